From an optimization exercise on the open Yosys and OpenROAD flow, aimed at small area, a short achievable clock period and few clock cycles per item; shortcuts taken in it are not production practice.
RTL that was checked went through simulation tests only; none was proved equivalent to the original.
The runs stand in the order in which they began. Some may have run side by side, so a run need not build on the results above it, and the first need not be the original design.
Some runs may be left out. An edit can pass the tests and still lose a function that they never use.
No functional check of the RTL was part of run 2.
Power is estimated from default activity; no workload was simulated.

==> flow/design.v <==
`default_nettype none
package bfbp_pkg;
   localparam int unsigned WeightWidth = 16;
   localparam int unsigned IndexWidth  = 7;
   localparam int unsigned CountWidth  = 8;
   localparam int unsigned StatusWidth = 2;
   typedef enum logic [StatusWidth-1:0] {
      STATUS_PLACED     = 2'd0,
      STATUS_OVERWEIGHT = 2'd1,
      STATUS_FULL       = 2'd2
   } status_type;
   typedef struct packed {
      logic [WeightWidth-1:0] item_weight;
      logic                   last_item;
   } req_payload_type;
   typedef struct packed {
      logic [IndexWidth-1:0]  bin_index;
      logic                   opened_new;
      logic [CountWidth-1:0]  bins_in_use;
      logic [StatusWidth-1:0] status;
      logic                   set_done;
   } rsp_payload_type;
endpackage
`default_nettype wire
`default_nettype none
module best_fit_bin_packer #(
   parameter int unsigned MAX_BINS = 128
) (
   input  wire logic              clock,
   input  wire logic              reset,
   input  wire logic              req_valid,
   output wire logic              req_ready,
   input  wire logic [15:0]       req_item_weight,
   input  wire logic              req_last_item,
   output wire logic              rsp_valid,
   input  wire logic              rsp_ready,
   output wire logic [6:0]        rsp_bin_index,
   output wire logic              rsp_opened_new,
   output wire logic [7:0]        rsp_bins_in_use,
   output wire logic [1:0]        rsp_status,
   output wire logic              rsp_set_done,
   input  wire logic              csr_wr_en,
   input  wire logic [15:0]       csr_wr_data
);
   localparam int unsigned AW = (MAX_BINS > 1) ? $clog2(MAX_BINS) : 1;
   localparam int unsigned CW = $clog2(MAX_BINS + 1);
   localparam int unsigned WW = bfbp_pkg::WeightWidth;
   localparam int unsigned IW = bfbp_pkg::IndexWidth;
   localparam int unsigned NW = bfbp_pkg::CountWidth;
   localparam logic [CW-1:0] MaxCount = CW'(MAX_BINS);
   typedef enum logic [2:0] {
      ST_IDLE   = 3'b001,
      ST_SCAN   = 3'b010,
      ST_FINISH = 3'b100
   } state_type;
   state_type       state_ff, state_in;
   logic [WW-1:0]   cap_ff, cap_in;
   logic [WW-1:0]   weight_ff, weight_in;
   logic            last_ff, last_in;
   logic            over_ff, over_in;
   logic [CW-1:0]   addr_ff, addr_in;
   logic            pend_ff, pend_in;
   logic [AW-1:0]   pend_idx_ff, pend_idx_in;
   logic            found_ff, found_in;
   logic [AW-1:0]   best_ff, best_in;
   logic [WW-1:0]   best_slack_ff, best_slack_in;
   logic [CW-1:0]   count_ff, count_in;
   logic            rsp_valid_ff, rsp_valid_in;
   bfbp_pkg::rsp_payload_type rsp_data_ff, rsp_data_in;
   logic [WW-1:0]   space_mem [MAX_BINS];
   logic [WW-1:0]   rd_data_ff;
   logic            rd_en;
   logic            wr_en;
   logic [AW-1:0]   wr_addr;
   logic [WW-1:0]   wr_data;
   logic            req_fire;
   logic            out_free;
   logic            fits;
   logic [WW-1:0]   slack;
   logic            finish_go;
   logic [AW-1:0]   res_idx;
   logic [CW-1:0]   res_count;
   logic [AW+IW-1:0] idx_ext;
   logic [CW+NW-1:0] count_ext;
   assign req_fire       = req_valid && req_ready;
   assign out_free       = !rsp_valid_ff || rsp_ready;
   assign req_ready      = (state_ff == ST_IDLE);
   assign rsp_valid       = rsp_valid_ff;
   assign rsp_bin_index   = rsp_data_ff.bin_index;
   assign rsp_opened_new  = rsp_data_ff.opened_new;
   assign rsp_bins_in_use = rsp_data_ff.bins_in_use;
   assign rsp_status      = rsp_data_ff.status;
   assign rsp_set_done    = rsp_data_ff.set_done;
   assign fits  = rd_data_ff >= weight_ff;
   assign slack = rd_data_ff - weight_ff;
   assign rd_en     = (state_ff == ST_SCAN) && (addr_ff < count_ff);
   assign finish_go = (state_ff == ST_FINISH) && out_free;
   always_comb begin
      wr_en     = 1'b0;
      wr_addr   = best_ff;
      wr_data   = best_slack_ff;
      res_idx   = '0;
      res_count = count_ff;
      rsp_data_in.opened_new = 1'b0;
      rsp_data_in.status     = bfbp_pkg::STATUS_PLACED;
      if (over_ff) begin
         rsp_data_in.status = bfbp_pkg::STATUS_OVERWEIGHT;
      end else if (found_ff) begin
         wr_en   = finish_go;
         res_idx = best_ff;
      end else if (count_ff == MaxCount) begin
         rsp_data_in.status = bfbp_pkg::STATUS_FULL;
      end else begin
         wr_en     = finish_go;
         wr_addr   = count_ff[AW-1:0];
         wr_data   = cap_ff - weight_ff;
         res_idx   = count_ff[AW-1:0];
         res_count = count_ff + CW'(1);
         rsp_data_in.opened_new = 1'b1;
      end
      idx_ext   = {{IW{1'b0}}, res_idx};
      count_ext = {{NW{1'b0}}, res_count};
      rsp_data_in.bin_index   = idx_ext[IW-1:0];
      rsp_data_in.bins_in_use = count_ext[NW-1:0];
      rsp_data_in.set_done    = last_ff;
   end
   always_comb begin
      state_in      = state_ff;
      cap_in        = csr_wr_en ? csr_wr_data : cap_ff;
      weight_in     = weight_ff;
      last_in       = last_ff;
      over_in       = over_ff;
      addr_in       = addr_ff;
      pend_in       = pend_ff;
      pend_idx_in   = pend_idx_ff;
      found_in      = found_ff;
      best_in       = best_ff;
      best_slack_in = best_slack_ff;
      count_in      = count_ff;
      rsp_valid_in  = rsp_valid_ff && !rsp_ready;
      unique case (state_ff)
         ST_IDLE: begin
            if (req_fire) begin
               weight_in = req_item_weight;
               last_in   = req_last_item;
               over_in   = req_item_weight > cap_ff;
               addr_in   = '0;
               pend_in   = 1'b0;
               found_in  = 1'b0;
               state_in  = (req_item_weight > cap_ff) ? ST_FINISH : ST_SCAN;
            end
         end
         ST_SCAN: begin
            if (pend_ff && fits && (!found_ff || slack < best_slack_ff)) begin
               found_in      = 1'b1;
               best_in       = pend_idx_ff;
               best_slack_in = slack;
            end
            if (rd_en) begin
               pend_in     = 1'b1;
               pend_idx_in = addr_ff[AW-1:0];
               addr_in     = addr_ff + CW'(1);
            end else begin
               pend_in = 1'b0;
               if (!pend_ff) begin
                  state_in = ST_FINISH;
               end
            end
         end
         ST_FINISH: begin
            if (out_free) begin
               rsp_valid_in = 1'b1;
               count_in     = last_ff ? '0 : res_count;
               state_in     = ST_IDLE;
            end
         end
         default: begin
            state_in = ST_IDLE;
         end
      endcase
   end
   always_ff @(posedge clock) begin
      if (reset) begin
         state_ff     <= ST_IDLE;
         cap_ff       <= '1;
         count_ff     <= '0;
         rsp_valid_ff <= 1'b0;
      end else begin
         state_ff     <= state_in;
         cap_ff       <= cap_in;
         count_ff     <= count_in;
         rsp_valid_ff <= rsp_valid_in;
      end
   end
   always_ff @(posedge clock) begin
      weight_ff     <= weight_in;
      last_ff       <= last_in;
      over_ff       <= over_in;
      addr_ff       <= addr_in;
      pend_ff       <= pend_in;
      pend_idx_ff   <= pend_idx_in;
      found_ff      <= found_in;
      best_ff       <= best_in;
      best_slack_ff <= best_slack_in;
      if (finish_go) begin
         rsp_data_ff <= rsp_data_in;
      end
   end
   always_ff @(posedge clock) begin
      if (rd_en) begin
         rd_data_ff <= space_mem[addr_ff[AW-1:0]];
      end
      if (wr_en) begin
         space_mem[wr_addr] <= wr_data;
      end
   end
endmodule
`default_nettype wire
==> flow/run.sh <==
#!/bin/bash
# synth_recipe.tcl (not shown) runs the flow's synth.tcl, then flattens the netlist and writes it again
# the make line also repeats each setting of config.mk as NAME=value (left out here)
make -C /OpenROAD-flow-scripts/flow DESIGN_CONFIG=/design/flow/config.mk WORK_HOME=/design/flow/orfs CLKGATE_MAP_FILE= SYNTH_SCRIPT=/design/flow/synth_recipe.tcl finish
==> flow/config.mk <==
export PLATFORM = sky130hd
export DESIGN_NAME = best_fit_bin_packer
export DESIGN_NICKNAME = best_fit_bin_packer
export VERILOG_FILES = /design/flow/design.v
export SDC_FILE = /design/flow/constraint.sdc
export NUM_CORES = 4
export LEC_CHECK = 0
export CAP_MARGIN = 20
export CORE_MARGIN = 2
export CORE_UTILIZATION = 40
export SLEW_MARGIN = 20
==> flow/constraint.sdc <==
create_clock -name core_clock -period 6.0 [get_ports {clock}]
set_input_delay 1.2000 -clock core_clock [delete_from_list [all_inputs] [get_ports {clock}]]
set_output_delay 1.2000 -clock core_clock [all_outputs]
set_load 0.01 [all_outputs]
==> qor.tcl, run 1 <==
set qor(yosysSeqAreaShare) 0.757
set qor(synth_flop_cell) {sky130_fd_sc_hd__edfxtp_1}
set qor(grt_overflow_total) 0
set qor(synth-adder-area-share) 0.0111
set qor(grt_util_all_layers) 0.205
set qor(worstHoldEndpoint) {best_ff[2]}
set qor(layout_area_growth_over_synthesis_pct) 14.2
set qor(share_clk_of_total_power) 0.360
set qor(pwr-share-seq) 0.495
set qor(worstPathCellList) {buf_4, buf_4, mux4_2, a221oi_1, o21ai_0, buf_4, a211oi_1, nor2_1}
set qor(synthXorXnorAreaFrac) 0.00317
set qor(clockRootBuffer) {sky130_fd_sc_hd__clkbuf_16}
set qor(syn-mean-instance-area_sq_um) 19.8
set qor(mappedNetlistNets) 4431
set qor(route.final.wire_length_um) 226000
set qor(via_count) 44124
set qor(outcome) {complete, no violations}
set qor(avgRoutedWirePerCell_um) 29.7
set qor(synth.top_cell.area_share) 0.751
set qor(rr_startpoint) {addr_ff[0]}
set qor(cp_num_buf_inv) 3
set qor(synth_compound_gate_area_share) 0.0450
set qor(h-tree-depth) 4
set qor(io_buffers) 58
set qor(post_synth_num_cell_types) 78
set qor(avgViaCountPerCell) 5.80
set qor(dp.final_hpwl_um) 137000
set qor(worst_clock_skew_ns) 0.0522
set qor(fp.dieArea_sq_um) 218000
set qor(detailed_place.area_sq_um) 91100
set qor(worst-path-max-fanout) 23
set qor(synth_comb_area_leader) {multiplexers}
set qor(ant_nets) 0
set qor(ios) 59
set qor(worst_ep_required_time_ns) 6.55
set qor(post_synth_most_frequent_cells) {2141 x sky130_fd_sc_hd__edfxtp_1, 427 x sky130_fd_sc_hd__mux4_2, 260 x sky130_fd_sc_hd__mux2i_1}
set qor(setup.worst_path.class) {reg -> reg}
set qor(cts.reportedPaths.clkPinSlew_ns) 0.06
set qor(power_density_nw_per_um2) 364
set qor(worst_setup_path_end_kind) {flop}
set qor(combPwrFrac) 0.145
set qor(fin_setup_tns_ns) 0
set qor(worst_hold_slack_ns) 0.423
set qor(post_cts_resized) 0
set qor(grt_pass1_vias) 43385
set qor(worst_ir_drop_vdd_mv) 0.328
set qor(synth_simple_gate_area_frac) 0.0256
set qor(max_slew.worst_pin.slew_ns) 1.12
set qor(grt_start_max_net_pins) 149
set qor(power.share.switching) 0.259
set qor(yosysWarningCount) 1
set qor(die-width_um) 467
set qor(reg2reg_setup_slack_ns) 1.40
set qor(relSlewSlack) 0.243
set qor(grt_antenna_before_repair) 9
set qor(worst_path_dominant_cell_family) {compound AO/OA/AOI/OAI gates}
set qor(critPathSlowestCell) {sky130_fd_sc_hd__edfxtp_1}
set qor(final_hold_viol_count) 0
set qor(clock_insertion_delay_worst_skew_ns) 0.87
set qor(synth.largest_area_cell) {sky130_fd_sc_hd__edfxtp_1}
set qor(core-area_sq_um) 213000
set qor(cap_viol_max_count) 0
set qor(pre_cts_slack_ns) 1.44
set qor(biggest_area_contributors_in_the_synthesized_netlist) {sky130_fd_sc_hd__edfxtp_1 75%, sky130_fd_sc_hd__mux4_2 11%, sky130_fd_sc_hd__mux2i_1 3.0%, sky130_fd_sc_hd__a221oi_1 1.3%, sky130_fd_sc_hd__ha_1 1.1%}
set qor(maxSlewViolCount) 0
set qor(grt_pass1_wl_um) 321000
set qor(portion_of_netlist_area_occupied_by_mux_cells) 0.143
set qor(finalNetCount) 4722
set qor(min_delay_path_depth) 0
set qor(cts_hold_repair.buffers) 0
set qor(worst_r2r_endpoint) {rd_data_ff[0]}
set qor(most_common_cell_in_the_synthesized_netlist) {sky130_fd_sc_hd__edfxtp_1}
set qor(worst-r2r-cell-count) 8
set qor(cts_max_path_buffers) 3
set qor(final.period_utilization) 0.766
set qor(worst_ep_arrival_time_ns) 5.15
set qor(ys_async_sr_fraction) 0
set qor(cell_internal_pwr_mw) 26.4
set qor(chipHeight_um) 467
set qor(numCtsBuffers) 212
set qor(drt-initial-drc-count) 6078
set qor(final_layout_size_suffix_gt1_frac) 0.212
set qor(initial_cell_density_of_the_core) 0.403
set qor(setup_viol) 0
set qor(number_of_enable_flip_flop_cells_after_synthesis) 2141
set qor(min-delay-start) {pend_idx_ff[2]}
set qor(min-delay-path-class) {reg -> reg}
set qor(routabilityCongestion) 0.928
set qor(ys_ff_latch) 2169
set qor(cell_area_synth_sq_um) 85700
set qor(final.min_clock_period_ns) 4.60
set qor(worst_path_most_repeated_cell) {sky130_fd_sc_hd__buf_4}
set qor(tritoncts_clock_tree) {done}
set qor(synthCells) 4318
set qor(startpoint_type) {flop}
set qor(placement_rows) 169
set qor(achievable-frequency_mhz) 218
set qor(max_stage_delay_ns) 1.08
set qor(p_switching_mw) 9.23
set qor(drt-pass1-iter-count) 6
set qor(drt_drc_violations_left) 0
set qor(post-cts-setup-buffers) 0
set qor(cts.sink_count) 2169
set qor(grt_setup_unrepaired) {no}
set qor(final.setup.worst_slack_ns) 1.40
set qor(final_area_sq_um) 97800
set qor(p_leak_nw) 31.3
[area by class of cell]
type	instances	area, sq um
timing repair buffer	316	2770
clock buffer	272	5700
clock inverter	117	922
tap	2821	3530
antenna	3	7.51
sequential	2169	64900
fill	17719	115000
inverter	74	283
multi-input combinational	1836	19700
[kinds of logic after synthesis]
kind of cell | Yosys count
buffers and inverters | 313
adders and majority gates | 75
AOI/OAI and AO/OA | 555
xor gates and xnor gates | 31
and+or+nand+nor | 487
DFF | 2169
muxes | 688
[cells in the final DEF, fill, tap and decap left out, types with 26 or more instances in the layout]
cell type and n:
sky130_fd_sc_hd__inv_1 72, sky130_fd_sc_hd__o21ai_0 117, sky130_fd_sc_hd__nand2_1 112, sky130_fd_sc_hd__edfxtp_1 2141, sky130_fd_sc_hd__mux4_2 427, sky130_fd_sc_hd__ha_1 73
sky130_fd_sc_hd__a211oi_1 35, sky130_fd_sc_hd__a221oi_1 125, sky130_fd_sc_hd__clkinv_2 26, sky130_fd_sc_hd__nor2_1 233, sky130_fd_sc_hd__mux2i_1 260, sky130_fd_sc_hd__clkbuf_16 219
sky130_fd_sc_hd__nand3_1 36, sky130_fd_sc_hd__clkdlybuf4s50_1 57, sky130_fd_sc_hd__a22oi_1 39, sky130_fd_sc_hd__dfxtp_1 28, sky130_fd_sc_hd__o211ai_1 67, sky130_fd_sc_hd__clkbuf_1 51
sky130_fd_sc_hd__clkinv_1 66, sky130_fd_sc_hd__a21oi_1 68, sky130_fd_sc_hd__buf_4 235
[worst reg2reg max path, stage by stage (launching register included)]
cell and delay [ns]:
sky130_fd_sc_hd__edfxtp_1 1.08, sky130_fd_sc_hd__buf_4 0.58, sky130_fd_sc_hd__buf_4 0.30, sky130_fd_sc_hd__mux4_2 0.50, sky130_fd_sc_hd__a221oi_1 0.53, sky130_fd_sc_hd__o21ai_0 0.19, sky130_fd_sc_hd__buf_4 0.21, sky130_fd_sc_hd__a211oi_1 0.84
sky130_fd_sc_hd__nor2_1 0.07
[power by group through the flow]
stage / registers, mW / logic (mW) / clock network (mW)
global route: 17.6 / 5.44 / 13.6
floorplan: 18.1 / 2.89 / 0
detailed placement: 17.9 / 5.18 / 0
global placement: 17.9 / 5.09 / 0
CTS: 17.6 / 5.18 / 13.0
finish: 17.6 / 5.17 / 12.8
[per-layer routing]
| layer | routed length [um] | up-vias | track usage |
|---|---|---|---|
| met3 | 18300 | 305 | 0.0346 |
| met2 | 105000 | 2015 | 0.318 |
| met1 | 96100 | 23345 | 0.297 |
| li1 | - | 18455 | - |
| met4 | 6990 | 4 | 0.0653 |
| met5 | 25 | - | 0 |
[state kept, by name (all words and copies together) (netlist names), 3 cells and up]
| name | flops |
|---|---|
| rsp_data_ff | 19 |
| state_ff | 3 |
| rd_data_ff | 16 |
| weight_ff | 16 |
| best_ff | 7 |
| space_mem | 2048 |
| pend_idx_ff | 7 |
| addr_ff | 8 |
| best_slack_ff | 16 |
| count_ff | 8 |
| cap_ff | 16 |
[metrics by stage]
stage,total power [mW],cells,utilization
6_report,35.6,7608,0.460
5_1_grt,36.6,7607,0.460
4_1_cts,35.8,7602,0.460
3_5_place_dp,23.1,7213,0.429
3_3_place_gp,23.0,7210,0.429
2_1_floorplan,21.0,4318,-
[how the worst max path moves through the flow]
stage	startpoint	to	slack, ns	cells past startpoint
after floorplan	count_ff[0]	space_mem[0][5]	-1.65	8
after detailed placement	rsp_ready	space_mem[41][15]	1.44	9
final	addr_ff[0]	rd_data_ff[0]	1.40	8
after global routing	addr_ff[0]	rd_data_ff[0]	1.23	8
after CTS	addr_ff[0]	rd_data_ff[0]	1.44	8
after global placement	rsp_ready	space_mem[41][14]	1.42	9
Testbench counts, summed over its fixed seeds: cycles 381,531, items 19,013.
==> run 2: changes to the inputs <==
==> flow/design.v (replaced) <==
`default_nettype none
package bfbp_pkg;
   localparam int unsigned WeightWidth = 16;
   localparam int unsigned IndexWidth  = 7;
   localparam int unsigned CountWidth  = 8;
   localparam int unsigned StatusWidth = 2;
   typedef enum logic [StatusWidth-1:0] {
      STATUS_PLACED     = 2'd0,
      STATUS_OVERWEIGHT = 2'd1,
      STATUS_FULL       = 2'd2
   } status_type;
   typedef struct packed {
      logic [WeightWidth-1:0] item_weight;
      logic                   last_item;
   } req_payload_type;
   typedef struct packed {
      logic [IndexWidth-1:0]  bin_index;
      logic                   opened_new;
      logic [CountWidth-1:0]  bins_in_use;
      logic [StatusWidth-1:0] status;
      logic                   set_done;
   } rsp_payload_type;
endpackage
`default_nettype wire
`default_nettype none
module best_fit_bin_packer #(
   parameter int unsigned MAX_BINS = 128
) (
   input  wire logic              clock,
   input  wire logic              reset,
   input  wire logic              req_valid,
   output wire logic              req_ready,
   input  wire logic [15:0]       req_item_weight,
   input  wire logic              req_last_item,
   output wire logic              rsp_valid,
   input  wire logic              rsp_ready,
   output wire logic [6:0]        rsp_bin_index,
   output wire logic              rsp_opened_new,
   output wire logic [7:0]        rsp_bins_in_use,
   output wire logic [1:0]        rsp_status,
   output wire logic              rsp_set_done,
   input  wire logic              csr_wr_en,
   input  wire logic [15:0]       csr_wr_data
);
   localparam int unsigned N  = MAX_BINS;
   localparam int unsigned AW = $clog2(MAX_BINS);      
   localparam int unsigned CW = $clog2(MAX_BINS + 1);  
   localparam int unsigned WW = 16;
   localparam int unsigned KW = WW + AW;               
   typedef enum logic [1:0] {
      ST_IDLE = 2'd0,
      ST_A    = 2'd1,
      ST_B    = 2'd2
   } state_type;
   function automatic logic lt_key(input logic [KW-1:0] a, input logic [KW-1:0] b);
      logic [31:0] gt, ls;
      gt = 32'(a & ~b);
      ls = 32'(~a & b);
      for (int s = 1; s < 32; s = s * 2) begin
         for (int k = 0; k < 32; k = k + 2 * s) begin
            ls[k] = ls[k+s] | (~gt[k+s] & ls[k]);
            gt[k] = gt[k+s] | (~ls[k+s] & gt[k]);
         end
      end
      lt_key = ls[0];
   endfunction
   state_type       state_ff;
   logic [WW-1:0]   cap_ff;
   logic [WW-1:0]   weight_ff;
   logic            last_ff;
   logic            over_ff;
   logic [CW-1:0]   count_ff;
   logic            rsp_valid_ff;
   logic [6:0]      rsp_idx_ff;
   logic            rsp_new_ff;
   logic [7:0]      rsp_cnt_ff;
   logic [1:0]      rsp_st_ff;
   logic            rsp_done_ff;
   logic [N-1:0]    slot_v;
   logic [KW-1:0]   slot_k [N];
   logic [N-1:0]    fit_ff;
   logic            found_ff;
   logic [KW-1:0]   best_ff;
   logic out_free, req_fire, commit;
   assign out_free  = !rsp_valid_ff || rsp_ready;
   assign req_ready = (state_ff == ST_IDLE) || ((state_ff == ST_B) && out_free);
   assign req_fire  = req_valid && req_ready;
   assign commit    = (state_ff == ST_B) && out_free;
   assign rsp_valid       = rsp_valid_ff;
   assign rsp_bin_index   = rsp_idx_ff;
   assign rsp_opened_new  = rsp_new_ff;
   assign rsp_bins_in_use = rsp_cnt_ff;
   assign rsp_status      = rsp_st_ff;
   assign rsp_set_done    = rsp_done_ff;
   logic            full;
   logic            do_write;
   logic            opened;
   logic [CW-1:0]   res_count;
   logic [1:0]      status;
   logic [KW-1:0]   new_key;
   logic [AW-1:0]   res_idx;
   assign full = (count_ff == CW'(N));
   always_comb begin
      do_write  = 1'b0;
      opened    = 1'b0;
      res_count = count_ff;
      status    = 2'd0;
      res_idx   = '0;
      new_key   = {best_ff[KW-1:AW] - weight_ff, best_ff[AW-1:0]};
      if (over_ff) begin
         status = 2'd1;
      end else if (found_ff) begin
         do_write = 1'b1;
         res_idx  = best_ff[AW-1:0];
      end else if (full) begin
         status = 2'd2;
      end else begin
         do_write  = 1'b1;
         opened    = 1'b1;
         res_count = count_ff + CW'(1);
         res_idx   = count_ff[AW-1:0];
         new_key   = {cap_ff - weight_ff, count_ff[AW-1:0]};
      end
   end
   logic [KW-1:0]   cmp_key;
   logic [N-1:0]    cmp_lt;
   logic [N-1:0]    fit;
   logic [N-1:0]    first;
   logic [KW-1:0]   best;
   assign cmp_key = (state_ff == ST_A) ? {weight_ff, {AW{1'b0}}} : new_key;
   for (genvar p = 0; p < N; p++) begin : g_cmp
      assign cmp_lt[p] = lt_key(slot_k[p], cmp_key);
      assign fit[p]    = slot_v[p] && !cmp_lt[p];
      if (p == 0) begin : g_f0
         assign first[p] = fit[p];
      end else begin : g_fp
         assign first[p] = fit[p] && !fit[p-1];
      end
   end
   always_comb begin
      best = '0;
      for (int p = 0; p < N; p++) begin
         best = best | ({KW{first[p]}} & slot_k[p]);
      end
   end
   logic [N-1:0]    lt;
   logic [N-1:0]    in_range;    
   logic [N-1:0]    load_new;
   logic [N-1:0]    shift_up;
   assign lt = slot_v & cmp_lt;
   for (genvar p = 0; p < N; p++) begin : g_mv
      if (p == 0) begin : g_m0
         assign in_range[p] = 1'b1;
         assign load_new[p] = !lt[p];
         assign shift_up[p] = 1'b0;
      end else begin : g_mp
         assign in_range[p] = found_ff ? !fit_ff[p-1] : slot_v[p-1];
         assign load_new[p] = !lt[p] && lt[p-1] && in_range[p];
         assign shift_up[p] = !lt[p-1] && in_range[p];
      end
   end
   always_ff @(posedge clock) begin
      if (reset) begin
         state_ff     <= ST_IDLE;
         cap_ff       <= '1;
         count_ff     <= '0;
         slot_v       <= '0;
         rsp_valid_ff <= 1'b0;
      end else begin
         if (csr_wr_en) cap_ff <= csr_wr_data;
         if (rsp_ready) rsp_valid_ff <= 1'b0;
         case (state_ff)
            ST_IDLE: if (req_fire) state_ff <= ST_A;
            ST_A:    state_ff <= ST_B;
            ST_B:    if (commit) state_ff <= req_fire ? ST_A : ST_IDLE;
            default: state_ff <= ST_IDLE;
         endcase
         if (commit) begin
            rsp_valid_ff <= 1'b1;
            if (last_ff) begin
               count_ff <= '0;
               slot_v   <= '0;
            end else if (opened) begin
               count_ff <= res_count;
               slot_v   <= {slot_v[N-2:0], 1'b1};
            end
         end
      end
   end
   always_ff @(posedge clock) begin
      if (req_fire) begin
         weight_ff <= req_item_weight;
         last_ff   <= req_last_item;
         over_ff   <= req_item_weight > cap_ff;
      end
      if (state_ff == ST_A) begin
         fit_ff   <= fit;
         found_ff <= |fit;
         best_ff  <= best;
      end
      if (commit) begin
         rsp_idx_ff  <= 7'(res_idx);
         rsp_new_ff  <= opened;
         rsp_cnt_ff  <= 8'(res_count);
         rsp_st_ff   <= status;
         rsp_done_ff <= last_ff;
      end
   end
   for (genvar p = 0; p < N; p++) begin : g_slot
      always_ff @(posedge clock) begin
         if (commit && do_write) begin
            if (load_new[p]) begin
               slot_k[p] <= new_key;
            end else if (shift_up[p]) begin
               if (p > 0) slot_k[p] <= slot_k[(p > 0) ? p - 1 : 0];
            end
         end
      end
   end
endmodule
`default_nettype wire
==> qor.tcl, run 2 <==
set qor(grt_util_all_layers) 0.958
set qor(routabilityCongestion) 1.57 ;# +70%
set qor(synth_compound_gate_area_share) 0.302 ;# +0.257
set qor(portion_of_netlist_area_occupied_by_mux_cells) 0.0144 ;# -0.128
set qor(cts.sink_count) 3287 ;# +52%
set qor(detailed_place.area_sq_um) 276000 ;# +200%
set qor(most_common_cell_in_the_synthesized_netlist) {sky130_fd_sc_hd__edfxtp_1}
set qor(yosysWarningCount) 2 ;# +1
set qor(grt_start_max_net_pins) 66
set qor(dp.final_hpwl_um) 1930000 ;# +1300%
set qor(synth_simple_gate_area_frac) 0.149 ;# +0.123
set qor(io_buffers) 58 ;# unchanged
set qor(post_synth_num_cell_types) 134 ;# +72%
set qor(cts_hold_repair.buffers) 0 ;# unchanged
set qor(outcome) {did not finish}
set qor(grt_overflow_total) 16529
set qor(toolErrorMsg) {[ERROR GRT-0116] Global routing finished with congestion. Check the congestion regions in the DRC Viewer.}
set qor(grt_pass1_wl_um) 3570000
set qor(pre_cts_slack_ns) -3.86 ;# -5.30 ns
set qor(placement_rows) 268 ;# +59%
set qor(clockRootBuffer) {sky130_fd_sc_hd__clkbuf_16}
set qor(chipHeight_um) 735 ;# +57%
set qor(cts_max_path_buffers) 4 ;# +1
set qor(yosysSeqAreaShare) 0.455 ;# -0.302
set qor(ys_async_sr_fraction) 0 ;# unchanged
set qor(initial_cell_density_of_the_core) 0.401 ;# -0.00180
set qor(ys_ff_latch) 3287 ;# +52%
set qor(synth-adder-area-share) 0.0208 ;# +0.00963
set qor(synthXorXnorAreaFrac) 0.000861 ;# -0.00231
set qor(biggest_area_contributors_in_the_synthesized_netlist) {sky130_fd_sc_hd__edfxtp_1 44%, sky130_fd_sc_hd__o21ai_0 6.2%, sky130_fd_sc_hd__nand2_1 5.1%, sky130_fd_sc_hd__a21oi_1 4.8%, sky130_fd_sc_hd__nor2_1 3.5%}
set qor(synth_comb_area_leader) {compound AO/OA/AOI/OAI gates}
set qor(stop_stage) {global routing}
set qor(synth.largest_area_cell) {sky130_fd_sc_hd__edfxtp_1}
set qor(cell_area_synth_sq_um) 214000 ;# +150%
set qor(number_of_enable_flip_flop_cells_after_synthesis) 3132 ;# +46%
set qor(ios) 59 ;# unchanged
set qor(h-tree-depth) 5 ;# +1
set qor(syn-mean-instance-area_sq_um) 9.03 ;# -55%
set qor(synthCells) 23662 ;# +450%
set qor(post_synth_most_frequent_cells) {3132 x sky130_fd_sc_hd__edfxtp_1, 2926 x sky130_fd_sc_hd__nand2_1, 2659 x sky130_fd_sc_hd__o21ai_0}
set qor(mappedNetlistNets) 23751 ;# +440%
set qor(synth_flop_cell) {sky130_fd_sc_hd__edfxtp_1}
set qor(synth.top_cell.area_share) 0.440 ;# -0.310
set qor(numCtsBuffers) 407 ;# +92%
set qor(place.detailed.instances) 34724 ;# +380%
set qor(grt_pass1_vias) 317019
set qor(die-width_um) 735 ;# +57%
==> run 2: changes by cell type after synthesis, sizes merged, moves of 427 or more <==
cell    delta
a21oi   +1993
buf      +770
nor2    +1743
a22oi    +634
edfxtp   +991
inv      +556
nand2   +2816
o21ai   +2566
o22ai    +502
mux4     -427
clkbuf  +1255
==> run 2: power groups by stage <==
stage	sequential, mW	clock, mW	combinational, mW
3_5_place_dp	25.9	0	23.1
3_3_place_gp	25.9	0	23.0
2_1_floorplan	25.6	0	8.51
4_1_cts	25.4	26.5	24.5
==> run 2: layer usage <==
| layer | GRT overflow | GRT usage |
|---|---|---|
| met5 | 268 | 0.820 |
| met4 | 3776 | 0.938 |
| met3 | 1935 | 0.909 |
| met2 | 8530 | 1.03 |
| met1 | 2020 | 0.946 |
==> run 2: timing repair <==
| item | in CTS |
|---|---|
| resized for setup | 896 |
| cloned | 11 |
| setup buffers | 222 |
| endpoints found under the setup margin | 4329 |
| hold endpoints to repair | 0 |
| pin swaps | 252 |
==> run 2: kinds of logic after synthesis <==
kind of cell,after synthesis
flip-flops,3287
adder cells (fa/ha/maj),428
multiplexers,273
buffers and inverters,2897
AND/OR/NAND/NOR,7034
AO/OA/AOI/OAI,9722
XOR/XNOR,21
==> run 2: worst max-delay path by stage <==
stage | from | to | slack [ns] | depth (start not counted)
global placement | over_ff | best_ff[14] | -5.09 | 31
CTS | best_ff[8] | best_ff[11] | -2.33 | 31
floorplan | weight_ff[7] | slot_k[61][0] | 0.006 | 24
detailed placement | over_ff | best_ff[11] | -3.86 | 31
==> run 3: changes to the inputs <==
==> flow/design.v (replaced) <==
`default_nettype none
package bfbp_pkg;
   localparam int unsigned WeightWidth = 16;
   localparam int unsigned IndexWidth  = 7;
   localparam int unsigned CountWidth  = 8;
   localparam int unsigned StatusWidth = 2;
   typedef enum logic [StatusWidth-1:0] {
      STATUS_PLACED     = 2'd0,
      STATUS_OVERWEIGHT = 2'd1,
      STATUS_FULL       = 2'd2
   } status_type;
   typedef struct packed {
      logic [WeightWidth-1:0] item_weight;
      logic                   last_item;
   } req_payload_type;
   typedef struct packed {
      logic [IndexWidth-1:0]  bin_index;
      logic                   opened_new;
      logic [CountWidth-1:0]  bins_in_use;
      logic [StatusWidth-1:0] status;
      logic                   set_done;
   } rsp_payload_type;
endpackage
`default_nettype wire
`default_nettype none
module bfbp_lt #(
   parameter int unsigned W = 16
) (
   input  wire logic [W-1:0] a,
   input  wire logic [W-1:0] b,
   output wire logic         lt
);
   localparam int unsigned L = $clog2(W);
   logic [W-1:0] gt_l [L+1];
   logic [W-1:0] ls_l [L+1];
   assign gt_l[0] = a & ~b;
   assign ls_l[0] = ~a & b;
   for (genvar l = 0; l < L; l++) begin : g_l
      for (genvar k = 0; k < W; k++) begin : g_k
         if ((k % (2 << l)) == 0 && (k + (1 << l)) < W) begin : g_m
            assign ls_l[l+1][k] = ls_l[l][k+(1<<l)] | (~gt_l[l][k+(1<<l)] & ls_l[l][k]);
            assign gt_l[l+1][k] = gt_l[l][k+(1<<l)] | (~ls_l[l][k+(1<<l)] & gt_l[l][k]);
         end else begin : g_p
            assign ls_l[l+1][k] = ls_l[l][k];
            assign gt_l[l+1][k] = gt_l[l][k];
         end
      end
   end
   assign lt = ls_l[L][0];
endmodule
module best_fit_bin_packer #(
   parameter int unsigned MAX_BINS = 128
) (
   input  wire logic              clock,
   input  wire logic              reset,
   input  wire logic              req_valid,
   output wire logic              req_ready,
   input  wire logic [15:0]       req_item_weight,
   input  wire logic              req_last_item,
   output wire logic              rsp_valid,
   input  wire logic              rsp_ready,
   output wire logic [6:0]        rsp_bin_index,
   output wire logic              rsp_opened_new,
   output wire logic [7:0]        rsp_bins_in_use,
   output wire logic [1:0]        rsp_status,
   output wire logic              rsp_set_done,
   input  wire logic              csr_wr_en,
   input  wire logic [15:0]       csr_wr_data
);
   localparam int unsigned N     = MAX_BINS;
   localparam int unsigned AW    = $clog2(MAX_BINS);      
   localparam int unsigned CW    = $clog2(MAX_BINS + 1);  
   localparam int unsigned WW    = 16;
   localparam int unsigned LANES = 16;
   localparam int unsigned LB    = $clog2(LANES);         
   localparam int unsigned ROWS  = N / LANES;             
   localparam int unsigned RB    = AW - LB;               
   localparam int unsigned G1    = LANES / 4;             
   typedef enum logic [1:0] {
      ST_IDLE = 2'd0,
      ST_SCAN = 2'd1,
      ST_FIN  = 2'd2
   } state_type;
   state_type       state_ff;
   logic [WW-1:0]   cap_ff;
   logic [WW-1:0]   weight_ff;
   logic            last_ff;
   logic            over_ff;
   logic [CW-1:0]   count_ff;
   logic            rsp_valid_ff;
   logic [WW-1:0]   newsp_ff;
   logic [6:0]      rsp_idx_ff;
   logic            rsp_new_ff;
   logic [7:0]      rsp_cnt_ff;
   logic [1:0]      rsp_st_ff;
   logic            rsp_done_ff;
   logic [WW-1:0]   space_mem [N];
   logic [RB:0]     rd_row;         
   logic            rd_v;
   logic [RB-1:0]   rd_base;
   logic [WW-1:0]   rd_data [LANES];
   logic            t1_v;
   logic            t1_cv [G1];
   logic [WW-1:0]   t1_cs [G1];
   logic [AW-1:0]   t1_ci [G1];
   logic            best_v;
   logic [WW-1:0]   best_s;
   logic [AW-1:0]   best_i;
   logic out_free, req_fire, commit;
   logic [RB:0]     rows_needed;
   assign out_free    = !rsp_valid_ff || rsp_ready;
   assign req_ready   = (state_ff == ST_IDLE) || ((state_ff == ST_FIN) && out_free);
   assign req_fire    = req_valid && req_ready;
   assign commit      = (state_ff == ST_FIN) && out_free;
   assign rows_needed = (RB+1)'((count_ff + CW'(LANES - 1)) >> LB);
   assign rsp_valid       = rsp_valid_ff;
   assign rsp_bin_index   = rsp_idx_ff;
   assign rsp_opened_new  = rsp_new_ff;
   assign rsp_bins_in_use = rsp_cnt_ff;
   assign rsp_status      = rsp_st_ff;
   assign rsp_set_done    = rsp_done_ff;
   logic            l_v [LANES];
   for (genvar l = 0; l < LANES; l++) begin : g_lane
      logic below;
      logic [AW-1:0] idx;
      assign idx = {rd_base, LB'(l)};
      bfbp_lt #(.W(WW)) u_fit (.a(rd_data[l]), .b(weight_ff), .lt(below));
      assign l_v[l] = (CW'(idx) < count_ff) && !below;
   end
   logic            n1_v [LANES/2];
   logic [WW-1:0]   n1_s [LANES/2];
   logic [AW-1:0]   n1_i [LANES/2];
   for (genvar k = 0; k < LANES / 2; k++) begin : g_n1
      logic less, sel;
      bfbp_lt #(.W(WW)) u_c (.a(rd_data[2*k+1]), .b(rd_data[2*k]), .lt(less));
      assign sel     = l_v[2*k+1] && (!l_v[2*k] || less);
      assign n1_v[k] = l_v[2*k] || l_v[2*k+1];
      assign n1_s[k] = sel ? rd_data[2*k+1] : rd_data[2*k];
      assign n1_i[k] = {rd_base, LB'(2*k + (sel ? 1 : 0))};
   end
   logic            n2_v [G1];
   logic [WW-1:0]   n2_s [G1];
   logic [AW-1:0]   n2_i [G1];
   for (genvar k = 0; k < G1; k++) begin : g_n2
      logic less, sel;
      bfbp_lt #(.W(WW)) u_c (.a(n1_s[2*k+1]), .b(n1_s[2*k]), .lt(less));
      assign sel     = n1_v[2*k+1] && (!n1_v[2*k] || less);
      assign n2_v[k] = n1_v[2*k] || n1_v[2*k+1];
      assign n2_s[k] = sel ? n1_s[2*k+1] : n1_s[2*k];
      assign n2_i[k] = sel ? n1_i[2*k+1] : n1_i[2*k];
   end
   logic            n3_v [2];
   logic [WW-1:0]   n3_s [2];
   logic [AW-1:0]   n3_i [2];
   for (genvar k = 0; k < 2; k++) begin : g_n3
      logic less, sel;
      bfbp_lt #(.W(WW)) u_c (.a(t1_cs[2*k+1]), .b(t1_cs[2*k]), .lt(less));
      assign sel     = t1_cv[2*k+1] && (!t1_cv[2*k] || less);
      assign n3_v[k] = t1_cv[2*k] || t1_cv[2*k+1];
      assign n3_s[k] = sel ? t1_cs[2*k+1] : t1_cs[2*k];
      assign n3_i[k] = sel ? t1_ci[2*k+1] : t1_ci[2*k];
   end
   logic            r_v;
   logic [WW-1:0]   r_s;
   logic [AW-1:0]   r_i;
   logic            r_less, r_sel;
   bfbp_lt #(.W(WW)) u_r (.a(n3_s[1]), .b(n3_s[0]), .lt(r_less));
   assign r_sel = n3_v[1] && (!n3_v[0] || r_less);
   assign r_v   = n3_v[0] || n3_v[1];
   assign r_s   = r_sel ? n3_s[1] : n3_s[0];
   assign r_i   = r_sel ? n3_i[1] : n3_i[0];
   logic            m_less, take;
   bfbp_lt #(.W(WW)) u_m (.a(r_s), .b(best_s), .lt(m_less));
   assign take = t1_v && r_v && (!best_v || m_less);
   logic            full;
   logic            do_write;
   logic [AW-1:0]   wr_idx;
   logic [WW-1:0]   wr_data;
   logic            opened;
   logic [CW-1:0]   res_count;
   logic [1:0]      status;
   assign full = (count_ff == CW'(N));
   always_comb begin
      do_write  = 1'b0;
      wr_idx    = best_i;
      wr_data   = best_s - weight_ff;
      opened    = 1'b0;
      res_count = count_ff;
      status    = 2'd0;
      if (over_ff) begin
         status = 2'd1;
      end else if (best_v) begin
         do_write = 1'b1;
      end else if (full) begin
         status = 2'd2;
      end else begin
         do_write  = 1'b1;
         wr_idx    = count_ff[AW-1:0];
         wr_data   = newsp_ff;
         opened    = 1'b1;
         res_count = count_ff + CW'(1);
      end
   end
   logic scan_done;
   assign scan_done = (rd_row >= rows_needed) && !rd_v;
   always_ff @(posedge clock) begin
      if (reset) begin
         state_ff     <= ST_IDLE;
         cap_ff       <= '1;
         count_ff     <= '0;
         rsp_valid_ff <= 1'b0;
      end else begin
         if (csr_wr_en) cap_ff <= csr_wr_data;
         if (rsp_ready) rsp_valid_ff <= 1'b0;
         case (state_ff)
            ST_IDLE: if (req_fire) state_ff <= (req_item_weight > cap_ff) ? ST_FIN : ST_SCAN;
            ST_SCAN: if (scan_done) state_ff <= ST_FIN;
            ST_FIN:  if (commit) begin
                        if (!req_fire) state_ff <= ST_IDLE;
                        else state_ff <= (req_item_weight > cap_ff) ? ST_FIN : ST_SCAN;
                     end
            default: state_ff <= ST_IDLE;
         endcase
         if (commit) begin
            rsp_valid_ff <= 1'b1;
            if (last_ff) count_ff <= '0;
            else         count_ff <= res_count;
         end
      end
   end
   always_ff @(posedge clock) begin
      if (req_fire) begin
         weight_ff <= req_item_weight;
         last_ff   <= req_last_item;
         over_ff   <= req_item_weight > cap_ff;
         rd_row    <= (RB+1)'(1);
         rd_v      <= 1'b1;
         rd_base   <= '0;
         for (int l = 0; l < LANES; l++) begin
            if (commit && do_write && (wr_idx == AW'(l))) begin
               rd_data[l] <= wr_data;
            end else begin
               rd_data[l] <= space_mem[l];
            end
         end
         t1_v      <= 1'b0;
         best_v    <= 1'b0;
      end else if (state_ff == ST_SCAN) begin
         newsp_ff <= cap_ff - weight_ff;
         rd_v <= 1'b0;
         if (rd_row < rows_needed) begin
            rd_v    <= 1'b1;
            rd_base <= rd_row[RB-1:0];
            rd_row  <= rd_row + (RB+1)'(1);
            for (int l = 0; l < LANES; l++) begin
               rd_data[l] <= space_mem[{rd_row[RB-1:0], LB'(l)}];
            end
         end
         t1_v <= rd_v;
         for (int k = 0; k < G1; k++) begin
            t1_cv[k] <= rd_v && n2_v[k];
            t1_cs[k] <= n2_s[k];
            t1_ci[k] <= n2_i[k];
         end
         if (take) begin
            best_v <= 1'b1;
            best_s <= r_s;
            best_i <= r_i;
         end
      end
      if (commit) begin
         rsp_idx_ff  <= (status == 2'd0) ? 7'(wr_idx) : 7'd0;
         rsp_new_ff  <= opened;
         rsp_cnt_ff  <= 8'(res_count);
         rsp_st_ff   <= status;
         rsp_done_ff <= last_ff;
      end
   end
   always_ff @(posedge clock) begin
      if (commit && do_write) begin
         space_mem[wr_idx] <= wr_data;
      end
   end
endmodule
`default_nettype wire
==> qor.tcl, run 3 <==
set qor(outcome) {complete, no violations}
set qor(syn-mean-instance-area_sq_um) 15.8 ;# +76%
set qor(area_of_all_sequential_standard_cells_sq_um) 74700
set qor(relSlewSlack) 0.253
set qor(setup_viol) 0
set qor(achievable-frequency_mhz) 169
set qor(biggest_regs) {space_mem x2048, rd_data x256, t1_cs x64}
set qor(cts.reportedPaths.clkPinSlew_ns) 0.07
set qor(grt_pass1_wl_um) 488000
set qor(yosysWarningCount) 32 ;# +30
set qor(most_common_cell_in_the_synthesized_netlist) {sky130_fd_sc_hd__edfxtp_1}
set qor(clock_insertion_delay_worst_skew_ns) 0.92
set qor(place.detailed.instances) 10815 ;# -69%
set qor(drt-pass1-iter-count) 8
set qor(fin_setup_tns_ns) 0
set qor(worst_r2r_endpoint) {t1_cs[3][12]}
set qor(ys_async_sr_fraction) 0 ;# unchanged
set qor(reg2reg_setup_slack_ns) 0.09
set qor(route.final.wire_length_um) 349000
set qor(worst_ir_drop_vdd_mv) 0.290
set qor(mappedNetlistNets) 7078 ;# -70%
set qor(ys_ff_latch) 2499 ;# -24%
set qor(largest_register) {space_mem}
set qor(final.period_utilization) 0.985
set qor(worstHoldEndpoint) {best_i[6]}
set qor(chipHeight_um) 530 ;# -28%
set qor(cts_max_path_buffers) 4 ;# unchanged
set qor(grt_start_max_net_pins) 146
set qor(grt_setup_unrepaired) {no}
set qor(grt_overflow_total) 0
set qor(io_buffers) 58 ;# unchanged
set qor(yosysSeqAreaShare) 0.675 ;# +0.220
set qor(multiInputGateArea_sq_um) 33500
set qor(final_hold_viol_count) 0
set qor(worst-r2r-cell-count) 21
set qor(placement_rows) 193 ;# -28%
set qor(cell_area_synth_sq_um) 111000 ;# -48%
set qor(final-instance-count-excl-fill) 11280
set qor(number_of_enable_flip_flop_cells_after_synthesis) 2459 ;# -21%
set qor(die-width_um) 530 ;# -28%
set qor(p_leak_nw) 40.9
set qor(max_slew.worst_pin.slew_ns) 1.11
set qor(initial_cell_density_of_the_core) 0.401 ;# about the same
set qor(synth.largest_area_cell) {sky130_fd_sc_hd__edfxtp_1}
set qor(layout.cells.most_common_list) {2459 x sky130_fd_sc_hd__edfxtp_1, 537 x sky130_fd_sc_hd__nor2_1, 512 x sky130_fd_sc_hd__mux4_2, 402 x sky130_fd_sc_hd__buf_4, 381 x sky130_fd_sc_hd__mux2i_1}
set qor(cts_hold_repair.buffers) 0 ;# unchanged
set qor(grt_pass1_vias) 63771
set qor(routabilityCongestion) 0.996 ;# -37%
set qor(startpoint_type) {flop}
set qor(power_density_nw_per_um2) 319
set qor(min-delay-path-class) {reg -> reg}
set qor(worst_hold_slack_ns) 0.469
set qor(min-delay-start) {t1_ci[1][6]}
set qor(synthCells) 6981 ;# -70%
set qor(ant_nets) 0
set qor(pre_cts_slack_ns) -0.0442 ;# +3.82 ns
set qor(avgViaCountPerCell) 5.91
set qor(setup.worst_path.class) {reg -> reg}
set qor(numCtsBuffers) 247 ;# -39%
set qor(largest_register_ffs) 2048
set qor(drt_drc_violations_left) 0
set qor(avgRoutedWirePerCell_um) 31.0
set qor(worst_clock_skew_ns) 0.0472
set qor(dp.final_hpwl_um) 228000 ;# -88%
set qor(drt-initial-drc-count) 9330
set qor(biggest_area_contributors_in_the_synthesized_netlist) {sky130_fd_sc_hd__edfxtp_1 67%, sky130_fd_sc_hd__mux4_2 10%, sky130_fd_sc_hd__mux2i_1 3.5%, sky130_fd_sc_hd__maj3_1 2.0%, sky130_fd_sc_hd__nor2_1 1.9%}
set qor(post_synth_num_cell_types) 100 ;# -25%
set qor(maxSlewViolCount) 0
set qor(mostFrequentLayoutCell) {sky130_fd_sc_hd__edfxtp_1}
set qor(finalNetCount) 7464
set qor(worst_setup_path_end_kind) {flop}
set qor(tritoncts_clock_tree) {done}
set qor(grt_antenna_before_repair) 36
set qor(post_synth_most_frequent_cells) {2459 x sky130_fd_sc_hd__edfxtp_1, 548 x sky130_fd_sc_hd__nor2_1, 512 x sky130_fd_sc_hd__mux4_2}
set qor(final.min_clock_period_ns) 5.91
set qor(cap_viol_max_count) 0
set qor(h-tree-depth) 4 ;# -1
set qor(worst-path-max-fanout) 10
set qor(worst_ep_required_time_ns) 6.64
set qor(grt_util_all_layers) 0.245
set qor(layout_area_growth_over_synthesis_pct) 14.7
set qor(clockRootBuffer) {sky130_fd_sc_hd__clkbuf_16}
set qor(final.setup.worst_slack_ns) 0.0906
set qor(synth.top_cell.area_share) 0.668 ;# +0.227
set qor(postLayoutCoreUtil) 0.460
set qor(final_layout_size_suffix_gt1_frac) 0.199
set qor(fill_cells) 23780
set qor(fp.dieArea_sq_um) 281000
set qor(rr_startpoint) {weight_ff[6]}
set qor(core-area_sq_um) 276000
set qor(worst_ep_arrival_time_ns) 6.55
set qor(synth_flop_cell) {sky130_fd_sc_hd__edfxtp_1}
set qor(via_count) 66647
set qor(ios) 59 ;# unchanged
set qor(min_delay_path_depth) 0
set qor(cts.sink_count) 2499 ;# -24%
-- run 3: repair_timing --
item / CTS / global route
setup buffers: 0 / 5
pin swaps: 0 / 2
endpoints found under the setup margin: 15 / 38
cloned: 0 / 0
resized for setup: 1 / 14
-- run 3: layout make-up --
type / instances / share of cell area
inverter: 287 / 0.00888
tap: 3705 / 0.0365
clock inverter: 159 / 0.0124
antenna: 10 / 0.000197
sequential: 2499 / 0.589
multi-input combinational: 3804 / 0.264
timing repair buffer: 528 / 0.0390
clock buffer: 288 / 0.0499
-- run 3: routing by layer --
metal	routed length [um]	global-route usage
met1	149000	0.361
met4	11700	0.0743
met5	41	0
met3	31500	0.0402
met2	157000	0.373
-- run 3: through the flow --
stage | power (mW) | area [sq um]
floorplan | 22.9 | 111000
global placement | 25.3 | 119000
detailed placement | 25.4 | 119000
CTS | 40.7 | 127000
global route | 41.6 | 127000
finish | 40.5 | 127000
-- run 3: worst max-delay path by stage --
stage                      start            end  slack (ns)  depth (start not counted)
floorplan            count_ff[2]  rd_data[0][0]        0.02                         12
global placement     t1_cs[2][0]      best_s[0]       -0.11                         20
detailed placement   t1_cs[2][0]      best_s[0]       -0.04                         20
CTS                  t1_cs[1][2]      best_s[0]        0.05                         21
global route        weight_ff[7]    t1_cs[2][2]        0.02                         18
finish              weight_ff[6]   t1_cs[3][12]        0.09                         21
-- run 3: cells by family (layout without fill, tap and decap cells) --
family / count (synthesis) / count (layout) / synth area share
AO/OA/AOI/OAI: 1290 / 1290 / 0.0766
XOR/XNOR: 28 / 28 / 0.00222
adder cells (fa/ha/maj): 292 / 292 / 0.0281
multiplexers: 941 / 941 / 0.144
AND/OR/NAND/NOR: 1253 / 1253 / 0.0502
flip-flops: 2499 / 2499 / 0.675
other: 0 / 10 / 0
buffers and inverters: 678 / 1262 / 0.0242
-- run 3: critical path, stage by stage (launching register included) --
cell                        delay (ns)
sky130_fd_sc_hd__edfxtp_1         0.65
sky130_fd_sc_hd__inv_1            0.26
sky130_fd_sc_hd__buf_4            0.26
sky130_fd_sc_hd__maj3_1           0.37
sky130_fd_sc_hd__maj3_1           0.40
sky130_fd_sc_hd__a41o_1           0.23
sky130_fd_sc_hd__a221oi_2         0.18
sky130_fd_sc_hd__o21ai_1          0.12
sky130_fd_sc_hd__maj3_2           0.32
sky130_fd_sc_hd__o211ai_2         0.27
sky130_fd_sc_hd__a31oi_4          0.10
sky130_fd_sc_hd__buf_4            0.23
sky130_fd_sc_hd__mux2i_1          0.13
sky130_fd_sc_hd__maj3_2           0.31
sky130_fd_sc_hd__maj3_2           0.32
sky130_fd_sc_hd__a21o_1           0.18
sky130_fd_sc_hd__a221oi_1         0.33
sky130_fd_sc_hd__o21bai_1         0.13
sky130_fd_sc_hd__o2111ai_2        0.14
sky130_fd_sc_hd__buf_4            0.18
sky130_fd_sc_hd__a21oi_1          0.06
sky130_fd_sc_hd__a31oi_1          0.46
-- run 3: report_power, final --
group | total [mW] | switching (mW) | internal [mW]
Clock | 15.4 | 6.70 | 8.66
Combinational | 4.56 | 3.40 | 1.16
Sequential | 20.6 | 0.321 | 20.3
Total | 40.5 | 10.4 | 30.1
Testbench counts for the RTL of run 3, summed over its fixed seeds: cycles 67,711, items 19,013.
==> run 4: changes to the inputs <==
==> flow/design.v (replaced) <==
`default_nettype none
package bfbp_pkg;
   localparam int unsigned WeightWidth = 16;
   localparam int unsigned IndexWidth  = 7;
   localparam int unsigned CountWidth  = 8;
   localparam int unsigned StatusWidth = 2;
   typedef enum logic [StatusWidth-1:0] {
      STATUS_PLACED     = 2'd0,
      STATUS_OVERWEIGHT = 2'd1,
      STATUS_FULL       = 2'd2
   } status_type;
   typedef struct packed {
      logic [WeightWidth-1:0] item_weight;
      logic                   last_item;
   } req_payload_type;
   typedef struct packed {
      logic [IndexWidth-1:0]  bin_index;
      logic                   opened_new;
      logic [CountWidth-1:0]  bins_in_use;
      logic [StatusWidth-1:0] status;
      logic                   set_done;
   } rsp_payload_type;
endpackage
`default_nettype wire
`default_nettype none
module bfbp_lt #(
   parameter int unsigned W = 16
) (
   input  wire logic [W-1:0] a,
   input  wire logic [W-1:0] b,
   output wire logic         lt
);
   localparam int unsigned L = $clog2(W);
   logic [W-1:0] gt_l [L+1];
   logic [W-1:0] ls_l [L+1];
   assign gt_l[0] = a & ~b;
   assign ls_l[0] = ~a & b;
   for (genvar l = 0; l < L; l++) begin : g_l
      for (genvar k = 0; k < W; k++) begin : g_k
         if ((k % (2 << l)) == 0 && (k + (1 << l)) < W) begin : g_m
            assign ls_l[l+1][k] = ls_l[l][k+(1<<l)] | (~gt_l[l][k+(1<<l)] & ls_l[l][k]);
            assign gt_l[l+1][k] = gt_l[l][k+(1<<l)] | (~ls_l[l][k+(1<<l)] & gt_l[l][k]);
         end else begin : g_p
            assign ls_l[l+1][k] = ls_l[l][k];
            assign gt_l[l+1][k] = gt_l[l][k];
         end
      end
   end
   assign lt = ls_l[L][0];
endmodule
module best_fit_bin_packer #(
   parameter int unsigned MAX_BINS = 128
) (
   input  wire logic              clock,
   input  wire logic              reset,
   input  wire logic              req_valid,
   output wire logic              req_ready,
   input  wire logic [15:0]       req_item_weight,
   input  wire logic              req_last_item,
   output wire logic              rsp_valid,
   input  wire logic              rsp_ready,
   output wire logic [6:0]        rsp_bin_index,
   output wire logic              rsp_opened_new,
   output wire logic [7:0]        rsp_bins_in_use,
   output wire logic [1:0]        rsp_status,
   output wire logic              rsp_set_done,
   input  wire logic              csr_wr_en,
   input  wire logic [15:0]       csr_wr_data
);
   localparam int unsigned N     = MAX_BINS;
   localparam int unsigned AW    = $clog2(MAX_BINS);      
   localparam int unsigned CW    = $clog2(MAX_BINS + 1);  
   localparam int unsigned WW    = 16;
   localparam int unsigned LANES = 16;
   localparam int unsigned LB    = $clog2(LANES);         
   localparam int unsigned RB    = AW - LB;               
   localparam int unsigned G1    = LANES / 4;             
   logic [WW-1:0]   cap_ff;
   logic [CW-1:0]   count_ff;
   logic            rsp_valid_ff;
   logic [6:0]      rsp_idx_ff;
   logic            rsp_new_ff;
   logic [7:0]      rsp_cnt_ff;
   logic [1:0]      rsp_st_ff;
   logic            rsp_done_ff;
   logic [WW-1:0]   space_mem [N];
   logic            sc_busy;
   logic [WW-1:0]   weight_ff;
   logic            last_ff;
   logic            over_ff;
   logic [RB:0]     rd_row;         
   logic            rd_done;        
   logic            rd_v;
   logic [RB-1:0]   rd_base;
   logic [WW-1:0]   rd_data [LANES];
   logic [LANES-1:0] rd_fit;
   logic            t1_v;
   logic            t1_cv [G1];
   logic [WW-1:0]   t1_cs [G1];
   logic [AW-1:0]   t1_ci [G1];
   logic            best_v;
   logic [WW-1:0]   best_s;
   logic [AW-1:0]   best_i;
   logic            fin_v;
   logic            fin_en;         
   logic            fin_open;       
   logic [AW-1:0]   fin_idx;        
   logic [WW-1:0]   fin_data;       
   logic [CW-1:0]   fin_cnt;        
   logic [1:0]      fin_status;
   logic            fin_last;
   logic            out_free, commit;
   logic            fw_en;
   logic [AW-1:0]   fw_idx;
   logic [WW-1:0]   fw_data;
   logic [CW-1:0]   count_eff;      
   assign out_free  = !rsp_valid_ff || rsp_ready;
   assign commit    = fin_v && out_free;
   assign fw_en     = fin_v && fin_en;
   assign fw_idx    = fin_idx;
   assign fw_data   = fin_data;
   assign count_eff = count_ff;     
   logic            req_fire, scan_done, fin_free, sc_free;
   logic [RB:0]     rows_needed;
   assign rows_needed = (RB+1)'((count_eff + CW'(LANES - 1)) >> LB);
   assign scan_done   = sc_busy && !rd_v && (rd_done || (rd_row >= rows_needed));
   assign fin_free    = !fin_v || commit;
   assign sc_free     = !sc_busy || (scan_done && fin_free);
   assign req_ready   = sc_free;
   assign req_fire    = req_valid && req_ready;
   assign rsp_valid       = rsp_valid_ff;
   assign rsp_bin_index   = rsp_idx_ff;
   assign rsp_opened_new  = rsp_new_ff;
   assign rsp_bins_in_use = rsp_cnt_ff;
   assign rsp_status      = rsp_st_ff;
   assign rsp_set_done    = rsp_done_ff;
   logic            do_read;
   logic [WW-1:0]   rdat  [LANES];
   logic [WW-1:0]   rleft [LANES];
   logic [LANES-1:0] rfit;
   assign do_read = req_fire || (sc_busy && !rd_done && (rd_row < rows_needed));
   for (genvar l = 0; l < LANES; l++) begin : g_rd
      logic [WW:0] d_new, d_cur;
      assign rdat[l]  = (fw_en && (fw_idx == {rd_row[RB-1:0], LB'(l)})) ? fw_data
                        : space_mem[{rd_row[RB-1:0], LB'(l)}];
      assign d_new    = {1'b0, rdat[l]} - {1'b0, req_item_weight};
      assign d_cur    = {1'b0, rdat[l]} - {1'b0, weight_ff};
      assign rleft[l] = req_fire ? d_new[WW-1:0] : d_cur[WW-1:0];
      assign rfit[l]  = req_fire ? !d_new[WW] : !d_cur[WW];
   end
   logic [WW:0]     fw_d;
   logic            fw_row;
   logic            x_v;
   assign fw_d   = {1'b0, fw_data} - {1'b0, weight_ff};
   assign fw_row = fw_en && (fw_idx[AW-1:LB] == rd_base);
   assign x_v    = rd_v && fw_row && !fw_d[WW] && (CW'(fw_idx) < count_eff);
   logic            l_v [LANES];
   logic [WW-1:0]   l_s [LANES];
   for (genvar l = 0; l < LANES; l++) begin : g_lane
      logic hit;
      assign hit    = fw_row && (fw_idx[LB-1:0] == LB'(l));
      assign l_s[l] = rd_data[l];
      assign l_v[l] = (CW'({rd_base, LB'(l)}) < count_eff) && rd_fit[l] && !hit;
   end
   logic            n1_v [LANES/2];
   logic [WW-1:0]   n1_s [LANES/2];
   logic [AW-1:0]   n1_i [LANES/2];
   for (genvar k = 0; k < LANES / 2; k++) begin : g_n1
      logic less, sel;
      bfbp_lt #(.W(WW)) u_c (.a(l_s[2*k+1]), .b(l_s[2*k]), .lt(less));
      assign sel     = l_v[2*k+1] && (!l_v[2*k] || less);
      assign n1_v[k] = l_v[2*k] || l_v[2*k+1];
      assign n1_s[k] = sel ? l_s[2*k+1] : l_s[2*k];
      assign n1_i[k] = {rd_base, LB'(2*k + (sel ? 1 : 0))};
   end
   logic            n2_v [G1];
   logic [WW-1:0]   n2_s [G1];
   logic [AW-1:0]   n2_i [G1];
   for (genvar k = 0; k < G1; k++) begin : g_n2
      logic less, sel;
      bfbp_lt #(.W(WW)) u_c (.a(n1_s[2*k+1]), .b(n1_s[2*k]), .lt(less));
      assign sel     = n1_v[2*k+1] && (!n1_v[2*k] || less);
      assign n2_v[k] = n1_v[2*k] || n1_v[2*k+1];
      assign n2_s[k] = sel ? n1_s[2*k+1] : n1_s[2*k];
      assign n2_i[k] = sel ? n1_i[2*k+1] : n1_i[2*k];
   end
   logic            n3_v [2];
   logic [WW-1:0]   n3_s [2];
   logic [AW-1:0]   n3_i [2];
   for (genvar k = 0; k < 2; k++) begin : g_n3
      logic less, sel;
      bfbp_lt #(.W(WW)) u_c (.a(t1_cs[2*k+1]), .b(t1_cs[2*k]), .lt(less));
      assign sel     = t1_cv[2*k+1] && (!t1_cv[2*k] || less);
      assign n3_v[k] = t1_cv[2*k] || t1_cv[2*k+1];
      assign n3_s[k] = sel ? t1_cs[2*k+1] : t1_cs[2*k];
      assign n3_i[k] = sel ? t1_ci[2*k+1] : t1_ci[2*k];
   end
   logic            r_v;
   logic [WW-1:0]   r_s;
   logic [AW-1:0]   r_i;
   logic            r_less, r_sel;
   bfbp_lt #(.W(WW)) u_r (.a(n3_s[1]), .b(n3_s[0]), .lt(r_less));
   assign r_sel = n3_v[1] && (!n3_v[0] || r_less);
   assign r_v   = n3_v[0] || n3_v[1];
   assign r_s   = r_sel ? n3_s[1] : n3_s[0];
   assign r_i   = r_sel ? n3_i[1] : n3_i[0];
   logic            found_n, full, open_n;
   logic [CW-1:0]   count_inc;
   logic [WW-1:0]   newsp;
   assign full      = (count_ff == CW'(N));
   assign found_n   = nb_v;
   assign open_n    = !over_ff && !found_n && !full;
   assign count_inc = count_ff + CW'(1);
   assign newsp     = cap_ff - weight_ff;
   logic            rb_less, xb_less, xr_less, take, take_x, rv_ok;
   logic            nb_v;
   logic [WW-1:0]   nb_s;
   logic [AW-1:0]   nb_i;
   bfbp_lt #(.W(WW+AW)) u_rb (.a({r_s, r_i}), .b({best_s, best_i}), .lt(rb_less));
   bfbp_lt #(.W(WW+AW)) u_xb (.a({fw_d[WW-1:0], fw_idx}), .b({best_s, best_i}), .lt(xb_less));
   bfbp_lt #(.W(WW+AW)) u_xr (.a({fw_d[WW-1:0], fw_idx}), .b({r_s, r_i}), .lt(xr_less));
   assign rv_ok  = t1_v && r_v;
   assign take_x = x_v && (!best_v || xb_less) && (!rv_ok || xr_less);
   assign take   = !take_x && rv_ok && (!best_v || rb_less);
   assign nb_v   = take_x || take || best_v;
   assign nb_s   = take_x ? fw_d[WW-1:0] : take ? r_s : best_s;
   assign nb_i   = take_x ? fw_idx : take ? r_i : best_i;
   always_ff @(posedge clock) begin
      if (reset) begin
         cap_ff       <= '1;
         count_ff     <= '0;
         rsp_valid_ff <= 1'b0;
         sc_busy      <= 1'b0;
         fin_v        <= 1'b0;
         rd_row       <= '0;
         rd_done      <= 1'b1;
      end else begin
         if (csr_wr_en) cap_ff <= csr_wr_data;
         if (rsp_ready) rsp_valid_ff <= 1'b0;
         if (commit) rsp_valid_ff <= 1'b1;
         if (scan_done && fin_free) begin
            if (last_ff)      count_ff <= '0;
            else if (open_n)  count_ff <= count_inc;
         end
         if (scan_done && fin_free) fin_v <= 1'b1;
         else if (commit) fin_v <= 1'b0;
         if (req_fire) sc_busy <= 1'b1;
         else if (scan_done && fin_free) sc_busy <= 1'b0;
         if (req_fire) begin
            rd_row  <= (RB+1)'(1);
            rd_done <= 1'b0;
         end else if (sc_busy && !rd_done) begin
            if (rd_row < rows_needed && (rd_row + (RB+1)'(1)) < rows_needed) begin
               rd_row <= rd_row + (RB+1)'(1);
            end else begin
               rd_row  <= '0;
               rd_done <= 1'b1;
            end
         end
      end
   end
   always_ff @(posedge clock) begin
      rd_v    <= do_read;
      rd_base <= rd_row[RB-1:0];
      rd_fit  <= rfit;
      for (int l = 0; l < LANES; l++) rd_data[l] <= rleft[l];
      if (req_fire) begin
         weight_ff <= req_item_weight;
         last_ff   <= req_last_item;
         over_ff   <= req_item_weight > cap_ff;
      end
      t1_v <= rd_v;
      for (int k = 0; k < G1; k++) begin
         t1_cv[k] <= rd_v && n2_v[k];
         t1_cs[k] <= n2_s[k];
         t1_ci[k] <= n2_i[k];
      end
      if (req_fire) begin
         best_v <= 1'b0;
      end else begin
         best_v <= nb_v;
         best_s <= nb_s;
         best_i <= nb_i;
      end
      if (scan_done && fin_free) begin
         fin_en     <= !over_ff && (found_n || !full);
         fin_open   <= open_n;
         fin_idx    <= nb_v ? nb_i : count_ff[AW-1:0];
         fin_data   <= nb_v ? nb_s : newsp;
         fin_cnt    <= open_n ? count_inc : count_ff;
         fin_status <= over_ff ? 2'd1 : (!found_n && full) ? 2'd2 : 2'd0;
         fin_last   <= last_ff;
      end
      if (commit) begin
         rsp_idx_ff  <= fin_en ? 7'(fin_idx) : 7'd0;
         rsp_new_ff  <= fin_open;
         rsp_cnt_ff  <= 8'(fin_cnt);
         rsp_st_ff   <= fin_status;
         rsp_done_ff <= fin_last;
      end
   end
   always_ff @(posedge clock) begin
      if (commit && fw_en) begin
         space_mem[fw_idx] <= fw_data;
      end
   end
endmodule
`default_nettype wire
==> qor.tcl, run 4 <==
set qor(avgRoutedWirePerCell_um) 27.9 ;# -9.9%
set qor(finalNetCount) 10757 ;# +44%
set qor(clockRootBuffer) {sky130_fd_sc_hd__clkbuf_16}
set qor(synth.largest_area_cell) {sky130_fd_sc_hd__edfxtp_1}
set qor(synth.top_cell.area_share) 0.515 ;# -0.153
set qor(post_synth_most_frequent_cells) {2144 x sky130_fd_sc_hd__edfxtp_1, 676 x sky130_fd_sc_hd__nor2_1, 675 x sky130_fd_sc_hd__a21oi_1}
set qor(worst_hold_slack_ns) 0.419 ;# -0.0496 ns
set qor(fp.dieArea_sq_um) 317000 ;# +13%
set qor(grt_start_max_net_pins) 145 ;# -0.68%
set qor(initial_cell_density_of_the_core) 0.402 ;# +0.000540
set qor(worst_setup_path_end_kind) {flop}
set qor(dp.final_hpwl_um) 267000 ;# +17%
set qor(critPathSlowestCell) {sky130_fd_sc_hd__dfxtp_1}
set qor(worst_path_most_repeated_cell) {sky130_fd_sc_hd__buf_4}
set qor(outcome) {complete, no violations}
set qor(design_power_total_mw) 49.5 ;# +22%
set qor(number_of_enable_flip_flop_cells_after_synthesis) 2144 ;# -13%
set qor(post_synth_num_cell_types) 103 ;# +3.0%
set qor(biggest_regs) {space_mem x2048, rd_data x256, t1_cs x64}
set qor(mappedNetlistNets) 10117 ;# +43%
set qor(route.final.wire_length_um) 404000 ;# +16%
set qor(h-tree-depth) 5 ;# +1
set qor(drt_drc_violations_left) 0 ;# unchanged
set qor(reg2reg_setup_slack_ns) 0.12 ;# +0.02 ns
set qor(syn-mean-instance-area_sq_um) 13.2 ;# -17%
set qor(most_common_cell_in_the_synthesized_netlist) {sky130_fd_sc_hd__edfxtp_1}
set qor(startpoint_type) {flop}
set qor(worst_ep_required_time_ns) 6.81 ;# +0.17 ns
set qor(clock_insertion_delay_worst_skew_ns) 0.92 ;# about the same
set qor(grt_overflow_total) 0 ;# unchanged
set qor(worst_path_dominant_cell_family) {compound AO/OA/AOI/OAI gates}
set qor(layout_area_growth_over_synthesis_pct) 16.3
set qor(final.period_utilization) 0.981 ;# -0.00407
set qor(power_density_nw_per_um2) 340 ;# +6.4%
set qor(ios) 59 ;# unchanged
set qor(grt_setup_unrepaired) {yes}
set qor(cp_num_buf_inv) 6 ;# +2
set qor(chipHeight_um) 563 ;# +6.3%
set qor(cap_viol_max_count) 0 ;# unchanged
set qor(cts.reportedPaths.clkPinSlew_ns) 0.06 ;# about the same
set qor(final_hold_viol_count) 0 ;# unchanged
set qor(yosysWarningCount) 41 ;# +28%
set qor(grt_pass1_wl_um) 571000 ;# +17%
set qor(drt-initial-drc-count) 8231 ;# -12%
set qor(ant_nets) 0 ;# unchanged
set qor(maxSlewViolCount) 0 ;# unchanged
set qor(placement_rows) 205 ;# +6.2%
set qor(routabilityCongestion) 1.00 ;# +0.57%
set qor(setup.worst_path.class) {reg -> reg}
set qor(synth_flop_cell) {sky130_fd_sc_hd__edfxtp_1}
set qor(numCtsBuffers) 276 ;# +12%
set qor(cts_hold_repair.buffers) 0 ;# unchanged
set qor(final_layout_size_suffix_gt1_frac) 0.182 ;# -0.0165
set qor(p_leak_nw) 52.0 ;# +27%
set qor(achievable-frequency_mhz) 170 ;# +0.41%
set qor(die-width_um) 563 ;# +6.3%
set qor(worst-path-max-fanout) 7 ;# -3
set qor(worst_ir_drop_vdd_mv) 0.220 ;# -24%
set qor(grt_util_all_layers) 0.249 ;# +0.00354
set qor(ys_async_sr_fraction) 0 ;# unchanged
set qor(mostFrequentLayoutCell) {sky130_fd_sc_hd__edfxtp_1}
set qor(drt-pass1-iter-count) 6 ;# -2
set qor(min-delay-path-class) {reg -> reg}
set qor(max_stage_delay_ns) 0.38 ;# -0.27 ns
set qor(relSlewSlack) 0.158 ;# -0.0954
set qor(io_buffers) 58 ;# unchanged
set qor(final.min_clock_period_ns) 5.88 ;# -0.0244 ns
set qor(grt_pass1_vias) 80622 ;# +26%
set qor(cell_area_synth_sq_um) 125000 ;# +13%
set qor(worst_ep_arrival_time_ns) 6.70 ;# +0.15 ns
set qor(layout.cells.most_common_list) {2144 x sky130_fd_sc_hd__edfxtp_1, 655 x sky130_fd_sc_hd__nor2_1, 638 x sky130_fd_sc_hd__a21oi_1, 614 x sky130_fd_sc_hd__nand2_1, 592 x sky130_fd_sc_hd__buf_4}
set qor(cts_max_path_buffers) 4 ;# unchanged
set qor(largest_register_ffs) 2048 ;# unchanged
set qor(yosysSeqAreaShare) 0.577 ;# -0.0983
set qor(ys_ff_latch) 2533 ;# +1.4%
set qor(avgViaCountPerCell) 5.72 ;# -3.2%
set qor(synthCells) 9465 ;# +36%
set qor(setup_viol) 0 ;# unchanged
set qor(tritoncts_clock_tree) {done}
set qor(biggest_area_contributors_in_the_synthesized_netlist) {sky130_fd_sc_hd__edfxtp_1 51%, sky130_fd_sc_hd__mux4_2 9.2%, sky130_fd_sc_hd__dfxtp_1 6.2%, sky130_fd_sc_hd__ha_1 5.8%, sky130_fd_sc_hd__mux2i_1 3.4%}
set qor(max_slew.worst_pin.slew_ns) 1.26 ;# +0.155 ns
set qor(core-area_sq_um) 312000 ;# +13%
set qor(grt_antenna_before_repair) 24 ;# -33%
set qor(largest_register) {space_mem}
set qor(worst_clock_skew_ns) 0.0748 ;# +0.0275 ns
set qor(cts.sink_count) 2533 ;# +1.4%
set qor(via_count) 82770 ;# +24%
run 4: layer usage:
layer	up-vias	track usage	wire (um)
met5	-	0	27
met4	4	0.120	21700
met3	770	0.0389	30600
met2	3215	0.392	184000
met1	41787	0.336	168000
li1	36994	-	-
run 4: area by class of cell:
cell class / count / area, sq um
diodes: 20 / 50.0
clock inverters: 159 / 1750
repair buffers: 733 / 6490
clock buffers: 333 / 7240
fillers: 27234 / 166000
multi-input cells: 6018 / 50500
inverters: 543 / 2040
flip-flops and latches: 2533 / 72200
well taps: 4140 / 5180
run 4: report_power, final:
part	switching (mW)	internal, mW	total [mW]
Combinational	6.84	4.54	11.4
Clock	7.30	9.75	17.0
Sequential	0.772	20.3	21.0
Total	14.9	34.5	49.5
run 4: logic make-up after synthesis:
logic type               synth area share
flip-flops                          0.577
AO/OA/AOI/OAI                      0.0954
adder cells (fa/ha/maj)            0.0740
buffers and inverters              0.0279
AND/OR/NAND/NOR                    0.0753
multiplexers                        0.129
XOR/XNOR                           0.0211
run 4: worst paths after layout:
kind / cells past startpoint / start / end
worst max-delay path: 26 / t1_cs[3][4] / count_ff[0]
worst min-delay path: 0 / fin_status[0] / rsp_st_ff[0]
worst max register to register: 26 / t1_cs[3][4] / count_ff[0]
worst min register to register: 0 / fin_status[0] / rsp_st_ff[0]
run 4: worst register-to-register path: stages, from the launching register on:
cell and delay (ns):
sky130_fd_sc_hd__dfxtp_1 0.38, sky130_fd_sc_hd__nor2b_4 0.05, sky130_fd_sc_hd__maj3_2 0.29, sky130_fd_sc_hd__maj3_2 0.30, sky130_fd_sc_hd__maj3_2 0.34, sky130_fd_sc_hd__o211a_4 0.29, sky130_fd_sc_hd__nor2_8 0.21, sky130_fd_sc_hd__mux2_4 0.34
sky130_fd_sc_hd__buf_4 0.18, sky130_fd_sc_hd__o22ai_4 0.20, sky130_fd_sc_hd__nand3_1 0.12, sky130_fd_sc_hd__a31oi_2 0.22, sky130_fd_sc_hd__buf_4 0.14, sky130_fd_sc_hd__nand3_2 0.12, sky130_fd_sc_hd__nand2_4 0.13, sky130_fd_sc_hd__buf_4 0.17
sky130_fd_sc_hd__mux2_2 0.34, sky130_fd_sc_hd__a22oi_1 0.21, sky130_fd_sc_hd__a221oi_2 0.12, sky130_fd_sc_hd__a211oi_2 0.28, sky130_fd_sc_hd__buf_4 0.16, sky130_fd_sc_hd__a311oi_4 0.11, sky130_fd_sc_hd__buf_4 0.18, sky130_fd_sc_hd__nor2_4 0.22
sky130_fd_sc_hd__buf_4 0.20, sky130_fd_sc_hd__nand3_1 0.19, sky130_fd_sc_hd__a211oi_1 0.27
run 4: timing repair:
action / CTS / global route
endpoints found under the setup margin: 22 / 148
pin swaps: 1 / 37
gates resized for setup: 9 / 239
cloned: 0 / 6
setup buffers: 2 / 29
run 4: metrics by stage:
| stage | util | area (sq um) | worst slack (ns) | instances | TNS [ns] |
|---|---|---|---|---|---|
| floorplan | - | 125000 | 0.00459 | 9465 | 0 |
| global placement | 0.433 | 135000 | -0.126 | 13928 | -0.901 |
| detailed placement | 0.433 | 135000 | -0.0570 | 13928 | -0.219 |
| CTS | 0.462 | 144000 | -0.00117 | 14422 | -0.00117 |
| global route | 0.467 | 145000 | -0.0629 | 14463 | -0.505 |
| finish | 0.467 | 145000 | 0.115 | 14479 | 0 |
Testbench counts for the RTL of run 4, summed over its fixed seeds: cycles 48,730, items 19,013.
==> run 5: changes to the inputs <==
--- a/flow/config.mk
+++ b/flow/config.mk
@@ -8,4 +8,5 @@
 export CAP_MARGIN = 20
 export CORE_MARGIN = 2
 export CORE_UTILIZATION = 40
+export SETUP_SLACK_MARGIN = 0.2
 export SLEW_MARGIN = 20
==> qor.tcl, run 5 <==
set qor(outcome) {complete, no violations}
set qor(p_switching_mw) 15.1 ;# +1.5%
set qor(numCtsBuffers) 281 ;# +1.8%
set qor(clock_insertion_delay_worst_skew_ns) 0.94 ;# +0.02 ns
set qor(combPwrFrac) 0.233 ;# +0.003
set qor(ant_nets) 0 ;# unchanged
set qor(via_count) 82651 ;# -0.14%
set qor(cell_internal_pwr_mw) 34.8 ;# +0.83%
set qor(mappedNetlistNets) 10117 ;# unchanged
set qor(h-tree-depth) 5 ;# unchanged
set qor(dp.final_hpwl_um) 269000 ;# +0.90%
set qor(pwr-share-seq) 0.421 ;# -0.004
set qor(ys_ff_latch) 2533 ;# unchanged
set qor(min-delay-start) {rd_v}
set qor(critPathSlowestCell) {sky130_fd_sc_hd__or4_4}
set qor(setup_viol) 0 ;# unchanged
set qor(grt_pass1_vias) 81184 ;# +0.70%
set qor(synth.largest_area_cell) {sky130_fd_sc_hd__edfxtp_1}
set qor(synth.top_cell.area_share) 0.515 ;# unchanged
set qor(worst_ep_arrival_time_ns) 6.68 ;# -0.02 ns
set qor(pre_cts_slack_ns) -0.253 ;# -0.196 ns
set qor(cts.reportedPaths.clkPinSlew_ns) 0.07 ;# about the same
set qor(synth_flop_cell) {sky130_fd_sc_hd__edfxtp_1}
set qor(drt-initial-drc-count) 8096 ;# -1.6%
set qor(number_of_enable_flip_flop_cells_after_synthesis) 2144 ;# unchanged
set qor(mostFrequentLayoutCell) {sky130_fd_sc_hd__edfxtp_1}
set qor(most_common_cell_in_the_synthesized_netlist) {sky130_fd_sc_hd__edfxtp_1}
set qor(die-width_um) 563 ;# unchanged
set qor(detailed_place.area_sq_um) 135000 ;# +0.11%
set qor(grt_start_max_net_pins) 145 ;# unchanged
set qor(drt-pass1-iter-count) 6 ;# unchanged
set qor(grt_antenna_before_repair) 28 ;# +17%
set qor(postLayoutCoreUtil) 0.472 ;# +0.00487
set qor(min_delay_path_depth) 0 ;# unchanged
set qor(layout.cells.most_common_list) {2144 x sky130_fd_sc_hd__edfxtp_1, 629 x sky130_fd_sc_hd__nor2_1, 602 x sky130_fd_sc_hd__nand2_1, 601 x sky130_fd_sc_hd__buf_4, 596 x sky130_fd_sc_hd__a21oi_1}
set qor(layout_area_growth_over_synthesis_pct) 17.5
set qor(setup.worst_path.class) {reg -> reg}
set qor(grt_overflow_total) 0 ;# unchanged
set qor(worst_path_dominant_cell_family) {compound AO/OA/AOI/OAI gates}
set qor(chipHeight_um) 563 ;# unchanged
set qor(cell_area_synth_sq_um) 125000 ;# unchanged
set qor(synthCells) 9465 ;# unchanged
set qor(max_slew.worst_pin.slew_ns) 1.16 ;# -0.105 ns
set qor(io_buffers) 58 ;# unchanged
set qor(worst-path-max-fanout) 8 ;# +1
set qor(biggest_regs) {space_mem x2048, rd_data x256, t1_cs x64}
set qor(drt_drc_violations_left) 0 ;# unchanged
set qor(largest_register_ffs) 2048 ;# unchanged
set qor(power_density_nw_per_um2) 340 ;# about the same
set qor(worstHoldEndpoint) {t1_v}
set qor(worst_hold_slack_ns) 0.377 ;# -0.0427 ns
set qor(worst_path_most_repeated_cell) {sky130_fd_sc_hd__maj3_2}
set qor(power.share.switching) 0.303 ;# +0.00146
set qor(reg2reg_setup_slack_ns) 0.08 ;# -0.03 ns
set qor(final.min_clock_period_ns) 5.92 ;# +0.0326 ns
set qor(min-delay-path-class) {reg -> reg}
set qor(post_synth_most_frequent_cells) {2144 x sky130_fd_sc_hd__edfxtp_1, 676 x sky130_fd_sc_hd__nor2_1, 675 x sky130_fd_sc_hd__a21oi_1}
set qor(cts_hold_repair.buffers) 0 ;# unchanged
set qor(routabilityCongestion) 0.955 ;# -4.6%
set qor(final.period_utilization) 0.986 ;# +0.00544
set qor(final_area_sq_um) 147000 ;# +1.0%
set qor(place.detailed.instances) 13924 ;# -0.029%
set qor(avgRoutedWirePerCell_um) 27.9 ;# about the same
set qor(biggest_area_contributors_in_the_synthesized_netlist) {sky130_fd_sc_hd__edfxtp_1 51%, sky130_fd_sc_hd__mux4_2 9.2%, sky130_fd_sc_hd__dfxtp_1 6.2%, sky130_fd_sc_hd__ha_1 5.8%, sky130_fd_sc_hd__mux2i_1 3.4%}
set qor(achievable-frequency_mhz) 169 ;# -0.55%
set qor(maxSlewViolCount) 0 ;# unchanged
set qor(relSlewSlack) 0.225 ;# +0.0672
set qor(p_leak_nw) 52.5 ;# +1.0%
set qor(ys_async_sr_fraction) 0 ;# unchanged
set qor(grt_pass1_wl_um) 575000 ;# +0.74%
set qor(worst_ir_drop_vdd_mv) 0.204 ;# -7.3%
set qor(initial_cell_density_of_the_core) 0.402 ;# unchanged
set qor(yosysWarningCount) 41 ;# unchanged
set qor(final_hold_viol_count) 0 ;# unchanged
set qor(cts_max_path_buffers) 4 ;# unchanged
set qor(final_layout_size_suffix_gt1_frac) 0.200 ;# +0.0170
set qor(finalNetCount) 10813 ;# +0.52%
set qor(syn-mean-instance-area_sq_um) 13.2 ;# unchanged
set qor(core-area_sq_um) 312000 ;# unchanged
set qor(max_stage_delay_ns) 0.44 ;# +0.06 ns
set qor(fill_cells) 27220 ;# -0.051%
set qor(worst_r2r_endpoint) {fin_data[4]}
set qor(fin_setup_tns_ns) 0 ;# unchanged
set qor(worstPathCellList) {nor2b_4, maj3_2, maj3_2, maj3_2, o211a_4, nor2_8, buf_6, mux2_4, a32oi_2, a311o_1, nand4_1, and3_4, buf_12, or4_4, a2111oi_4, a221oi_2, and2_1, a31o_1, a311oi_4, buf_6, nand2_8, buf_12, o21a_1, a31oi_1}
set qor(placement_rows) 205 ;# unchanged
set qor(worst-r2r-cell-count) 24 ;# -7.7%
set qor(fp.dieArea_sq_um) 317000 ;# unchanged
set qor(avgViaCountPerCell) 5.69 ;# -0.54%
set qor(grt_util_all_layers) 0.250 ;# +0.00158
set qor(share_clk_of_total_power) 0.345 ;# about the same
set qor(final-instance-count-excl-fill) 14536 ;# +0.39%
set qor(cap_viol_max_count) 0 ;# unchanged
set qor(worst_ep_required_time_ns) 6.76 ;# -0.05 ns
set qor(rr_startpoint) {t1_cs[0][4]}
set qor(yosysSeqAreaShare) 0.577 ;# unchanged
set qor(cts.sink_count) 2533 ;# unchanged
set qor(route.final.wire_length_um) 406000 ;# +0.43%
set qor(design_power_total_mw) 50.0 ;# +1.0%
set qor(final.setup.worst_slack_ns) 0.0824 ;# -0.0326 ns
set qor(grt_setup_unrepaired) {yes}
set qor(largest_register) {space_mem}
set qor(setup.worst_path.start) {t1_cs[0][4]}
set qor(ios) 59 ;# unchanged
set qor(worst_setup_path_end_kind) {flop}
set qor(clockRootBuffer) {sky130_fd_sc_hd__clkbuf_16}
set qor(tritoncts_clock_tree) {done}
set qor(startpoint_type) {flop}
set qor(post_synth_num_cell_types) 103 ;# unchanged
set qor(worst_clock_skew_ns) 0.0850 ;# +0.0102 ns
set qor(cp_num_buf_inv) 4 ;# -2
## run 5: cell counts after synthesis
Identical to the previous run, type by type.
## run 5: how the worst max path moves through the flow
stage	end	slack [ns]	cells past startpoint
3_3_place_gp	fin_data[7]	-0.14	24
6_report	fin_data[4]	0.08	24
2_1_floorplan	fin_data[15]	0.04	23
5_1_grt	count_ff[7]	-0.12	24
4_1_cts	fin_cnt[7]	0.12	25
3_5_place_dp	t1_cs[1][2]	-0.25	24
## run 5: what timing repair did
action                                 CTS  global route
setup buffers                           31            44
gates cloned                            13             6
pin swaps                               33            74
setup endpoints to repair               86           198
resized for setup                      152           335
endpoints found under the hold margin    0             0
## run 5: routing by layer
layer  share of wire  track usage  routed length, um  vias up
met3           0.070       0.0398              28600      650
met1            0.43        0.342             173000    41887
met4           0.043        0.101              17500       20
met2            0.46        0.398             187000     3011
li1                -            -                  -    37083
met5         0.00037            0                150        -
## run 5: layout make-up
type                            instances  area [sq um]  share of cell area
Sequential cell                      2533         72200               0.491
Multi-Input combinational cell       6019         51100               0.348
Clock buffer                          338          7360              0.0501
Timing Repair Buffer                  783          7250              0.0493
Tap cell                             4140          5180              0.0352
Inverter                              543          2040              0.0139
Clock inverter                        169          1800              0.0123
Antenna cell                           11          27.5            0.000187
## run 5: kinds of logic (layout without fill, tap and decap cells)
logic type      after synthesis  count (layout)  share of synthesized area
buf+inv                     915            1833                     0.0279
mux                         972             972                      0.129
flops                      2533            2533                      0.577
xor+xnor                    302             302                     0.0211
simple gates               2032            2033                     0.0753
compound gates             1966            1967                     0.0954
fa+ha+maj                   745             745                     0.0740
other cells                   0              11                          0
## run 5: power by group through the flow
stage	clock network (mW)	registers, mW	logic (mW)
after floorplan	0	21.3	6.03
after global placement	0	21.4	10.3
after detailed placement	0	21.4	10.4
after CTS	17.6	21.0	11.1
after global routing	18.3	21.1	12.5
final	17.3	21.1	11.7
==> run 6: changes to the inputs <==
--- a/flow/design.v
+++ b/flow/design.v
@@ -217,8 +217,8 @@
    logic [WW-1:0]   nb_s;
    logic [AW-1:0]   nb_i;
    bfbp_lt #(.W(WW+AW)) u_rb (.a({r_s, r_i}), .b({best_s, best_i}), .lt(rb_less));
-   bfbp_lt #(.W(WW+AW)) u_xb (.a({fw_d[WW-1:0], fw_idx}), .b({best_s, best_i}), .lt(xb_less));
-   bfbp_lt #(.W(WW+AW)) u_xr (.a({fw_d[WW-1:0], fw_idx}), .b({r_s, r_i}), .lt(xr_less));
+   bfbp_lt #(.W(WW)) u_xb (.a(fw_d[WW-1:0]), .b(best_s), .lt(xb_less));
+   bfbp_lt #(.W(WW)) u_xr (.a(fw_d[WW-1:0]), .b(r_s), .lt(xr_less));
    assign rv_ok  = t1_v && r_v;
    assign take_x = x_v && (!best_v || xb_less) && (!rv_ok || xr_less);
    assign take   = !take_x && rv_ok && (!best_v || rb_less);
@@ -285,8 +285,8 @@
       if (scan_done && fin_free) begin
          fin_en     <= !over_ff && (found_n || !full);
          fin_open   <= open_n;
-         fin_idx    <= nb_v ? nb_i : count_ff[AW-1:0];
-         fin_data   <= nb_v ? nb_s : newsp;
+         fin_idx    <= take_x ? fw_idx : take ? r_i : best_v ? best_i : count_ff[AW-1:0];
+         fin_data   <= take_x ? fw_d[WW-1:0] : take ? r_s : best_v ? best_s : newsp;
          fin_cnt    <= open_n ? count_inc : count_ff;
          fin_status <= over_ff ? 2'd1 : (!found_n && full) ? 2'd2 : 2'd0;
          fin_last   <= last_ff;
--- a/flow/config.mk
+++ b/flow/config.mk
@@ -8,5 +8,4 @@
 export CAP_MARGIN = 20
 export CORE_MARGIN = 2
 export CORE_UTILIZATION = 40
-export SETUP_SLACK_MARGIN = 0.2
 export SLEW_MARGIN = 20
==> qor.tcl, run 6 <==
set qor(synth.top_cell.area_share) 0.515 ;# +0.000556
set qor(tritoncts_clock_tree) {done}
set qor(initial_cell_density_of_the_core) 0.401 ;# about the same
set qor(fin_setup_tns_ns) 0 ;# unchanged
set qor(io_buffers) 58 ;# unchanged
set qor(design_power_total_mw) 47.4 ;# -5.2%
set qor(syn-mean-instance-area_sq_um) 13.3 ;# +0.48%
set qor(layout_area_growth_over_synthesis_pct) 17.6
set qor(worst_hold_slack_ns) 0.400 ;# +0.0232 ns
set qor(startpoint_type) {flop}
set qor(final.min_clock_period_ns) 5.90 ;# -0.0169 ns
set qor(p_leak_nw) 52.7 ;# +0.32%
set qor(grt_overflow_total) 0 ;# unchanged
set qor(largest_register_ffs) 2048 ;# unchanged
set qor(clockRootBuffer) {sky130_fd_sc_hd__clkbuf_16}
set qor(post_synth_num_cell_types) 107 ;# +3.9%
set qor(relSlewSlack) 0.248 ;# +0.0231
set qor(finalNetCount) 10986 ;# +1.6%
set qor(largest_register) {space_mem}
set qor(grt_antenna_before_repair) 33 ;# +18%
set qor(grt_pass1_wl_um) 558000 ;# -3.0%
set qor(yosysWarningCount) 41 ;# unchanged
set qor(avgViaCountPerCell) 5.64 ;# -0.72%
set qor(biggest_area_contributors_in_the_synthesized_netlist) {sky130_fd_sc_hd__edfxtp_1 52%, sky130_fd_sc_hd__mux4_2 9.2%, sky130_fd_sc_hd__dfxtp_1 6.2%, sky130_fd_sc_hd__ha_1 5.8%, sky130_fd_sc_hd__mux2i_1 3.5%}
set qor(grt_util_all_layers) 0.241 ;# -0.00942
set qor(final_hold_viol_count) 0 ;# unchanged
set qor(synth_flop_cell) {sky130_fd_sc_hd__edfxtp_1}
set qor(critPathSlowestCell) {sky130_fd_sc_hd__clkdlybuf4s50_1}
set qor(h-tree-depth) 5 ;# unchanged
set qor(most_common_cell_in_the_synthesized_netlist) {sky130_fd_sc_hd__edfxtp_1}
set qor(achievable-frequency_mhz) 169 ;# +0.29%
set qor(drt-initial-drc-count) 9011 ;# +11%
set qor(numCtsBuffers) 275 ;# -2.1%
set qor(final.period_utilization) 0.983 ;# -0.00281
set qor(clock_insertion_delay_worst_skew_ns) 0.91 ;# -0.03 ns
set qor(cell_area_synth_sq_um) 125000 ;# -0.11%
set qor(setup.worst_path.class) {reg -> out}
set qor(routabilityCongestion) 0.958 ;# +0.25%
set qor(placement_rows) 205 ;# unchanged
set qor(route.final.wire_length_um) 391000 ;# -3.7%
set qor(worst-path-max-fanout) 43 ;# +35
set qor(die-width_um) 563 ;# about the same
set qor(maxSlewViolCount) 0 ;# unchanged
set qor(layout.cells.most_common_list) {2144 x sky130_fd_sc_hd__edfxtp_1, 866 x sky130_fd_sc_hd__buf_4, 681 x sky130_fd_sc_hd__nor2_1, 637 x sky130_fd_sc_hd__a21oi_1, 591 x sky130_fd_sc_hd__nand2_1}
set qor(final-instance-count-excl-fill) 14675 ;# +0.96%
set qor(worst_path_dominant_cell_family) {buffers and inverters}
set qor(fp.dieArea_sq_um) 317000 ;# -0.11%
set qor(place.detailed.instances) 14146 ;# +1.6%
set qor(core-area_sq_um) 311000 ;# about the same
set qor(min-delay-path-class) {reg -> reg}
set qor(worst_setup_path_end_kind) {output port}
set qor(post_synth_most_frequent_cells) {2144 x sky130_fd_sc_hd__edfxtp_1, 707 x sky130_fd_sc_hd__nor2_1, 664 x sky130_fd_sc_hd__a21oi_1}
set qor(worst_ep_arrival_time_ns) 4.70 ;# -1.98 ns
set qor(grt_setup_unrepaired) {yes}
set qor(worst_ep_required_time_ns) 4.80 ;# -1.96 ns
set qor(cap_viol_max_count) 0 ;# unchanged
set qor(worst_ir_drop_vdd_mv) 0.275 ;# +35%
set qor(drt_drc_violations_left) 0 ;# unchanged
set qor(final_layout_size_suffix_gt1_frac) 0.203 ;# +0.00333
set qor(ant_nets) 0 ;# unchanged
set qor(yosysSeqAreaShare) 0.577 ;# +0.000624
set qor(mostFrequentLayoutCell) {sky130_fd_sc_hd__edfxtp_1}
set qor(cp_num_buf_inv) 4 ;# unchanged
set qor(dp.final_hpwl_um) 254000 ;# -5.6%
set qor(outcome) {complete, no violations}
set qor(cts.sink_count) 2533 ;# unchanged
set qor(ios) 59 ;# unchanged
set qor(avgRoutedWirePerCell_um) 26.6 ;# -4.6%
set qor(setup_viol) 0 ;# unchanged
set qor(synthCells) 9410 ;# -0.58%
set qor(biggest_regs) {space_mem x2048, rd_data x256, t1_cs x64}
set qor(grt_start_max_net_pins) 145 ;# unchanged
set qor(worstPathCellList) {buf_12, buf_4, buf_4, ha_1, o21ai_0, nand2b_1, a21oi_1, nand2_1, nand4b_1, nand2_1, clkdlybuf4s50_1}
set qor(ys_ff_latch) 2533 ;# unchanged
set qor(worst_clock_skew_ns) 0.0610 ;# -0.0240 ns
set qor(ys_async_sr_fraction) 0 ;# unchanged
set qor(max_slew.worst_pin.slew_ns) 1.13 ;# -0.0331 ns
set qor(max_stage_delay_ns) 0.70 ;# +0.26 ns
set qor(cts_max_path_buffers) 4 ;# unchanged
set qor(drt-pass1-iter-count) 7 ;# +1
set qor(power_density_nw_per_um2) 322 ;# -5.2%
set qor(cts.reportedPaths.clkPinSlew_ns) 0.07 ;# about the same
set qor(mappedNetlistNets) 10062 ;# -0.54%
set qor(synth.largest_area_cell) {sky130_fd_sc_hd__edfxtp_1}
set qor(grt_pass1_vias) 81082 ;# -0.13%
set qor(chipHeight_um) 563 ;# about the same
set qor(number_of_enable_flip_flop_cells_after_synthesis) 2144 ;# unchanged
set qor(via_count) 82837 ;# +0.23%
==> run 6: what timing repair did <==
| item | CTS | global route |
|---|---|---|
| pin swaps | 2 | 37 |
| hold buffers | 0 | 0 |
| gates cloned | 0 | 6 |
| setup buffers | 5 | 41 |
| endpoints found under the hold margin | 0 | 0 |
| resized for setup | 7 | 191 |
| endpoints found under the setup margin | 45 | 143 |
==> run 6: cell families (layout without fill, tap and decap cells) <==
family                   after synthesis  count (layout)  share of synthesized area
flip-flops                          2533            2533                      0.577
buffers and inverters                885            2005                     0.0278
multiplexers                        1007            1007                      0.133
AND/OR/NAND/NOR                     2022            2022                     0.0750
other                                  0               5                          0
AO/OA/AOI/OAI                       1929            1929                     0.0928
adder cells (fa/ha/maj)              736             736                     0.0734
XOR/XNOR                             298             298                     0.0209
==> run 6: power breakdown <==
part           switching (mW)  internal (mW)
clock network            7.14           9.50
logic                    5.85           4.16
registers               0.641           20.1
total                    13.6           33.7
==> run 6: per-stage QoR <==
step	utilization	worst slack, ns	instance area, sq um
6_report	0.472	0.0993	147000
3_5_place_dp	0.440	-0.137	137000
4_1_cts	0.468	0.00469	146000
5_1_grt	0.472	-0.0407	147000
3_3_place_gp	0.440	-0.0341	137000
2_1_floorplan	-	-0.878	125000
==> run 6: worst paths after layout <==
| kind | from | to | slack, ns | depth (start not counted) |
|---|---|---|---|---|
| worst max-delay path | rd_row[2] | req_ready | 0.1 | 11 |
| worst min-delay path | rd_base[1] | t1_ci[0][5] | 0.40 | 0 |
| worst max register to register | fin_data[0] | fin_idx[5] | 0.12 | 25 |
| worst min register to register | rd_base[1] | t1_ci[0][5] | 0.40 | 0 |
==> run 6: routing by layer <==
layer	global-route usage	vias up	wire length (um)
met5	0	-	0
met4	0.0810	0	13900
met3	0.0324	572	30200
met2	0.372	3170	174000
met1	0.350	41836	172000
li1	-	37259	-
==> run 6: cell type report <==
cell class / count / area [sq um]
inverters: 518 / 1950
clock buffers: 327 / 7200
clock inverters: 146 / 1500
well taps: 4140 / 5180
flip-flops and latches: 2533 / 72200
multi-input cells: 5992 / 50100
diodes: 5 / 12.5
repair buffers: 1014 / 8830
fillers: 27134 / 164000
Testbench counts for the RTL of run 6, summed over its fixed seeds: cycles 48,730, items 19,013.

-- static timing again, ports no longer ideal --
The results above use ideal ports. As a check the final layouts listed here were re-extracted and re-timed, cells and wires unchanged.
Step 1 assumes that a clkbuf_16 drives the clock port and a buf_2 every other input.
Step 2 times the ports against the registers' clock, not the clock port: input delays grow and output delays shrink by t, the midpoint of the rising clock arrivals with the driver on.
a / b / c = ideal ports / drivers / drivers and shift; a / b = the first two.
run | shift t [ns] | slack for setup (ns) | worst setup path after step 2 | worst register clock-pin slew, ns
run 1 | 0.934 | 1.403 / 1.403 / 1.340 | input to register | 0.07 / 0.07
run 3 | 0.988 | 0.091 / 0.091 / 0.091 | register to register | 0.08 / 0.08
run 4 | 0.991 | 0.115 / 0.115 / 0.026 | input to register | 0.07 / 0.07
run 5 | 0.994 | 0.082 / 0.082 / 0.043 | input to register | 0.08 / 0.08
run 6 | 0.988 | 0.099 / -0.007 / 0.047 | input to register | 0.07 / 0.07
After both steps setup and hold are still met in every run listed. For run 4, which loses most, drivers alone change the setup slack by 0.000 ns; drivers and shift together by -0.089 ns.
